This design comes from an exercise in tuning for small area, a short achievable clock period and few clock cycles on the open sky130 flow, not from production work. RTL that was checked went through simulation tests only; none was proved equivalent to the original. The runs stand in the order in which they began. Some may have run side by side, so a run need not build on the results above it, and the first need not be the original design. Some runs may be left out. An edit can pass the tests and still lose a function that they never use. The RTL of runs 4 to 7 was laid out without a check of its function.

### flow/config.mk
export PLATFORM = sky130hd
export DESIGN_NAME = attention_score
export DESIGN_NICKNAME = attention_score
export VERILOG_FILES = /design/flow/design.v
export SDC_FILE = /design/flow/constraint.sdc
export NUM_CORES = 4
export LEC_CHECK = 0
export CAP_MARGIN = 20
export CORE_MARGIN = 2
export CORE_UTILIZATION = 40
export SLEW_MARGIN = 20
### flow/constraint.sdc
create_clock -name core_clock -period 10.5 [get_ports {clk}]
set_input_delay 2.1000 -clock core_clock [delete_from_list [all_inputs] [get_ports {clk}]]
set_output_delay 2.1000 -clock core_clock [all_outputs]
set_load 0.01 [all_outputs]
### flow/design.v
package att_pkg;
    typedef struct packed {
        logic                  sign;
        logic [5-1:0]  exp;
        logic [10-1:0] frac;
    } fp16_t;
    typedef logic [2-1:0] idx_t;
    typedef enum logic [1:0] {
        OP_WRITE_QUERY = 2'd0,
        OP_WRITE_KEY   = 2'd1,
        OP_RUN         = 2'd2,
        OP_READ_SCORE  = 2'd3
    } att_op_e;
    typedef struct packed {
        att_op_e op;
        idx_t    row;
        idx_t    col;
        fp16_t   data;
    } att_cmd_t;
    typedef struct packed {
        logic  en;
        idx_t  row;
        idx_t  col;
        fp16_t data;
    } elem_wr_t;
    typedef enum logic [2:0] {
        IDLE  = 3'd0,
        MAC   = 3'd1,
        DRAIN = 3'd2,
        SCALE = 3'd3,
        ACK   = 3'd4
    } seq_state_e;
endpackage
`timescale 1ns/1ns
module fp16_mul (
    input  logic           clk,
    input  logic           rst,
    input  att_pkg::fp16_t a,
    input  att_pkg::fp16_t b,
    output att_pkg::fp16_t p
);
    logic [2*10+1:0] prod;
    logic                    norm;
    logic [5+1:0]    e_sum;
    logic [5+1:0]    e_res;
    logic                    zero_in;
    att_pkg::fp16_t          p_next;
    always_comb begin
        zero_in = (a.exp == '0) || (b.exp == '0);
        prod    = {1'b1, a.frac} * {1'b1, b.frac};
        norm  = prod[2*10+1];
        e_sum = {2'b00, a.exp} + {2'b00, b.exp} + {{(5+1){1'b0}}, norm};
        e_res = e_sum - (5+2)'(15);
        p_next.sign = a.sign ^ b.sign;
        p_next.exp  = e_res[5-1:0];
        if (norm) begin
            p_next.frac = prod[2*10 -: 10];
        end else begin
            p_next.frac = prod[2*10-1 -: 10];
        end
        if (zero_in || e_sum <= (5+2)'(15)) begin
            p_next.exp  = '0;
            p_next.frac = '0;
        end else if (e_res >= {2'b00, {5{1'b1}}}) begin
            p_next.exp  = {5{1'b1}} - 1'b1;
            p_next.frac = '1;
        end
    end
    always_ff @(posedge clk) begin
        if (rst) begin
            p <= '0;
        end else begin
            p <= p_next;
        end
    end
endmodule
`timescale 1ns/1ns
module fp16_add (
    input  logic           clk,
    input  logic           rst,
    input  att_pkg::fp16_t a,
    input  att_pkg::fp16_t b,
    output att_pkg::fp16_t s
);
    localparam int MW     = 10 + 4;
    localparam int LOST_W = (1 << 5) - 1;
    att_pkg::fp16_t       an;
    att_pkg::fp16_t       bn;
    att_pkg::fp16_t       x;
    att_pkg::fp16_t       y;
    att_pkg::fp16_t       s_next;
    logic [5-1:0] d;
    logic [MW-1:0]        mx;
    logic [MW-1:0]        y_shift;
    logic [MW-1:0]        y_al;
    logic [LOST_W-1:0]    y_lost;
    logic [MW:0]          sum;
    logic [MW:0]          sum_norm;
    logic [3:0]           lz;
    logic [5+1:0] e_top;
    logic [5+1:0] e_res;
    function automatic logic [3:0] lead_zeros(input logic [MW:0] v);
        integer i;
        begin
            lead_zeros = 4'(MW + 1);
            for (i = 0; i <= MW; i = i + 1) begin
                if (v[i]) begin
                    lead_zeros = 4'(MW - i);
                end
            end
        end
    endfunction
    always_comb begin
        an = a;
        bn = b;
        if (a.exp == '0) begin
            an.frac = '0;
        end
        if (b.exp == '0) begin
            bn.frac = '0;
        end
        if ({bn.exp, bn.frac} > {an.exp, an.frac}) begin
            x = bn;
            y = an;
        end else begin
            x = an;
            y = bn;
        end
        mx = {|x.exp, x.frac, 3'b000};
        d  = x.exp - y.exp;
        {y_shift, y_lost} = {{|y.exp, y.frac, 3'b000}, {LOST_W{1'b0}}} >> d;
        y_al = y_shift | {{(MW-1){1'b0}}, |y_lost};
        if (x.sign == y.sign) begin
            sum = {1'b0, mx} + {1'b0, y_al};
        end else begin
            sum = {1'b0, mx} - {1'b0, y_al};
        end
        lz       = lead_zeros(sum);
        sum_norm = sum << lz;
        e_top    = {2'b00, x.exp} + 1'b1;
        e_res    = e_top - {3'b000, lz};
        s_next.sign = x.sign;
        s_next.exp  = e_res[5-1:0];
        s_next.frac = sum_norm[MW-1 -: 10];
        if (sum == '0) begin
            s_next      = '0;
            s_next.sign = x.sign & y.sign;
        end else if (e_top <= {3'b000, lz}) begin
            s_next.exp  = '0;
            s_next.frac = '0;
        end else if (e_res >= {2'b00, {5{1'b1}}}) begin
            s_next.exp  = {5{1'b1}} - 1'b1;
            s_next.frac = '1;
        end
    end
    always_ff @(posedge clk) begin
        if (rst) begin
            s <= '0;
        end else begin
            s <= s_next;
        end
    end
endmodule
`timescale 1ns/1ns
module matrix_store (
    input  logic               clk,
    input  logic               rst,
    input  att_pkg::elem_wr_t  query_wr,
    input  att_pkg::elem_wr_t  key_wr,
    input  att_pkg::elem_wr_t  score_wr,
    input  att_pkg::idx_t      q_row,
    input  att_pkg::idx_t      q_col,
    input  att_pkg::idx_t      k_row,
    input  att_pkg::idx_t      k_col,
    input  att_pkg::idx_t      s_row,
    input  att_pkg::idx_t      s_col,
    output att_pkg::fp16_t     q_elem,
    output att_pkg::fp16_t     k_elem,
    output att_pkg::fp16_t     s_elem
);
    localparam int N_ELEM = 4 * 4;
    logic [15:0] q_mem [N_ELEM];
    logic [15:0] k_mem [N_ELEM];
    logic [15:0] s_mem [N_ELEM];
    always_ff @(posedge clk) begin
        if (rst) begin
            for (int e = 0; e < N_ELEM; e++) begin
                q_mem[e] <= '0;
                k_mem[e] <= '0;
                s_mem[e] <= '0;
            end
        end else begin
            if (query_wr.en) begin
                q_mem[{query_wr.row, query_wr.col}] <= query_wr.data;
            end
            if (key_wr.en) begin
                k_mem[{key_wr.row, key_wr.col}] <= key_wr.data;
            end
            if (score_wr.en) begin
                s_mem[{score_wr.row, score_wr.col}] <= score_wr.data;
            end
        end
    end
    assign q_elem = q_mem[{q_row, q_col}];
    assign k_elem = k_mem[{k_row, k_col}];
    assign s_elem = s_mem[{s_row, s_col}];
endmodule
`timescale 1ns/1ns
module score_sequencer (
    input  logic               clk,
    input  logic               rst,
    input  att_pkg::att_cmd_t  cmd,
    input  logic               cmd_req,
    output logic               cmd_ack,
    output att_pkg::fp16_t     rsp_data,
    output att_pkg::elem_wr_t  query_wr,
    output att_pkg::elem_wr_t  key_wr,
    output att_pkg::elem_wr_t  score_wr,
    output att_pkg::idx_t      q_row,
    output att_pkg::idx_t      q_col,
    output att_pkg::idx_t      k_row,
    output att_pkg::idx_t      k_col,
    output att_pkg::idx_t      s_row,
    output att_pkg::idx_t      s_col,
    input  att_pkg::fp16_t     q_elem,
    input  att_pkg::fp16_t     k_elem,
    input  att_pkg::fp16_t     s_elem,
    output att_pkg::fp16_t     mul_a,
    output att_pkg::fp16_t     mul_b,
    input  att_pkg::fp16_t     mul_p,
    output att_pkg::fp16_t     add_a,
    output att_pkg::fp16_t     add_b,
    input  att_pkg::fp16_t     add_s
);
    localparam logic [2:0] LAST_STEP = (2+1)'(4);
    localparam att_pkg::idx_t       LAST_IDX  = att_pkg::idx_t'(4 - 1);
    att_pkg::seq_state_e state;
    att_pkg::att_cmd_t   cmd_q;
    att_pkg::idx_t       row_i;
    att_pkg::idx_t       col_k;
    att_pkg::idx_t       step_j;
    logic [2:0] step;
    logic                ack_arm;
    assign step_j = step[2-1:0];
    always_comb begin
        q_row = row_i;
        q_col = step_j;
        k_row = col_k;
        k_col = step_j;
        s_row = row_i;
        s_col = col_k;
        if (state == att_pkg::ACK) begin
            s_row = cmd_q.row;
            s_col = cmd_q.col;
        end
        mul_a = q_elem;
        mul_b = k_elem;
        if (state == att_pkg::SCALE) begin
            mul_a = s_elem;
            mul_b = 16'h3800;
        end
        add_a = (step == 1) ? '0 : add_s;
        add_b = mul_p;
    end
    always_ff @(posedge clk) begin
        query_wr.en <= 1'b0;
        key_wr.en   <= 1'b0;
        score_wr.en <= 1'b0;
        if (rst) begin
            state   <= att_pkg::IDLE;
            cmd_ack <= 1'b0;
            ack_arm <= 1'b0;
            row_i   <= '0;
            col_k   <= '0;
            step    <= '0;
        end else begin
            case (state)
                att_pkg::IDLE: begin
                    if (cmd_req) begin
                        cmd_q <= cmd;
                        row_i <= '0;
                        col_k <= '0;
                        step  <= '0;
                        state <= att_pkg::ACK;
                        case (cmd.op)
                            att_pkg::OP_WRITE_QUERY:
                                query_wr <= {1'b1, cmd.row, cmd.col, cmd.data};
                            att_pkg::OP_WRITE_KEY:
                                key_wr <= {1'b1, cmd.row, cmd.col, cmd.data};
                            att_pkg::OP_RUN:
                                state <= att_pkg::MAC;
                            default: ;
                        endcase
                    end
                end
                att_pkg::MAC: begin
                    step <= step + 1'b1;
                    if (step == LAST_STEP) begin
                        step  <= '0;
                        state <= att_pkg::DRAIN;
                    end
                end
                att_pkg::DRAIN: begin
                    score_wr <= {1'b1, row_i, col_k, add_s};
                    state    <= att_pkg::MAC;
                    col_k    <= col_k + 1'b1;
                    if (col_k == LAST_IDX) begin
                        col_k <= '0;
                        row_i <= row_i + 1'b1;
                        if (row_i == LAST_IDX) begin
                            row_i <= '0;
                            state <= att_pkg::SCALE;
                        end
                    end
                end
                att_pkg::SCALE: begin
                    if (step == '0) begin
                        step <= (2+1)'(1);
                    end else begin
                        step     <= '0;
                        score_wr <= {1'b1, row_i, col_k, mul_p};
                        col_k    <= col_k + 1'b1;
                        if (col_k == LAST_IDX) begin
                            col_k <= '0;
                            row_i <= row_i + 1'b1;
                            if (row_i == LAST_IDX) begin
                                row_i <= '0;
                                state <= att_pkg::ACK;
                            end
                        end
                    end
                end
                att_pkg::ACK: begin
                    if (cmd_q.op == att_pkg::OP_READ_SCORE) begin
                        rsp_data <= s_elem;
                    end
                    if (!cmd_ack) begin
                        ack_arm <= 1'b1;
                        if (ack_arm) begin
                            cmd_ack <= 1'b1;
                            ack_arm <= 1'b0;
                        end
                    end else if (!cmd_req) begin
                        cmd_ack <= 1'b0;
                        state   <= att_pkg::IDLE;
                    end
                end
                default: state <= att_pkg::IDLE;
            endcase
        end
    end
endmodule
`timescale 1ns/1ns
module attention_score (
    input  logic               clk,
    input  logic               rst,
    input  logic [21:0]        cmd,
    input  logic               cmd_req,
    output logic               cmd_ack,
    output logic [15:0]        rsp_data
);
    att_pkg::att_cmd_t cmd_s;
    att_pkg::fp16_t    rsp_s;
    assign cmd_s    = cmd;
    assign rsp_data = rsp_s;
    att_pkg::elem_wr_t query_wr;
    att_pkg::elem_wr_t key_wr;
    att_pkg::elem_wr_t score_wr;
    att_pkg::idx_t     q_row;
    att_pkg::idx_t     q_col;
    att_pkg::idx_t     k_row;
    att_pkg::idx_t     k_col;
    att_pkg::idx_t     s_row;
    att_pkg::idx_t     s_col;
    att_pkg::fp16_t    q_elem;
    att_pkg::fp16_t    k_elem;
    att_pkg::fp16_t    s_elem;
    att_pkg::fp16_t    mul_a;
    att_pkg::fp16_t    mul_b;
    att_pkg::fp16_t    mul_p;
    att_pkg::fp16_t    add_a;
    att_pkg::fp16_t    add_b;
    att_pkg::fp16_t    add_s;
    matrix_store store_i (
        .clk      (clk),
        .rst      (rst),
        .query_wr (query_wr),
        .key_wr   (key_wr),
        .score_wr (score_wr),
        .q_row    (q_row),
        .q_col    (q_col),
        .k_row    (k_row),
        .k_col    (k_col),
        .s_row    (s_row),
        .s_col    (s_col),
        .q_elem   (q_elem),
        .k_elem   (k_elem),
        .s_elem   (s_elem)
    );
    score_sequencer seq_i (
        .clk      (clk),
        .rst      (rst),
        .cmd      (cmd_s),
        .cmd_req  (cmd_req),
        .cmd_ack  (cmd_ack),
        .rsp_data (rsp_s),
        .query_wr (query_wr),
        .key_wr   (key_wr),
        .score_wr (score_wr),
        .q_row    (q_row),
        .q_col    (q_col),
        .k_row    (k_row),
        .k_col    (k_col),
        .s_row    (s_row),
        .s_col    (s_col),
        .q_elem   (q_elem),
        .k_elem   (k_elem),
        .s_elem   (s_elem),
        .mul_a    (mul_a),
        .mul_b    (mul_b),
        .mul_p    (mul_p),
        .add_a    (add_a),
        .add_b    (add_b),
        .add_s    (add_s)
    );
    fp16_mul mul_i (
        .clk (clk),
        .rst (rst),
        .a   (mul_a),
        .b   (mul_b),
        .p   (mul_p)
    );
    fp16_add add_i (
        .clk (clk),
        .rst (rst),
        .a   (add_a),
        .b   (add_b),
        .s   (add_s)
    );
endmodule
### flow/run.sh
#!/bin/bash
# synth_recipe.tcl (not shown) runs the flow's synth.tcl, then flattens the netlist and writes it again
# the make line also repeats each setting of config.mk as NAME=value (left out here)
make -C /OpenROAD-flow-scripts/flow DESIGN_CONFIG=/design/flow/config.mk WORK_HOME=/design/flow/orfs CLKGATE_MAP_FILE= SYNTH_SCRIPT=/design/flow/synth_recipe.tcl finish
==> reports/summary.txt, run 1 <==
Die Y - 351 µm
CP endpoint kind - flip-flop
Die Wd - 351 µm
leading area contributor after synthesis - edfxtp_1
Via density - 5.42
Worst Path Max Fanout - 16
Top Family by Delay on Critical Path - adder cells
Layout fillers - 10800
Yosys warnings - 4
first-pass GRT wire length - 194000 µm
area share of the largest cell type after synthesis - 53.0%
Worst Slack Setup Final - 0.656 ns
synthesized area - 48100 µm²
Worst-path clk slew - 0.07 ns
CP peak stage delay - 0.69 ns
CP max-delay cell - a21oi_1
initial antenna violation count - 6
Avg WL per Cell - 22.9 µm
Inserted Clock Buffers - 95
Initial DRC Count - 3013
die area - 123000 µm²
CP startpoint - seq_i.state[0]
CTS tree - built
Detailed Route WL - 129000 µm
DP Area - 50900 µm²
Seq/Total Area, Yosys - 55.0%
Setup CP Type - flip-flop to flip-flop
nets - 4164
Slew Viols, Final - 0
number of global-route vias before repair - 30300
CP arrival - 10.41 ns
Final Hold Viols - 0
H-tree Lvls - 3
Total Routing Usage GR - 20.8%
synth unique cells - 91
Min-Delay Path Class - flip-flop to flip-flop
FFs w/ async S/R, synth - 0%
synth top area cells - edfxtp_1 (53%), and2_1 (11%), mux4_2 (7.4%), fa_1 (3.4%), ha_1 (3.0%)
Starting Density - 40.2%
Startpoint Class - flip-flop
post-route design area - 54400 µm²
max_cap viols - 0
f_max - 102 MHz
CP Depth - 39
reg2reg start - seq_i.state[0]
Root Driver - clkbuf_16
ratio of cells with drive above 1 in the final layout - 14.9%
Max-slew headroom - 25.9%
drt drc - 0
Top-Level Pins - 42
CTS Sinks - 897
Worst Skew - 0.0428 ns
register area - 26500 µm²
IO Port Bufs - 41
DRT Pass-1 Iters - 6
syn nets - 4119
#FFs+latches synth - 897
gpl congestion - 0.908
RSZ-0062 raised after global routing - no
Vias - 30600
Final ANT Viol Nets - 0
area delta synth->final - 13.0%
status - complete, no violations
Reg2Reg Depth - 39
Post-Place Worst Slack - 0.0329 ns
Synth Instances - 3895
Critical Path RT - 11.07 ns
Critical path destination - mul_i.p[5]
Multi-input gate area - 20400 µm²
top post-synthesis cells by count - and2_1 (857), edfxtp_1 (850), nand2_1 (346)
number of synthesized flops with an enable pin - 850
pin count of the biggest net entering global routing - 110
Reg2Reg Setup Slack - 0.66 ns
Synth Flop Type - edfxtp_1
gr ovfl total - 0
Core ar. - 120000 µm²
final setup fails - 0
worst slew pin tran - 1.11 ns
# hold bufs at CTS - 0
Clock Path Buffers - 3
setup TNS - 0 ns
Final min period - 9.84 ns
Final period util - 93.7%
Cell Rows - 127
Worst Path Buf+Inv - 6
leading cell type by number of instances after synthesis - and2_1
clock latency on the worst-skew pair - 0.69 ns
HPWL Detailed - 86800 µm
mean post-synth cell area - 12.4 µm²
RR Endpoint - mul_i.p[5]
-- worst reg2reg max path: cells and delay by family, from the launching register on --
family,cells,cell delay (ns)
compound gates,11,2.43
xor+xnor,3,0.58
fa+ha+maj,8,2.85
buf+inv,6,1.12
flops,1,0.31
mux,1,0.62
simple gates,10,1.82
-- area by class of cell --
class,instances,share of cell area (%)
flip-flops and latches,897,48.7
multi-input cells,2594,37.5
clock buffers,127,4.83
well taps,1612,3.71
repair buffers,194,3.20
inverters,158,1.10
clock inverters,47,1.01
diodes,3,0.0138
-- metrics by stage --
step / hold slack, ns / utilization (%) / instances
2_1_floorplan: 0.459 / - / 3895
3_3_place_gp: 0.476 / 42.5 / 5445
3_5_place_dp: 0.481 / 42.5 / 5445
4_1_cts: 0.489 / 45.2 / 5620
5_1_grt: 0.544 / 45.5 / 5629
6_report: 0.486 / 45.5 / 5632
-- cells in the final DEF, fill, tap and decap left out, drive strengths merged, types with 13 or more instances in the layout --
master         synthesis  layout
clkbuf               198     130
or2                   67      67
nand2b                22      22
a311oi                36      36
mux4                 164     164
a31oi                 45      45
o211ai                14      14
inv                  157     159
buf                   48     151
and2                 859     859
mux2i                 41      41
xor2                  14      14
nor2                 170     170
a21o                  13      13
xnor2                 25      25
clkdlybuf4s50          0      40
ha                   117     117
o21ai                 61      61
nand2                346     346
edfxtp               850     850
nand3                 36      36
nor2b                 25      25
mux2                  13      13
fa                    82      82
a211oi                93      93
dfxtp                 47      47
and3                  18      18
clkinv                 1      35
nor3                  47      47
a21boi                18      18
a21oi                121     121
-- sequential cells by signal, summed over array words and instances (netlist names), 3 cells and up --
name and count:
add_i.s 16, mul_i.p 16, seq_i.cmd_q 6, seq_i.key_wr 21
seq_i.query_wr 21, seq_i.rsp_data 16, seq_i.score_wr 21, seq_i.state 3
seq_i.step 3, store_i.k_mem 256, store_i.q_mem 256, store_i.s_mem 256
-- worst min path at each step --
stage,start,endpoint,slack (ns),cells past startpoint
after CTS,seq_i.ack_arm,seq_i.ack_arm,0.49,2
after floorplan,seq_i.ack_arm,seq_i.ack_arm,0.46,2
after global routing,seq_i.ack_arm,seq_i.ack_arm,0.54,2
after global placement,seq_i.ack_arm,seq_i.ack_arm,0.48,2
final,seq_i.ack_arm,seq_i.ack_arm,0.49,2
after detailed placement,seq_i.ack_arm,seq_i.ack_arm,0.48,2
-- routing by layer --
layer  GRT usage, %  wire length, µm
met3           2.73             7460
met4           5.31             3060
met1           29.1            56400
met5              0               17
met2           34.3            62000
-- what timing repair did --
action | CTS | global route
gates cloned | 0 | 3
gates resized for setup | 0 | 36
setup buffers | 1 | 6
endpoints found under the setup margin | 1 | 25
pin swaps | 0 | 4
endpoints found under the hold margin | 0 | 0
-- cells by family after synthesis --
logic type / Yosys count / synth area share [%]
and+or+nand+nor: 1647 / 18.7
DFF: 897 / 55.0
AOI/OAI and AO/OA: 491 / 7.05
buffers and inverters: 404 / 3.24
muxes: 218 / 8.90
adders and majority gates: 199 / 6.45
xor gates and xnor gates: 39 / 0.710
Testbench counts, summed over its fixed seeds: cycles 14,528.
Power of run 1 is not shown: the default activity estimate is doubtful for this run.
==> inputs of run 2 (changes only) <==
==> flow/design.v (replaced) <==
package att_pkg;
    typedef enum logic [1:0] {
        OP_WRITE_QUERY = 2'd0,
        OP_WRITE_KEY   = 2'd1,
        OP_RUN         = 2'd2,
        OP_READ_SCORE  = 2'd3
    } att_op_e;
endpackage
module fp16_mul (
    input  logic [15:0] a,
    input  logic [15:0] b,
    output logic [15:0] p
);
    logic [21:0] prod;
    logic        norm;
    logic [6:0]  e_sum;
    logic [6:0]  e_res;
    always_comb begin
        prod  = {1'b1, a[9:0]} * {1'b1, b[9:0]};
        norm  = prod[21];
        e_sum = {2'b00, a[14:10]} + {2'b00, b[14:10]} + {6'd0, norm};
        e_res = e_sum - 7'd15;
        p[15]    = a[15] ^ b[15];
        p[14:10] = e_res[4:0];
        p[9:0]   = norm ? prod[20:11] : prod[19:10];
        if (a[14:10] == 5'd0 || b[14:10] == 5'd0 || e_sum <= 7'd15) begin
            p[14:0] = 15'd0;
        end else if (e_res >= 7'd31) begin
            p[14:0] = {5'd30, 10'h3ff};
        end
    end
endmodule
module fp16_add (
    input  logic        clk,
    input  logic [15:0] a,
    input  logic [15:0] b,
    output logic [15:0] s
);
    logic [15:0] x;
    logic [15:0] y;
    logic [4:0]  d;
    logic [13:0] mx;
    logic [13:0] y_shift;
    logic [30:0] y_lost;
    logic [13:0] y_al;
    logic [14:0] sum;
    always_comb begin
        logic [14:0] am;
        logic [14:0] bm;
        am = (a[14:10] == 5'd0) ? {a[14:10], 10'd0} : a[14:0];
        bm = (b[14:10] == 5'd0) ? {b[14:10], 10'd0} : b[14:0];
        if (bm > am) begin
            x = {b[15], bm};
            y = {a[15], am};
        end else begin
            x = {a[15], am};
            y = {b[15], bm};
        end
        mx = {|x[14:10], x[9:0], 3'b000};
        d  = x[14:10] - y[14:10];
        {y_shift, y_lost} = {{|y[14:10], y[9:0], 3'b000}, 31'd0} >> d;
        y_al = y_shift | {13'd0, |y_lost};
        if (x[15] == y[15]) sum = {1'b0, mx} + {1'b0, y_al};
        else                sum = {1'b0, mx} - {1'b0, y_al};
    end
    logic [14:0] sum_q;
    logic [4:0]  xe_q;
    logic        xs_q;
    logic        ys_q;
    always_ff @(posedge clk) begin
        sum_q <= sum;
        xe_q  <= x[14:10];
        xs_q  <= x[15];
        ys_q  <= y[15];
    end
    logic [3:0]  lz;
    logic [14:0] sum_norm;
    logic [6:0]  e_top;
    logic [6:0]  e_res;
    logic [15:0] s_next;
    always_comb begin
        lz = 4'd15;
        for (int i = 0; i <= 14; i++) begin
            if (sum_q[i]) lz = 4'(14 - i);
        end
        sum_norm = sum_q << lz;
        e_top = {2'b00, xe_q} + 7'd1;
        e_res = e_top - {3'b000, lz};
        s_next[15]    = xs_q;
        s_next[14:10] = e_res[4:0];
        s_next[9:0]   = sum_norm[13:4];
        if (sum_q == 15'd0) begin
            s_next = {xs_q & ys_q, 15'd0};
        end else if (e_top <= {3'b000, lz}) begin
            s_next[14:0] = 15'd0;
        end else if (e_res >= 7'd31) begin
            s_next[14:0] = {5'd30, 10'h3ff};
        end
    end
    always_ff @(posedge clk) begin
        s <= s_next;
    end
endmodule
module matrix_store #(
    parameter bit CLR = 1'b0
) (
    input  logic         clk,
    input  logic         rst,
    input  logic [15:0]  ins,
    input  logic [15:0]  din,
    output logic [255:0] slots
);
    logic [15:0] r [16];
    for (genvar p = 0; p < 16; p++) begin : g_slot
        logic [15:0] nx;
        assign nx = ins[p] ? din : r[(p + 1) % 16];
        always_ff @(posedge clk) begin
            if (CLR && rst) begin
                r[p] <= {6'd0, nx[9:0]};
            end else begin
                r[p] <= nx;
            end
        end
        assign slots[16*p +: 16] = r[p];
    end
endmodule
module score_sequencer (
    input  logic         clk,
    input  logic         rst,
    input  logic [21:0]  cmd,
    input  logic         cmd_req,
    output logic         cmd_ack,
    output logic [15:0]  rsp_data,
    output logic [15:0]  q_ins,
    output logic [15:0]  k_ins,
    output logic [15:0]  s_ins,
    output logic [15:0]  s_din,
    input  logic [255:0] q_slots,
    input  logic [255:0] k_slots,
    input  logic [255:0] s_slots
);
    localparam logic [3:0] PH_GO = 4'd2;
    logic [1:0] op;
    logic [3:0] addr;
    logic [3:0] hq;
    logic [3:0] hk;
    logic [3:0] hs;
    logic [1:0] rk;
    assign op   = cmd[21:20];
    assign addr = cmd[19:16];
    assign hq   = {cmd[18], cmd[17:16], cmd[19]};
    assign hk   = hq + 4'd1;
    assign rk   = cmd[19:18] ^ cmd[17:16];
    assign hs   = {cmd[18], 2'b00, cmd[19]} + {1'b0, rk, 1'b0} + 4'd14;
    logic [3:0] ph;
    logic       pend;
    logic       running;
    logic [6:0] t;
    logic       s_valid;
    logic       busy;
    logic [6:0] t_rdy;
    logic       rd_ok;
    logic       accept;
    logic       start;
    assign busy = pend | running;
    assign t_rdy = {1'b0, rk, cmd[18], 2'b00, cmd[19]} + 7'd11;
    assign rd_ok = !pend && (!running || t >= t_rdy);
    always_comb begin
        case (op)
            2'd0:    accept = !busy && ph == hq;
            2'd1:    accept = !busy && ph == hk;
            2'd2:    accept = !busy;
            default: accept = rd_ok;
        endcase
        accept = accept && cmd_req && !cmd_ack;
    end
    assign start = !running && (pend || (accept && op == 2'd2)) && ph == PH_GO;
    assign q_ins = {accept && op == 2'd0, 15'd0};
    assign k_ins = {accept && op == 2'd1, 15'd0};
    always_ff @(posedge clk) begin
        if (rst) begin
            ph      <= '0;
            cmd_ack <= 1'b0;
            pend    <= 1'b0;
            running <= 1'b0;
            t       <= '0;
            s_valid <= 1'b0;
        end else begin
            ph <= ph + 4'd1;
            if (cmd_ack) begin
                if (!cmd_req) cmd_ack <= 1'b0;
            end else if (accept) begin
                cmd_ack <= 1'b1;
            end
            if (accept && op == 2'd2) begin
                s_valid <= 1'b1;
                pend    <= 1'b1;
            end
            if (start) begin
                pend    <= 1'b0;
                running <= 1'b1;
                t       <= '0;
            end else if (running) begin
                t <= t + 7'd1;
                if (t == 7'd67) running <= 1'b0;
            end
        end
    end
    logic [1:0]  k;
    logic [15:0] q_tap;
    logic [15:0] k_tap;
    assign k     = t[5:4];
    assign q_tap = q_slots[16*13 +: 16];
    always_comb begin
        case ({k, t[0]})
            3'b000, 3'b001: k_tap = k_slots[16*14 +: 16];
            3'b010, 3'b011: k_tap = k_slots[16*6  +: 16];
            3'b100:         k_tap = k_slots[16*15 +: 16];
            3'b101:         k_tap = k_slots[16*13 +: 16];
            3'b110:         k_tap = k_slots[16*7  +: 16];
            default:        k_tap = k_slots[16*5  +: 16];
        endcase
    end
    logic [15:0] op_a;
    logic [15:0] op_b;
    logic [15:0] prod;
    logic [15:0] prod_q;
    logic [15:0] acc;
    logic [15:0] add_a;
    logic        v1, v2, v3, v4;
    logic        first1, first2;
    logic        last1, last2, last3, last4;
    logic [1:0]  k1, k2, k3, k4;
    always_ff @(posedge clk) begin
        op_a   <= q_tap;
        op_b   <= k_tap;
        first1 <= t[2:1] == 2'd0;
        last1  <= t[2:1] == 2'd3;
        k1     <= k;
        prod_q <= prod;
        first2 <= first1;
        last2  <= last1;
        k2     <= k1;
        last3  <= last2;
        k3     <= k2;
        last4  <= last3;
        k4     <= k3;
        if (rst) begin
            v1 <= 1'b0;
            v2 <= 1'b0;
            v3 <= 1'b0;
            v4 <= 1'b0;
        end else begin
            v1 <= running && !t[6];
            v2 <= v1;
            v3 <= v2;
            v4 <= v3;
        end
    end
    fp16_mul mul_i (
        .a (op_a),
        .b (op_b),
        .p (prod)
    );
    assign add_a = first2 ? 16'h0000 : acc;
    fp16_add add_i (
        .clk (clk),
        .a   (add_a),
        .b   (prod_q),
        .s   (acc)
    );
    assign s_din = (acc[14:10] <= 5'd1) ? {acc[15], 15'd0}
                                        : {acc[15], acc[14:10] - 5'd1, acc[9:0]};
    always_comb begin
        s_ins = '0;
        s_ins[{k4, 1'b0}] = v4 && last4;
    end
    logic [3:0] s_slot;
    assign s_slot = hs - ph;
    always_ff @(posedge clk) begin
        rsp_data <= s_valid ? s_slots[16*s_slot +: 16] : 16'h0000;
    end
endmodule
`timescale 1ns/1ns
module attention_score (
    input  logic               clk,
    input  logic               rst,
    input  logic [21:0]        cmd,
    input  logic               cmd_req,
    output logic               cmd_ack,
    output logic [15:0]        rsp_data
);
    logic [15:0]  q_ins;
    logic [15:0]  k_ins;
    logic [15:0]  s_ins;
    logic [15:0]  s_din;
    logic [255:0] q_slots;
    logic [255:0] k_slots;
    logic [255:0] s_slots;
    matrix_store #(.CLR(1'b1)) q_i (
        .clk   (clk),
        .rst   (rst),
        .ins   (q_ins),
        .din   (cmd[15:0]),
        .slots (q_slots)
    );
    matrix_store #(.CLR(1'b1)) k_i (
        .clk   (clk),
        .rst   (rst),
        .ins   (k_ins),
        .din   (cmd[15:0]),
        .slots (k_slots)
    );
    matrix_store #(.CLR(1'b0)) s_i (
        .clk   (clk),
        .rst   (rst),
        .ins   (s_ins),
        .din   (s_din),
        .slots (s_slots)
    );
    score_sequencer seq_i (
        .clk      (clk),
        .rst      (rst),
        .cmd      (cmd),
        .cmd_req  (cmd_req),
        .cmd_ack  (cmd_ack),
        .rsp_data (rsp_data),
        .q_ins    (q_ins),
        .k_ins    (k_ins),
        .s_ins    (s_ins),
        .s_din    (s_din),
        .q_slots  (q_slots),
        .k_slots  (k_slots),
        .s_slots  (s_slots)
    );
endmodule
==> run 2 against run 1 <==
  * Still clean on timing, DRC and antenna
  * Setup slack gained 0.23 ns
  * Sequential share of layout area down 0.056 points
  * Critical path depth is 8 lower
  * Via count shrank 35%
  * Core utilization increased by 0.42 points
  * Register-to-register slack improved by 0.23 ns
  * Synthesized area is 33% lower
  * Die area shrank 33%
==> reports/summary.txt, run 2 <==
Worst Skew - 0.0441 ns (was 0.0428 ns)
DRT Pass-1 Iters - 4 (was 6)
# hold bufs at CTS - 0 (unchanged)
Total Routing Usage GR - 16.1% (was 20.8%)
Clock Path Buffers - 3 (unchanged)
pin count of the biggest net entering global routing - 105 (was 110)
Startpoint Class - flip-flop (unchanged)
PostCTS Resize Cnt - 0 (unchanged)
Final period util - 91.6% (was 93.7%)
Post-Place Worst Slack - 0.940 ns (was 0.0329 ns)
first-pass GRT wire length - 108000 µm (was 194000 µm)
area delta synth->final - 14.0% (was 13.0%)
Vias - 19700 (was 30600)
worst slew pin tran - 1.11 ns (about the same)
area share of the largest cell type after synthesis - 55.4% (was 53.0%)
worst hold path startpoint - k_i.r[8][5] (was seq_i.ack_arm)
Worst-path clk slew - 0.07 ns (about the same)
Top Family by Delay on Critical Path - adder cells (unchanged)
status - complete, no violations (unchanged)
number of global-route vias before repair - 20400 (was 30300)
Root Driver - clkbuf_16 (unchanged)
final setup fails - 0 (unchanged)
Top Registers - k_i.r: 256 flops, s_i.r: 256 flops, q_i.r: 246 flops (was store_i.k_mem: 256 flops, store_i.q_mem: 256 flops, store_i.s_mem: 256 flops)
nets - 3122 (was 4164)
CP endpoint kind - flip-flop (unchanged)
CTS tree - built (unchanged)
f_max - 104 MHz (was 102 MHz)
leading area contributor after synthesis - dfxtp_1 (was edfxtp_1)
mean post-synth cell area - 11.3 µm² (was 12.4 µm²)
HPWL Detailed - 44200 µm (was 86800 µm)
IO Port Bufs - 41 (unchanged)
synth unique cells - 79 (was 91)
CTS Sinks - 893 (was 897)
synth top area cells - dfxtp_1 (55%), mux4_2 (6.2%), fa_1 (5.2%), ha_1 (4.8%), nor2b_1 (3.6%) (was edfxtp_1 (53%), and2_1 (11%), mux4_2 (7.4%), fa_1 (3.4%), ha_1 (3.0%))
gpl congestion - 0.850 (was 0.908)
Die Y - 288 µm (was 351 µm)
Reg2Reg Setup Slack - 0.89 ns (was 0.66 ns)
max_cap viols - 0 (unchanged)
ratio of cells with drive above 1 in the final layout - 11.0% (was 14.9%)
commonest non-fill, non-tap cell in the layout - dfxtp_1 (was and2_1)
Initial DRC Count - 1063 (was 3013)
Final ANT Viol Nets - 0 (unchanged)
Hold WS - 0.295 ns (was 0.486 ns)
Yosys warnings - 7 (was 4)
Avg WL per Cell - 16.3 µm (was 22.9 µm)
number of synthesized flops with an enable pin - 0 (was 850)
Worst Path Max Fanout - 14 (was 16)
Synth Instances - 2856 (was 3895)
Worst Path Buf+Inv - 8 (was 6)
RR Endpoint - seq_i.prod_q[4] (was mul_i.p[5])
Worst Slack Setup Final - 0.886 ns (was 0.656 ns)
Inserted Clock Buffers - 88 (was 95)
Layout fillers - 7396 (was 10800)
Hold EP - k_i.r[7][5] (was seq_i.ack_arm)
CP arrival - 10.06 ns (was 10.41 ns)
Seq/Total Area, Yosys - 55.4% (was 55.0%)
reg2reg start - seq_i.op_a[5] (was seq_i.state[0])
most frequent cells in the layout - dfxtp_1 (892), nand2_1 (271), inv_1 (195) (was and2_1 (857), edfxtp_1 (850), nand2_1 (343))
setup TNS - 0 ns (unchanged)
top post-synthesis cells by count - dfxtp_1 (893), nand2_1 (271), inv_1 (195) (was and2_1 (857), edfxtp_1 (850), nand2_1 (346))
Starting Density - 40.2% (about the same)
syn nets - 3090 (was 4119)
Final min period - 9.61 ns (was 9.84 ns)
Post-CTS Setup Bufs - 0 (was 1)
drt drc - 0 (unchanged)
Final Hold Viols - 0 (unchanged)
Multi-input gate area - 13200 µm² (was 20400 µm²)
Slew Viols, Final - 0 (unchanged)
Synth Flop Type - dfxtp_1 (was edfxtp_1)
Detailed Route WL - 65600 µm (was 129000 µm)
synthesized area - 32300 µm² (was 48100 µm²)
Top-Level Pins - 42 (unchanged)
RSZ-0062 raised after global routing - no (unchanged)
Reg2Reg Depth - 31 (was 39)
Min-Delay Path Class - flip-flop to flip-flop (unchanged)
gr ovfl total - 0 (unchanged)
Critical Path RT - 10.94 ns (was 11.07 ns)
Worst Hold Depth - 0 (was 2)
Setup CP Type - flip-flop to flip-flop (unchanged)
Core ar. - 80200 µm² (was 120000 µm²)
#FFs+latches synth - 893 (was 897)
Cell Rows - 104 (was 127)
H-tree Lvls - 3 (unchanged)
FFs w/ async S/R, synth - 0% (unchanged)
Max-slew headroom - 25.7% (was 25.9%)
die area - 82900 µm² (was 123000 µm²)
initial antenna violation count - 1 (was 6)
register area - 17900 µm² (was 26500 µm²)
CP peak stage delay - 0.77 ns (was 0.69 ns)
Die Wd - 288 µm (was 351 µm)
Via density - 4.90 (was 5.42)
CP max-delay cell - o31ai_1 (was a21oi_1)
clock latency on the worst-skew pair - 0.64 ns (was 0.69 ns)
leading cell type by number of instances after synthesis - dfxtp_1 (was and2_1)
## run 2: worst max-delay path by stage
stage | start | endpoint | slack (ns) | depth (start not counted)
finish | seq_i.op_a[5] | seq_i.prod_q[4] | 0.89 | 31
floorplan | seq_i.op_b[9] | seq_i.prod_q[4] | 1.96 | 31
global route | seq_i.op_a[5] | seq_i.prod_q[4] | 0.14 | 31
global placement | seq_i.op_a[5] | seq_i.prod_q[1] | 1.19 | 30
CTS | seq_i.op_a[5] | seq_i.prod_q[4] | 0.88 | 31
detailed placement | seq_i.op_a[5] | seq_i.prod_q[4] | 0.94 | 31
## run 2: area by class of cell
cell class | count | area share, %
sequential | 893 | 48.6
multi-input combinational | 1642 | 35.8
clock buffer | 126 | 7.03
tap | 1060 | 3.61
inverter | 197 | 2.01
timing repair buffer | 66 | 1.63
clock inverter | 38 | 1.29
antenna | 1 | 0.00680
## run 2: worst register-to-register path: cells and delay by family, from the launching register on
family	cells	cell delay, ns
xor gates and xnor gates	2	0.89
DFF	1	0.61
and+or+nand+nor	4	0.42
AOI/OAI and AO/OA	7	1.95
adders and majority gates	10	4.56
buffers and inverters	8	0.98
## run 2: routing by layer
| layer | GRT usage (%) | routed length [µm] |
|---|---|---|
| met5 | 0 | 20 |
| met4 | 5.69 | 1810 |
| met3 | 2.96 | 2820 |
| met2 | 25.9 | 30200 |
| met1 | 21.8 | 30700 |
## run 2: stage by stage
| step | util (%) | instance area, µm² | cells |
|---|---|---|---|
| after floorplan | - | 32300 | 2856 |
| after global placement | 42.1 | 33700 | 3858 |
| after detailed placement | 42.1 | 33700 | 3858 |
| after CTS | 45.9 | 36800 | 4022 |
| after global routing | 45.9 | 36800 | 4022 |
| final | 45.9 | 36800 | 4023 |
## run 2: cells by family (layout without fill, tap and decap cells)
logic type	Yosys count	in the layout	synth area share, %
muxes	190	190	9.54
AOI/OAI and AO/OA	396	396	7.51
xor gates and xnor gates	57	57	1.55
buffers and inverters	321	427	3.83
adders and majority gates	210	210	10.1
other	0	1	0
and+or+nand+nor	789	789	12.1
DFF	893	893	55.4
Testbench counts for the RTL of run 2, summed over its fixed seeds: cycles 7,340.
Power of run 2 is not shown: the default activity estimate is doubtful for this run.
==> inputs of run 3 (changes only) <==
--- a/flow/config.mk
+++ b/flow/config.mk
@@ -7,2 +7,3 @@
 export LEC_CHECK = 0
+export ABC_CLOCK_PERIOD_IN_PS = 4500
 export CAP_MARGIN = 20
@@ -10,2 +11,3 @@
 export CORE_UTILIZATION = 40
+export SETUP_SLACK_MARGIN = 5
 export SLEW_MARGIN = 20
==> run 3 against run 2 <==
  * Still clean on timing, DRC and antenna
  * Design area is 3.5% higher
  * Global-route usage is 0.54 points higher
  * Synthesized area stayed put
  * Hold slack hardly changed
  * Via count is 1.1% higher
  * Setup slack better by 2.4 ns
  * Synthesized cell count stayed put
  * Core utilization is 1.6 points higher
  * First-iteration DRC count is 16% lower
  * Flip-flop and latch count stayed put
  * Register-to-register slack better by 2.4 ns
  * Critical endpoint unchanged
  * Highest routed layer is now met4
==> reports/summary.txt, run 3 <==
syn nets - 3090 (unchanged)
gr ovfl total - 0 (unchanged)
H-tree Lvls - 3 (unchanged)
CTS tree - built (unchanged)
nets - 3191 (was 3122)
Layout fillers - 7243 (was 7396)
Vias - 19900 (was 19700)
Total Routing Usage GR - 16.7% (was 16.1%)
most frequent cells in the layout - dfxtp_1 (868), nand2_1 (252), nor2b_1 (187) (was dfxtp_1 (892), nand2_1 (271), inv_1 (195))
Startpoint Class - flip-flop (unchanged)
Final ANT Viol Nets - 0 (unchanged)
Via density - 4.89 (was 4.90)
Die Wd - 288 µm (unchanged)
area delta synth->final - 18.0% (was 14.0%)
Inserted Clock Buffers - 89 (was 88)
final setup fails - 0 (unchanged)
Setup CP Type - flip-flop to flip-flop (unchanged)
pin count of the biggest net entering global routing - 119 (was 105)
worst slew pin tran - 1.05 ns (was 1.11 ns)
Avg WL per Cell - 16.7 µm (was 16.3 µm)
Yosys warnings - 7 (unchanged)
Initial DRC Count - 894 (was 1063)
Worst-path clk slew - 0.06 ns (was 0.07 ns)
HPWL Detailed - 46300 µm (was 44200 µm)
top post-synthesis cells by count - dfxtp_1 (893), nand2_1 (271), inv_1 (195) (unchanged)
synthesized area - 32300 µm² (unchanged)
Min-Delay Path Class - flip-flop to flip-flop (unchanged)
Die Y - 288 µm (unchanged)
number of global-route vias before repair - 20700 (was 20400)
Top Family by Delay on Critical Path - adder cells (unchanged)
leading cell type by number of instances after synthesis - dfxtp_1 (unchanged)
Clock Path Buffers - 3 (unchanged)
CP endpoint kind - flip-flop (unchanged)
die area - 82900 µm² (unchanged)
Starting Density - 40.2% (unchanged)
Cell Rows - 104 (unchanged)
status - complete, no violations (unchanged)
leading area contributor after synthesis - dfxtp_1 (unchanged)
number of synthesized flops with an enable pin - 0 (unchanged)
CTS Sinks - 893 (unchanged)
Final Hold Viols - 0 (unchanged)
CP peak stage delay - 0.56 ns (was 0.77 ns)
Synth Flop Type - dfxtp_1 (unchanged)
Synth Instances - 2856 (unchanged)
gpl congestion - 0.849 (was 0.850)
CP arrival - 7.75 ns (was 10.06 ns)
ratio of cells with drive above 1 in the final layout - 17.4% (was 11.0%)
Critical Path RT - 11.02 ns (was 10.94 ns)
max_cap viols - 0 (unchanged)
clock latency on the worst-skew pair - 0.66 ns (was 0.64 ns)
synth top area cells - dfxtp_1 (55%), mux4_2 (6.2%), fa_1 (5.2%), ha_1 (4.8%), nor2b_1 (3.6%) (unchanged)
IO Port Bufs - 41 (unchanged)
initial antenna violation count - 0 (was 1)
Worst Path Max Fanout - 8 (was 14)
Top Registers - k_i.r: 256 flops, s_i.r: 256 flops, q_i.r: 246 flops (unchanged)
drt drc - 0 (unchanged)
Worst Path Buf+Inv - 6 (was 8)
Most Frequent Cell on Critical Path - fa_1
Slew Viols, Final - 0 (unchanged)
synth unique cells - 79 (unchanged)
Top-Level Pins - 42 (unchanged)
RSZ-0062 raised after global routing - yes (was no)
Max-slew headroom - 30.2% (was 25.7%)
Final min period - 7.24 ns (was 9.61 ns)
antenna cell count - 0 (was 1)
DRT Pass-1 Iters - 5 (was 4)
Worst Skew - 0.0460 ns (was 0.0441 ns)
mean post-synth cell area - 11.3 µm² (unchanged)
FFs w/ async S/R, synth - 0% (unchanged)
first-pass GRT wire length - 111000 µm (was 108000 µm)
Root Driver - clkbuf_16 (unchanged)
Seq/Total Area, Yosys - 55.4% (unchanged)
setup TNS - 0 ns (unchanged)
CP max-delay cell - fa_2 (was o31ai_1)
# hold bufs at CTS - 0 (unchanged)
area share of the largest cell type after synthesis - 55.4% (unchanged)
#FFs+latches synth - 893 (unchanged)
commonest non-fill, non-tap cell in the layout - dfxtp_1 (unchanged)
f_max - 138 MHz (was 104 MHz)
Detailed Route WL - 67900 µm (was 65600 µm)
Core ar. - 80200 µm² (unchanged)
Final period util - 68.9% (was 91.6%)
[run 3: cell counts after synthesis]
No cell type changed its count.
[run 3: final timing paths]
check | endpoint | startpoint | depth (start not counted) | slack [ns]
hold / removal | k_i.r[11][2] | k_i.r[12][2] | 0 | 0.30
setup / recovery | seq_i.prod_q[4] | seq_i.op_b[9] | 29 | 3.26
setup reg to reg | seq_i.prod_q[4] | seq_i.op_b[9] | 29 | 3.26
hold reg to reg | k_i.r[11][2] | k_i.r[12][2] | 0 | 0.30
[run 3: final cells by class]
class | instances | area (µm²) | share of cell area (%)
Timing Repair Buffer | 131 | 1130 | 2.96
Multi-Input combinational cell | 1644 | 13900 | 36.5
Sequential cell | 893 | 18000 | 47.2
Timing Repair inverter | 1 | 6.26 | 0.0164
Clock inverter | 27 | 470 | 1.24
Inverter | 197 | 757 | 1.99
Tap cell | 1060 | 1330 | 3.48
Clock buffer | 126 | 2550 | 6.69
[run 3: per-layer routing]
layer | share of wire [%] | track usage, % | routed length [µm] | vias to the layer above
li1 | - | - | - | 9742
met1 | 46 | 22.4 | 31600 | 9707
met2 | 48 | 27.8 | 32400 | 356
met3 | 3.6 | 2.47 | 2450 | 127
met4 | 2.3 | 5.13 | 1570 | 0
met5 | 0 | 0 | 0 | -
[run 3: stage by stage]
stage	utilization, %	area [µm²]	hold slack [ns]	worst slack (ns)	instances
floorplan	-	32600	0.310	3.21	2856
global placement	42.3	33900	0.310	2.45	3855
detailed placement	42.3	33900	0.312	2.22	3855
CTS	47.1	37800	0.294	3.27	4065
global route	47.5	38100	0.301	2.94	4079
finish	47.5	38100	0.295	3.26	4079
[run 3: logic make-up after synthesis]
logic type                 count (synthesis)  synth area share [%]
adders and majority gates                210                  10.1
and+or+nand+nor                          789                  12.1
muxes                                    190                  9.54
xor gates and xnor gates                  57                  1.55
buffers and inverters                    321                  3.83
AOI/OAI and AO/OA                        396                  7.51
DFF                                      893                  55.4
[run 3: timing repair]
item / CTS / global route
setup buffers: 54 / 14
resized for setup: 102 / 49
pin swaps: 33 / 23
endpoints found under the setup margin: 30 / 29
gates cloned: 3 / 0
Power of run 3 is not shown: the default activity estimate is doubtful for this run.
==> inputs of run 4 (changes only) <==
--- a/flow/design.v
+++ b/flow/design.v
@@ -9,2 +9,3 @@
 module fp16_mul (
+    input  logic        clk,
     input  logic [15:0] a,
@@ -13,2 +14,52 @@
 );
+    function automatic logic [43:0] csa(input logic [21:0] x, input logic [21:0] y,
+                                        input logic [21:0] z);
+        logic [21:0] s;
+        logic [21:0] c;
+        s = x ^ y ^ z;
+        c = ((x & y) | (x & z) | (y & z)) << 1;
+        csa = {s, c};
+    endfunction
+    logic [10:0] ma;
+    logic [10:0] mb;
+    logic [21:0] pp [11];
+    logic [21:0] l1 [8];
+    logic [21:0] l2 [6];
+    logic [21:0] l3 [4];
+    logic [21:0] l4 [3];
+    logic [21:0] row_s;
+    logic [21:0] row_c;
+    assign ma = {1'b1, a[9:0]};
+    assign mb = {1'b1, b[9:0]};
+    always_comb begin
+        for (int i = 0; i < 11; i++) begin
+            pp[i] = 22'(mb[i] ? ma : 11'd0) << i;
+        end
+        {l1[0], l1[1]} = csa(pp[0], pp[1], pp[2]);
+        {l1[2], l1[3]} = csa(pp[3], pp[4], pp[5]);
+        {l1[4], l1[5]} = csa(pp[6], pp[7], pp[8]);
+        l1[6] = pp[9];
+        l1[7] = pp[10];
+        {l2[0], l2[1]} = csa(l1[0], l1[1], l1[2]);
+        {l2[2], l2[3]} = csa(l1[3], l1[4], l1[5]);
+        l2[4] = l1[6];
+        l2[5] = l1[7];
+        {l3[0], l3[1]} = csa(l2[0], l2[1], l2[2]);
+        {l3[2], l3[3]} = csa(l2[3], l2[4], l2[5]);
+        {l4[0], l4[1]} = csa(l3[0], l3[1], l3[2]);
+        l4[2] = l3[3];
+        {row_s, row_c} = csa(l4[0], l4[1], l4[2]);
+    end
+    logic [21:0] s_q;
+    logic [21:0] c_q;
+    logic [5:0]  e_q;
+    logic        z_q;
+    logic        sg_q;
+    always_ff @(posedge clk) begin
+        s_q  <= row_s;
+        c_q  <= row_c;
+        e_q  <= {1'b0, a[14:10]} + {1'b0, b[14:10]};
+        z_q  <= (a[14:10] == 5'd0) || (b[14:10] == 5'd0);
+        sg_q <= a[15] ^ b[15];
+    end
     logic [21:0] prod;
@@ -17,16 +68,20 @@
     logic [6:0]  e_res;
+    logic [15:0] p_next;
     always_comb begin
-        prod  = {1'b1, a[9:0]} * {1'b1, b[9:0]};
+        prod  = s_q + c_q;
         norm  = prod[21];
-        e_sum = {2'b00, a[14:10]} + {2'b00, b[14:10]} + {6'd0, norm};
+        e_sum = {1'b0, e_q} + {6'd0, norm};
         e_res = e_sum - 7'd15;
-        p[15]    = a[15] ^ b[15];
-        p[14:10] = e_res[4:0];
-        p[9:0]   = norm ? prod[20:11] : prod[19:10];
-        if (a[14:10] == 5'd0 || b[14:10] == 5'd0 || e_sum <= 7'd15) begin
-            p[14:0] = 15'd0;
+        p_next[15]    = sg_q;
+        p_next[14:10] = e_res[4:0];
+        p_next[9:0]   = norm ? prod[20:11] : prod[19:10];
+        if (z_q || e_sum <= 7'd15) begin
+            p_next[14:0] = 15'd0;
         end else if (e_res >= 7'd31) begin
-            p[14:0] = {5'd30, 10'h3ff};
+            p_next[14:0] = {5'd30, 10'h3ff};
         end
     end
+    always_ff @(posedge clk) begin
+        p <= p_next;
+    end
 endmodule
@@ -38,28 +93,34 @@
 );
-    logic [15:0] x;
-    logic [15:0] y;
-    logic [4:0]  d;
+    logic [13:0] ma;
+    logic [13:0] mb;
+    logic [4:0]  d_ab;
+    logic [4:0]  d_ba;
+    logic [13:0] a_sh;
+    logic [13:0] b_sh;
+    logic        a_st;
+    logic        b_st;
+    logic        b_gt;
     logic [13:0] mx;
-    logic [13:0] y_shift;
-    logic [30:0] y_lost;
     logic [13:0] y_al;
+    logic        sub;
     logic [14:0] sum;
     always_comb begin
-        logic [14:0] am;
-        logic [14:0] bm;
-        am = (a[14:10] == 5'd0) ? {a[14:10], 10'd0} : a[14:0];
-        bm = (b[14:10] == 5'd0) ? {b[14:10], 10'd0} : b[14:0];
-        if (bm > am) begin
-            x = {b[15], bm};
-            y = {a[15], am};
+        ma   = {|a[14:10], a[9:0] & {10{|a[14:10]}}, 3'b000};
+        mb   = {|b[14:10], b[9:0] & {10{|b[14:10]}}, 3'b000};
+        d_ab = a[14:10] - b[14:10];
+        d_ba = b[14:10] - a[14:10];
+        a_sh = ma >> d_ba;
+        b_sh = mb >> d_ab;
+        a_st = |(ma & ~(14'h3fff << d_ba));
+        b_st = |(mb & ~(14'h3fff << d_ab));
+        b_gt = {b[14:10], mb[12:3]} > {a[14:10], ma[12:3]};
+        if (b_gt) begin
+            mx   = mb;
+            y_al = a_sh | {13'd0, a_st};
         end else begin
-            x = {a[15], am};
-            y = {b[15], bm};
+            mx   = ma;
+            y_al = b_sh | {13'd0, b_st};
         end
-        mx = {|x[14:10], x[9:0], 3'b000};
-        d  = x[14:10] - y[14:10];
-        {y_shift, y_lost} = {{|y[14:10], y[9:0], 3'b000}, 31'd0} >> d;
-        y_al = y_shift | {13'd0, |y_lost};
-        if (x[15] == y[15]) sum = {1'b0, mx} + {1'b0, y_al};
-        else                sum = {1'b0, mx} - {1'b0, y_al};
+        sub = a[15] ^ b[15];
+        sum = {1'b0, mx} + ({1'b0, y_al} ^ {15{sub}}) + {14'd0, sub};
     end
@@ -71,5 +132,5 @@
         sum_q <= sum;
-        xe_q  <= x[14:10];
-        xs_q  <= x[15];
-        ys_q  <= y[15];
+        xe_q  <= b_gt ? b[14:10] : a[14:10];
+        xs_q  <= b_gt ? b[15] : a[15];
+        ys_q  <= b_gt ? a[15] : b[15];
     end
@@ -223,6 +284,3 @@
     end
-    logic [15:0] op_a;
-    logic [15:0] op_b;
     logic [15:0] prod;
-    logic [15:0] prod_q;
     logic [15:0] acc;
@@ -234,4 +292,2 @@
     always_ff @(posedge clk) begin
-        op_a   <= q_tap;
-        op_b   <= k_tap;
         first1 <= t[2:1] == 2'd0;
@@ -239,3 +295,2 @@
         k1     <= k;
-        prod_q <= prod;
         first2 <= first1;
@@ -260,5 +315,6 @@
     fp16_mul mul_i (
-        .a (op_a),
-        .b (op_b),
-        .p (prod)
+        .clk (clk),
+        .a   (q_tap),
+        .b   (k_tap),
+        .p   (prod)
     );
@@ -268,3 +324,3 @@
         .a   (add_a),
-        .b   (prod_q),
+        .b   (prod),
         .s   (acc)
==> run 4 against run 3 <==
  * Via count down 0.30%
  * Clock-buffer cell count down 7
  * First-iteration DRC count up 20%
  * Still clean on timing, DRC and antenna
  * Design area down 2.6%
  * Clock skew up 0.0047 ns
  * Routed wire length up 1.5%
  * Highest routed layer is now met5
  * Register-to-register slack better by 2.0 ns
  * Synthesized area up 0.44%
  * Global-route usage up 0.13 points
  * Critical endpoint is now seq_i.mul_i.s_q[10]
  * Core utilization down 1.4 points
  * Final cell count down 2.0%
  * Hold slack better by 0.0011 ns
==> reports/summary.txt, run 4 <==
status - complete, no violations (unchanged)
Post-CTS Setup Bufs - 0 (was 54)
Min-Delay Path Class - flip-flop to flip-flop (unchanged)
antenna cell count - 0 (unchanged)
Worst Path Max Fanout - 32 (was 8)
FFs w/ async S/R, synth - 0% (unchanged)
IO Port Bufs - 41 (unchanged)
synthesized area - 32400 µm² (was 32300 µm²)
Top-Level Pins - 42 (unchanged)
H-tree Lvls - 3 (unchanged)
# hold bufs at CTS - 0 (unchanged)
Top Registers - k_i.r: 256 flops, q_i.r: 256 flops, s_i.r: 256 flops (was k_i.r: 256 flops, s_i.r: 256 flops, q_i.r: 246 flops)
Final period util - 50.1% (was 68.9%)
Root Driver - clkbuf_16 (unchanged)
CP arrival - 5.79 ns (was 7.75 ns)
die area - 83300 µm² (was 82900 µm²)
Via density - 4.97 (was 4.89)
CTS Sinks - 910 (was 893)
leading area contributor after synthesis - dfxtp_1 (unchanged)
Detailed Route WL - 68900 µm (was 67900 µm)
first-pass GRT wire length - 111000 µm (about the same)
Core ar. - 80400 µm² (was 80200 µm²)
clock latency on the worst-skew pair - 0.67 ns (was 0.66 ns)
RSZ-0062 raised after global routing - no (was yes)
ratio of cells with drive above 1 in the final layout - 11.6% (was 17.4%)
final setup fails - 0 (unchanged)
CTS tree - built (unchanged)
area delta synth->final - 14.4% (was 18.0%)
Cell Rows - 104 (unchanged)
Seq/Total Area, Yosys - 56.2% (was 55.4%)
RR Endpoint - seq_i.mul_i.s_q[10] (was seq_i.prod_q[4])
worst slew pin tran - 1.04 ns (was 1.05 ns)
Initial DRC Count - 1077 (was 894)
HPWL Detailed - 46800 µm (was 46300 µm)
Reg2Reg Setup Slack - 5.24 ns (was 3.26 ns)
pin count of the biggest net entering global routing - 166 (was 119)
gpl congestion - 0.863 (was 0.849)
leading cell type by number of instances after synthesis - dfxtp_1 (unchanged)
initial antenna violation count - 2 (was 0)
Die Y - 289 µm (was 288 µm)
Worst Hold Depth - 0 (unchanged)
syn nets - 3053 (was 3090)
commonest non-fill, non-tap cell in the layout - dfxtp_1 (unchanged)
Yosys warnings - 12 (was 7)
drt drc - 0 (unchanged)
Die Wd - 289 µm (was 288 µm)
Total Routing Usage GR - 16.8% (was 16.7%)
Final min period - 5.26 ns (was 7.24 ns)
f_max - 190 MHz (was 138 MHz)
Avg WL per Cell - 17.3 µm (was 16.7 µm)
Placed Cells - 3835 (was 3855)
fin cells - 3996 (was 4079)
Synth Instances - 2837 (was 2856)
Setup CP Type - flip-flop to flip-flop (unchanged)
Critical path destination - seq_i.mul_i.s_q[10] (was seq_i.prod_q[4])
Final Hold Viols - 0 (unchanged)
synth top area cells - dfxtp_1 (56%), mux4_2 (6.1%), fa_1 (5.5%), ha_1 (3.9%), nor2b_1 (3.7%) (was dfxtp_1 (55%), mux4_2 (6.2%), fa_1 (5.2%), ha_1 (4.8%), nor2b_1 (3.6%))
reg2reg start - seq_i.t[4] (was seq_i.op_b[9])
Worst Skew - 0.0507 ns (was 0.0460 ns)
Synth Flop Type - dfxtp_1 (unchanged)
area share of the largest cell type after synthesis - 56.2% (was 55.4%)
synth unique cells - 83 (was 79)
number of synthesized flops with an enable pin - 0 (unchanged)
Vias - 19900 (about the same)
mean post-synth cell area - 11.4 µm² (was 11.3 µm²)
setup TNS - 0 ns (unchanged)
nets - 3082 (was 3191)
top post-synthesis cells by count - dfxtp_1 (910), nand2_1 (282), nor2b_1 (192) (was dfxtp_1 (893), nand2_1 (271), inv_1 (195))
Critical Path RT - 11.03 ns (was 11.02 ns)
CP startpoint - seq_i.t[4] (was seq_i.op_b[9])
Clock Path Buffers - 3 (unchanged)
Max-slew headroom - 30.7% (was 30.2%)
Starting Density - 40.3% (was 40.2%)
Startpoint Class - flip-flop (unchanged)
Inserted Clock Buffers - 87 (was 89)
gr ovfl total - 0 (unchanged)
most frequent cells in the layout - dfxtp_1 (908), nand2_1 (281), nor2b_1 (192) (was dfxtp_1 (868), nand2_1 (252), nor2b_1 (187))
Worst-path clk slew - 0.06 ns (about the same)
number of global-route vias before repair - 20500 (was 20700)
#FFs+latches synth - 910 (was 893)
max_cap viols - 0 (unchanged)
Slew Viols, Final - 0 (unchanged)
DRT Pass-1 Iters - 5 (unchanged)
CP endpoint kind - flip-flop (unchanged)
Final ANT Viol Nets - 0 (unchanged)
Reg2Reg Depth - 12 (was 29)
==> run 4: changes by cell type after synthesis, sizes merged, moves of 11 or more <==
cell   before  now
dfxtp     893  910
a21oi      89  112
buf        14   26
xnor2      31   52
nand2     271  282
and2       60   46
ha        125  102
nor2      152  133
nand3      19   30
inv       197  142
==> run 4: layout make-up <==
type                    count  area (µm²)
fillers                  7240       43400
flip-flops and latches    910       18200
multi-input cells        1656       13300
clock buffers             119        2450
well taps                1060        1330
repair buffers             68         637
clock inverters            40         622
inverters                 143         537
==> run 4: worst min path at each step <==
stage / start / end / slack (ns)
2_1_floorplan: k_i.r[1][0] / k_i.r[0][0] / 0.31
3_3_place_gp: q_i.r[3][3] / q_i.r[2][3] / 0.31
3_5_place_dp: k_i.r[1][0] / k_i.r[0][0] / 0.31
4_1_cts: q_i.r[15][3] / q_i.r[14][3] / 0.30
5_1_grt: k_i.r[2][5] / k_i.r[1][5] / 0.31
6_report: k_i.r[2][5] / k_i.r[1][5] / 0.30
==> run 4: cell families after synthesis <==
group | after synthesis | share of synthesized area, %
AOI/OAI and AO/OA | 414 | 7.71
xor gates and xnor gates | 79 | 2.18
adders and majority gates | 191 | 9.44
buffers and inverters | 272 | 3.22
DFF | 910 | 56.2
muxes | 183 | 9.21
and+or+nand+nor | 788 | 12.0
==> run 4: worst max-delay path, stage by stage (launching register included) <==
cell	delay, ns
dfxtp_2	0.40
buf_4	0.31
nor2_1	0.56
buf_4	0.37
a22oi_1	0.14
a21oi_2	0.55
nand2_1	0.17
fa_1	0.53
fa_1	0.57
fa_1	0.45
fa_1	0.55
inv_1	0.05
fa_1	0.45
==> run 4: stage by stage <==
step	hold slack [ns]	util (%)	instance area, µm²	setup slack [ns]
2_1_floorplan	0.310	-	32400	5.08
3_3_place_gp	0.310	42.1	33900	4.67
3_5_place_dp	0.312	42.1	33900	4.63
4_1_cts	0.295	46.0	37000	5.03
5_1_grt	0.307	46.1	37100	5.00
6_report	0.296	46.1	37100	5.24
==> run 4: metal layers <==
layer,part of all wire (%),track usage [%],vias to the layer above
met1,46,22.4,9682
met2,46,26.7,450
met4,3.5,6.57,2
met5,0.019,0,-
met3,5.0,3.50,149
li1,-,-,9589
==> run 4: what timing repair did <==
action / CTS / global route
hold endpoints to repair: 0 / 0
gates resized for setup: 4 / 13
pin swaps: 0 / 1
endpoints found under the setup margin: 4 / 27
gates cloned: 0 / 1
Power of run 4 is not shown: the default activity estimate is doubtful for this run.
==> inputs of run 5 (changes only) <==
--- a/flow/design.v
+++ b/flow/design.v
@@ -170,3 +170,3 @@
     input  logic [15:0]  ins,
-    input  logic [15:0]  din,
+    input  logic [255:0] din,
     output logic [255:0] slots
@@ -176,3 +176,3 @@
         logic [15:0] nx;
-        assign nx = ins[p] ? din : r[(p + 1) % 16];
+        assign nx = ins[p] ? din[16*p +: 16] : r[(p + 1) % 16];
         always_ff @(posedge clk) begin
@@ -197,3 +197,3 @@
     output logic [15:0]  s_ins,
-    output logic [15:0]  s_din,
+    output logic [255:0] s_din,
     input  logic [255:0] q_slots,
@@ -202,16 +202,13 @@
 );
-    localparam logic [3:0] PH_GO = 4'd2;
+    localparam logic [3:0] PH_GO  = 4'd2;
+    localparam logic [6:0] T_LAST = 7'd35;
     logic [1:0] op;
-    logic [3:0] addr;
-    logic [3:0] hq;
-    logic [3:0] hk;
-    logic [3:0] hs;
     logic [1:0] rk;
-    assign op   = cmd[21:20];
-    assign addr = cmd[19:16];
-    assign hq   = {cmd[18], cmd[17:16], cmd[19]};
-    assign hk   = hq + 4'd1;
-    assign rk   = cmd[19:18] ^ cmd[17:16];
-    assign hs   = {cmd[18], 2'b00, cmd[19]} + {1'b0, rk, 1'b0} + 4'd14;
+    logic [5:0] t_rdy;
+    assign op = cmd[21:20];
+    assign rk    = cmd[19:18] ^ cmd[17:16];
+    assign t_rdy = {1'b0, rk[0], rk[1] ^ cmd[18], 2'b00, cmd[19]} + 6'd11;
     logic [3:0] ph;
+    logic [3:0] ph_m1;
+    logic [3:0] ph_s;
     logic       pend;
@@ -221,3 +218,2 @@
     logic       busy;
-    logic [6:0] t_rdy;
     logic       rd_ok;
@@ -225,9 +221,8 @@
     logic       start;
-    assign busy = pend | running;
-    assign t_rdy = {1'b0, rk, cmd[18], 2'b00, cmd[19]} + 7'd11;
-    assign rd_ok = !pend && (!running || t >= t_rdy);
+    assign busy  = pend | running;
+    assign rd_ok = !pend && (!running || t >= {1'b0, t_rdy});
     always_comb begin
         case (op)
-            2'd0:    accept = !busy && ph == hq;
-            2'd1:    accept = !busy && ph == hk;
+            2'd0:    accept = !busy && cmd[19:16] == {ph[0], ph[3], ph[2:1]};
+            2'd1:    accept = !busy && cmd[19:16] == {ph_m1[0], ph_m1[3], ph_m1[2:1]};
             2'd2:    accept = !busy;
@@ -242,3 +237,5 @@
         if (rst) begin
-            ph      <= '0;
+            ph      <= 4'd0;
+            ph_m1   <= 4'd15;
+            ph_s    <= 4'd14;
             cmd_ack <= 1'b0;
@@ -249,3 +246,5 @@
         end else begin
-            ph <= ph + 4'd1;
+            ph    <= ph + 4'd1;
+            ph_m1 <= ph_m1 + 4'd1;
+            ph_s  <= ph_s - 4'd1;
             if (cmd_ack) begin
@@ -265,3 +264,3 @@
                 t <= t + 7'd1;
-                if (t == 7'd67) running <= 1'b0;
+                if (t == T_LAST) running <= 1'b0;
             end
@@ -269,20 +268,21 @@
     end
-    logic [1:0]  k;
-    logic [15:0] q_tap;
-    logic [15:0] k_tap;
-    assign k     = t[5:4];
-    assign q_tap = q_slots[16*13 +: 16];
+    logic [15:0] qa_tap;
+    logic [15:0] ka_tap;
+    logic [15:0] qb_tap;
+    logic [15:0] kb_tap;
+    assign qa_tap = q_slots[16*13 +: 16];
+    assign qb_tap = q_slots[16*5  +: 16];
+    assign ka_tap = t[4] ? k_slots[16*6 +: 16] : k_slots[16*14 +: 16];
     always_comb begin
-        case ({k, t[0]})
-            3'b000, 3'b001: k_tap = k_slots[16*14 +: 16];
-            3'b010, 3'b011: k_tap = k_slots[16*6  +: 16];
-            3'b100:         k_tap = k_slots[16*15 +: 16];
-            3'b101:         k_tap = k_slots[16*13 +: 16];
-            3'b110:         k_tap = k_slots[16*7  +: 16];
-            default:        k_tap = k_slots[16*5  +: 16];
+        case ({t[4], t[0]})
+            2'b00:   kb_tap = k_slots[16*7  +: 16];
+            2'b01:   kb_tap = k_slots[16*5  +: 16];
+            2'b10:   kb_tap = k_slots[16*15 +: 16];
+            default: kb_tap = k_slots[16*13 +: 16];
         endcase
     end
-    logic [15:0] prod;
-    logic [15:0] acc;
-    logic [15:0] add_a;
+    logic [15:0] prod_a;
+    logic [15:0] prod_b;
+    logic [15:0] acc_a;
+    logic [15:0] acc_b;
     logic        v1, v2, v3, v4;
@@ -290,3 +290,3 @@
     logic        last1, last2, last3, last4;
-    logic [1:0]  k1, k2, k3, k4;
+    logic        k1, k2, k3, k4;
     always_ff @(posedge clk) begin
@@ -294,3 +294,3 @@
         last1  <= t[2:1] == 2'd3;
-        k1     <= k;
+        k1     <= t[4];
         first2 <= first1;
@@ -308,3 +308,3 @@
         end else begin
-            v1 <= running && !t[6];
+            v1 <= running && t[6:5] == 2'd0;
             v2 <= v1;
@@ -314,23 +314,43 @@
     end
-    fp16_mul mul_i (
+    fp16_mul mul_a (
         .clk (clk),
-        .a   (q_tap),
-        .b   (k_tap),
-        .p   (prod)
+        .a   (qa_tap),
+        .b   (ka_tap),
+        .p   (prod_a)
     );
-    assign add_a = first2 ? 16'h0000 : acc;
-    fp16_add add_i (
+    fp16_mul mul_b (
         .clk (clk),
-        .a   (add_a),
-        .b   (prod),
-        .s   (acc)
+        .a   (qb_tap),
+        .b   (kb_tap),
+        .p   (prod_b)
     );
-    assign s_din = (acc[14:10] <= 5'd1) ? {acc[15], 15'd0}
-                                        : {acc[15], acc[14:10] - 5'd1, acc[9:0]};
+    fp16_add add_a (
+        .clk (clk),
+        .a   (first2 ? 16'h0000 : acc_a),
+        .b   (prod_a),
+        .s   (acc_a)
+    );
+    fp16_add add_b (
+        .clk (clk),
+        .a   (first2 ? 16'h0000 : acc_b),
+        .b   (prod_b),
+        .s   (acc_b)
+    );
+    function automatic logic [15:0] half(input logic [15:0] v);
+        half = (v[14:10] <= 5'd1) ? {v[15], 15'd0} : {v[15], v[14:10] - 5'd1, v[9:0]};
+    endfunction
     always_comb begin
-        s_ins = '0;
-        s_ins[{k4, 1'b0}] = v4 && last4;
+        s_din = '0;
+        s_din[16*0  +: 16] = half(acc_a);
+        s_din[16*2  +: 16] = half(acc_a);
+        s_din[16*12 +: 16] = half(acc_b);
+        s_din[16*14 +: 16] = half(acc_b);
+        s_ins     = '0;
+        s_ins[0]  = v4 && last4 && !k4;
+        s_ins[2]  = v4 && last4 && k4;
+        s_ins[12] = v4 && last4 && !k4;
+        s_ins[14] = v4 && last4 && k4;
     end
     logic [3:0] s_slot;
-    assign s_slot = hs - ph;
+    assign s_slot = {cmd[18], rk, cmd[19]} + ph_s;
     always_ff @(posedge clk) begin
@@ -351,3 +371,3 @@
     logic [15:0]  s_ins;
-    logic [15:0]  s_din;
+    logic [255:0] s_din;
     logic [255:0] q_slots;
@@ -359,3 +379,3 @@
         .ins   (q_ins),
-        .din   (cmd[15:0]),
+        .din   ({16{cmd[15:0]}}),
         .slots (q_slots)
@@ -366,3 +386,3 @@
         .ins   (k_ins),
-        .din   (cmd[15:0]),
+        .din   ({16{cmd[15:0]}}),
         .slots (k_slots)
==> run 5 against run 4 <==
  * Die area rose by 30%
  * Critical path type unchanged
  * Final cell count up 37%
  * Clock-buffer cell count increased by 17
  * Synthesized area grew 30%
  * First-iteration DRC count rose by 56%
==> reports/summary.txt, run 5 <==
status - complete, no violations (unchanged)
commonest non-fill, non-tap cell in the layout - dfxtp_1 (unchanged)
RSZ-0062 raised after global routing - yes (was no)
area share of the largest cell type after synthesis - 47.7% (was 56.2%)
Root Driver - clkbuf_16 (unchanged)
max_cap viols - 0 (unchanged)
Starting Density - 40.2% (was 40.3%)
Most Frequent Cell on Critical Path - a21oi_1 (was fa_1)
worst slew pin tran - 1.12 ns (was 1.04 ns)
Slew Viols, Final - 0 (unchanged)
Final period util - 48.9% (was 50.1%)
synth unique cells - 84 (was 83)
# hold bufs at CTS - 0 (unchanged)
Synth Flop Type - dfxtp_1 (unchanged)
top post-synthesis cells by count - dfxtp_1 (1007), nand2_1 (386), inv_1 (258) (was dfxtp_1 (910), nand2_1 (282), nor2b_1 (192))
clock latency on the worst-skew pair - 0.69 ns (was 0.67 ns)
CP max-delay cell - a2111oi_0 (was fa_1)
pin count of the biggest net entering global routing - 122 (was 166)
CTS Sinks - 1007 (was 910)
Top Family by Delay on Critical Path - simple AND/OR/NAND/NOR gates (was adder cells)
Avg WL per Cell - 16.4 µm (was 17.3 µm)
gpl congestion - 0.869 (was 0.863)
area delta synth->final - 12.9% (was 14.4%)
Worst-path clk slew - 0.07 ns (was 0.06 ns)
synthesized area - 42200 µm² (was 32400 µm²)
Top Registers - k_i.r: 256 flops, q_i.r: 256 flops, s_i.r: 256 flops (unchanged)
mean post-synth cell area - 10.5 µm² (was 11.4 µm²)
IO Port Bufs - 41 (unchanged)
Worst Slack Setup Final - 5.36 ns (was 5.24 ns)
Total Routing Usage GR - 16.9% (was 16.8%)
Final Hold Viols - 0 (unchanged)
setup TNS - 0 ns (unchanged)
Critical Path RT - 11.12 ns (was 11.03 ns)
Top-Level Pins - 42 (unchanged)
leading area contributor after synthesis - dfxtp_1 (unchanged)
die area - 108000 µm² (was 83300 µm²)
initial antenna violation count - 1 (was 2)
Final ANT Viol Nets - 0 (unchanged)
drt drc - 0 (unchanged)
nets - 4411 (was 3082)
ratio of cells with drive above 1 in the final layout - 9.75% (was 11.6%)
Min-Delay Path Class - flip-flop to flip-flop (unchanged)
Detailed Route WL - 89900 µm (was 68900 µm)
Die Y - 329 µm (was 289 µm)
Post-Place Worst Slack - 4.84 ns (was 4.63 ns)
number of global-route vias before repair - 27600 (was 20500)
CP endpoint kind - flip-flop (unchanged)
Clock Path Buffers - 3 (unchanged)
most frequent cells in the layout - dfxtp_1 (1004), nand2_1 (385), inv_1 (257) (was dfxtp_1 (908), nand2_1 (281), nor2b_1 (192))
DRT Pass-1 Iters - 6 (was 5)
CP arrival - 5.75 ns (was 5.79 ns)
Worst Path Buf+Inv - 3 (unchanged)
Inserted Clock Buffers - 98 (was 87)
Core ar. - 105000 µm² (was 80400 µm²)
Seq/Total Area, Yosys - 47.7% (was 56.2%)
first-pass GRT wire length - 148000 µm (was 111000 µm)
CP Cell Sequence - clkinvlp_4 > buf_4 > nand2_1 > inv_1 > ha_1 > and3b_1 > or3_1 > and2_4 > a2111oi_0 > a21oi_1 > nor3_1 > a21oi_1 > xnor2_1 > ha_1 > o21ai_0 > nand2b_1 > nand2_1 > nor3_1 > and3_1 > nor3_2 > a21oi_1 > a21o_1 > a21oi_1 > xnor2_1 (was buf_4 > nor2_1 > buf_4 > a22oi_1 > a21oi_2 > nand2_1 > fa_1 > fa_1 > fa_1 > fa_1 > inv_1 > fa_1)
Cell Rows - 119 (was 104)
Layout fillers - 9802 (was 7240)
Placed Cells - 5308 (was 3835)
Max-slew headroom - 24.5% (was 30.7%)
synth top area cells - dfxtp_1 (48%), fa_1 (8.4%), ha_1 (5.5%), mux4_2 (4.9%), nand2_1 (3.4%) (was dfxtp_1 (56%), mux4_2 (6.1%), fa_1 (5.5%), ha_1 (3.9%), nor2b_1 (3.7%))
Worst Skew - 0.0484 ns (was 0.0507 ns)
Die Wd - 329 µm (was 289 µm)
fin cells - 5492 (was 3996)
Final min period - 5.14 ns (was 5.26 ns)
f_max - 195 MHz (was 190 MHz)
FFs w/ async S/R, synth - 0% (unchanged)
Yosys warnings - 12 (unchanged)
Via density - 4.99 (was 4.97)
CTS tree - built (unchanged)
Setup CP Type - flip-flop to flip-flop (unchanged)
Worst Path Max Fanout - 15 (was 32)
H-tree Lvls - 3 (unchanged)
HPWL Detailed - 63100 µm (was 46800 µm)
final setup fails - 0 (unchanged)
syn nets - 4394 (was 3053)
CP peak stage delay - 0.43 ns (was 0.57 ns)
Initial DRC Count - 1681 (was 1077)
leading cell type by number of instances after synthesis - dfxtp_1 (unchanged)
Synth Instances - 4007 (was 2837)
Vias - 27400 (was 19900)
Startpoint Class - flip-flop (unchanged)
#FFs+latches synth - 1007 (was 910)
number of synthesized flops with an enable pin - 0 (unchanged)
gr ovfl total - 0 (unchanged)
antenna cell count - 0 (unchanged)
run 5: cell count changes after synthesis, moves of 44 or more:
cell,before,now
fa_1,89,177
nor2_1,133,254
ha_1,102,185
mux2i_1,55,111
a21oi_1,111,155
inv_1,142,258
nand2_1,282,386
dfxtp_1,910,1007
run 5: logic make-up (layout without fill, tap and decap cells):
| family | count (synthesis) | count (layout) | share of synthesized area [%] |
|---|---|---|---|
| xor gates and xnor gates | 133 | 133 | 2.81 |
| adders and majority gates | 362 | 362 | 13.9 |
| buffers and inverters | 441 | 534 | 3.97 |
| muxes | 259 | 259 | 9.01 |
| and+or+nand+nor | 1225 | 1226 | 14.2 |
| DFF | 1007 | 1007 | 47.7 |
| AOI/OAI and AO/OA | 580 | 580 | 8.44 |
run 5: area by class of cell:
type	instances	area (µm²)	share of cell area (%)
Inverter	273	1030	2.16
Timing Repair Buffer	84	752	1.58
Tap cell	1391	1740	3.65
Multi-Input combinational cell	2560	20600	43.2
Clock inverter	41	708	1.49
Sequential cell	1007	20200	42.3
Clock buffer	136	2710	5.67
run 5: final timing paths:
kind / start / end / slack [ns] / cells after the start
hold / removal: q_i.r[3][0] / q_i.r[2][0] / 0.28 / 0
setup / recovery: seq_i.first2 / seq_i.add_b.sum_q[11] / 5.36 / 24
setup reg to reg: seq_i.first2 / seq_i.add_b.sum_q[11] / 5.36 / 24
hold reg to reg: q_i.r[3][0] / q_i.r[2][0] / 0.28 / 0
run 5: layer usage:
layer | vias to the layer above | part of all wire, % | global-route usage, %
li1 | 13600 | - | -
met1 | 13200 | 47 | 23.0
met2 | 475 | 46 | 27.8
met3 | 154 | 3.6 | 2.38
met4 | 0 | 2.6 | 5.11
met5 | - | 0 | 0
run 5: timing repair:
action | in CTS | in global routing
setup buffers | 0 | 6
gates cloned | 0 | 1
pin swaps | 0 | 2
setup endpoints to repair | 1 | 28
endpoints found under the hold margin | 0 | 0
gates resized for setup | 1 | 32
run 5: per-stage QoR:
step / util, % / area (µm²) / hold slack (ns)
finish: 45.4 / 47700 / 0.282
global placement: 42.0 / 44100 / 0.310
floorplan: - / 42200 / 0.310
global route: 45.4 / 47700 / 0.280
detailed placement: 42.0 / 44100 / 0.312
CTS: 45.3 / 47500 / 0.283
Power of run 5 is not shown: the default activity estimate is doubtful for this run.
==> inputs of run 6 (changes only) <==
--- a/flow/design.v
+++ b/flow/design.v
@@ -31,2 +31,7 @@
     logic [21:0] row_c;
+    logic [21:0] prod;
+    logic        norm;
+    logic [6:0]  e_sum;
+    logic [6:0]  e_res;
+    logic [15:0] p_next;
     assign ma = {1'b1, a[9:0]};
@@ -51,29 +56,10 @@
         {row_s, row_c} = csa(l4[0], l4[1], l4[2]);
-    end
-    logic [21:0] s_q;
-    logic [21:0] c_q;
-    logic [5:0]  e_q;
-    logic        z_q;
-    logic        sg_q;
-    always_ff @(posedge clk) begin
-        s_q  <= row_s;
-        c_q  <= row_c;
-        e_q  <= {1'b0, a[14:10]} + {1'b0, b[14:10]};
-        z_q  <= (a[14:10] == 5'd0) || (b[14:10] == 5'd0);
-        sg_q <= a[15] ^ b[15];
-    end
-    logic [21:0] prod;
-    logic        norm;
-    logic [6:0]  e_sum;
-    logic [6:0]  e_res;
-    logic [15:0] p_next;
-    always_comb begin
-        prod  = s_q + c_q;
+        prod  = row_s + row_c;
         norm  = prod[21];
-        e_sum = {1'b0, e_q} + {6'd0, norm};
+        e_sum = {2'b00, a[14:10]} + {2'b00, b[14:10]} + {6'd0, norm};
         e_res = e_sum - 7'd15;
-        p_next[15]    = sg_q;
+        p_next[15]    = a[15] ^ b[15];
         p_next[14:10] = e_res[4:0];
         p_next[9:0]   = norm ? prod[20:11] : prod[19:10];
-        if (z_q || e_sum <= 7'd15) begin
+        if (a[14:10] == 5'd0 || b[14:10] == 5'd0 || e_sum <= 7'd15) begin
             p_next[14:0] = 15'd0;
@@ -93,12 +79,10 @@
 );
-    logic [13:0] ma;
-    logic [13:0] mb;
-    logic [4:0]  d_ab;
-    logic [4:0]  d_ba;
-    logic [13:0] a_sh;
-    logic [13:0] b_sh;
-    logic        a_st;
-    logic        b_st;
+    logic [14:0] am;
+    logic [14:0] bm;
     logic        b_gt;
+    logic [14:0] xm;
+    logic [14:0] ym;
+    logic [4:0]  d;
     logic [13:0] mx;
+    logic [13:0] my;
     logic [13:0] y_al;
@@ -107,20 +91,13 @@
     always_comb begin
-        ma   = {|a[14:10], a[9:0] & {10{|a[14:10]}}, 3'b000};
-        mb   = {|b[14:10], b[9:0] & {10{|b[14:10]}}, 3'b000};
-        d_ab = a[14:10] - b[14:10];
-        d_ba = b[14:10] - a[14:10];
-        a_sh = ma >> d_ba;
-        b_sh = mb >> d_ab;
-        a_st = |(ma & ~(14'h3fff << d_ba));
-        b_st = |(mb & ~(14'h3fff << d_ab));
-        b_gt = {b[14:10], mb[12:3]} > {a[14:10], ma[12:3]};
-        if (b_gt) begin
-            mx   = mb;
-            y_al = a_sh | {13'd0, a_st};
-        end else begin
-            mx   = ma;
-            y_al = b_sh | {13'd0, b_st};
-        end
-        sub = a[15] ^ b[15];
-        sum = {1'b0, mx} + ({1'b0, y_al} ^ {15{sub}}) + {14'd0, sub};
+        am   = {a[14:10], a[9:0] & {10{|a[14:10]}}};
+        bm   = {b[14:10], b[9:0] & {10{|b[14:10]}}};
+        b_gt = bm > am;
+        xm   = b_gt ? bm : am;
+        ym   = b_gt ? am : bm;
+        d    = xm[14:10] - ym[14:10];
+        mx   = {|xm[14:10], xm[9:0], 3'b000};
+        my   = {|ym[14:10], ym[9:0], 3'b000};
+        y_al = (my >> d) | {13'd0, |(my & ~(14'h3fff << d))};
+        sub  = a[15] ^ b[15];
+        sum  = {1'b0, mx} + ({1'b0, y_al} ^ {15{sub}}) + {14'd0, sub};
     end
@@ -132,3 +109,3 @@
         sum_q <= sum;
-        xe_q  <= b_gt ? b[14:10] : a[14:10];
+        xe_q  <= xm[14:10];
         xs_q  <= b_gt ? b[15] : a[15];
@@ -203,9 +180,9 @@
     localparam logic [3:0] PH_GO  = 4'd2;
-    localparam logic [6:0] T_LAST = 7'd35;
+    localparam logic [6:0] T_LAST = 7'd66;
     logic [1:0] op;
     logic [1:0] rk;
-    logic [5:0] t_rdy;
+    logic [6:0] t_rdy;
     assign op = cmd[21:20];
     assign rk    = cmd[19:18] ^ cmd[17:16];
-    assign t_rdy = {1'b0, rk[0], rk[1] ^ cmd[18], 2'b00, cmd[19]} + 6'd11;
+    assign t_rdy = {1'b0, rk, cmd[18], 2'b00, cmd[19]} + 7'd10;
     logic [3:0] ph;
@@ -222,3 +199,3 @@
     assign busy  = pend | running;
-    assign rd_ok = !pend && (!running || t >= {1'b0, t_rdy});
+    assign rd_ok = !pend && (!running || t >= t_rdy);
     always_comb begin
@@ -239,3 +216,3 @@
             ph_m1   <= 4'd15;
-            ph_s    <= 4'd14;
+            ph_s    <= 4'd13;
             cmd_ack <= 1'b0;
@@ -268,25 +245,23 @@
     end
-    logic [15:0] qa_tap;
-    logic [15:0] ka_tap;
-    logic [15:0] qb_tap;
-    logic [15:0] kb_tap;
-    assign qa_tap = q_slots[16*13 +: 16];
-    assign qb_tap = q_slots[16*5  +: 16];
-    assign ka_tap = t[4] ? k_slots[16*6 +: 16] : k_slots[16*14 +: 16];
+    logic [1:0]  k;
+    logic [15:0] q_tap;
+    logic [15:0] k_tap;
+    assign k     = t[5:4];
+    assign q_tap = q_slots[16*13 +: 16];
     always_comb begin
-        case ({t[4], t[0]})
-            2'b00:   kb_tap = k_slots[16*7  +: 16];
-            2'b01:   kb_tap = k_slots[16*5  +: 16];
-            2'b10:   kb_tap = k_slots[16*15 +: 16];
-            default: kb_tap = k_slots[16*13 +: 16];
+        case ({k, t[0]})
+            3'b000, 3'b001: k_tap = k_slots[16*14 +: 16];
+            3'b010, 3'b011: k_tap = k_slots[16*6  +: 16];
+            3'b100:         k_tap = k_slots[16*15 +: 16];
+            3'b101:         k_tap = k_slots[16*13 +: 16];
+            3'b110:         k_tap = k_slots[16*7  +: 16];
+            default:        k_tap = k_slots[16*5  +: 16];
         endcase
     end
-    logic [15:0] prod_a;
-    logic [15:0] prod_b;
-    logic [15:0] acc_a;
-    logic [15:0] acc_b;
-    logic        v1, v2, v3, v4;
-    logic        first1, first2;
-    logic        last1, last2, last3, last4;
-    logic        k1, k2, k3, k4;
+    logic [15:0] prod;
+    logic [15:0] acc;
+    logic        v1, v2, v3;
+    logic        first1;
+    logic        last1, last2, last3;
+    logic [1:0]  k1, k2, k3;
     always_ff @(posedge clk) begin
@@ -294,4 +269,3 @@
         last1  <= t[2:1] == 2'd3;
-        k1     <= t[4];
-        first2 <= first1;
+        k1     <= k;
         last2  <= last1;
@@ -300,4 +274,2 @@
         k3     <= k2;
-        last4  <= last3;
-        k4     <= k3;
         if (rst) begin
@@ -306,48 +278,27 @@
             v3 <= 1'b0;
-            v4 <= 1'b0;
         end else begin
-            v1 <= running && t[6:5] == 2'd0;
+            v1 <= running && !t[6];
             v2 <= v1;
             v3 <= v2;
-            v4 <= v3;
         end
     end
-    fp16_mul mul_a (
-        .clk (clk),
-        .a   (qa_tap),
-        .b   (ka_tap),
-        .p   (prod_a)
-    );
-    fp16_mul mul_b (
-        .clk (clk),
-        .a   (qb_tap),
-        .b   (kb_tap),
-        .p   (prod_b)
-    );
-    fp16_add add_a (
+    fp16_mul mul_i (
         .clk (clk),
-        .a   (first2 ? 16'h0000 : acc_a),
-        .b   (prod_a),
-        .s   (acc_a)
+        .a   (q_tap),
+        .b   (k_tap),
+        .p   (prod)
     );
-    fp16_add add_b (
+    fp16_add add_i (
         .clk (clk),
-        .a   (first2 ? 16'h0000 : acc_b),
-        .b   (prod_b),
-        .s   (acc_b)
+        .a   (first1 ? 16'h0000 : acc),
+        .b   (prod),
+        .s   (acc)
     );
-    function automatic logic [15:0] half(input logic [15:0] v);
-        half = (v[14:10] <= 5'd1) ? {v[15], 15'd0} : {v[15], v[14:10] - 5'd1, v[9:0]};
-    endfunction
+    logic [15:0] half;
+    assign half = (acc[14:10] <= 5'd1) ? {acc[15], 15'd0}
+                                       : {acc[15], acc[14:10] - 5'd1, acc[9:0]};
     always_comb begin
-        s_din = '0;
-        s_din[16*0  +: 16] = half(acc_a);
-        s_din[16*2  +: 16] = half(acc_a);
-        s_din[16*12 +: 16] = half(acc_b);
-        s_din[16*14 +: 16] = half(acc_b);
-        s_ins     = '0;
-        s_ins[0]  = v4 && last4 && !k4;
-        s_ins[2]  = v4 && last4 && k4;
-        s_ins[12] = v4 && last4 && !k4;
-        s_ins[14] = v4 && last4 && k4;
+        s_din = {16{half}};
+        s_ins = '0;
+        s_ins[{k3, 1'b0}] = v3 && last3;
     end
==> run 6 against run 5 <==
  * Flip-flop and latch count shrank 133
  * Still clean on timing, DRC and antenna
  * Highest routed layer unchanged
  * Clock skew shrank 0.0085 ns
  * Synthesized cell count shrank 29%
==> reports/summary.txt, run 6 <==
Max-slew headroom - 29.7% (was 24.5%)
Reg2Reg Depth - 35 (was 24)
Yosys warnings - 12 (unchanged)
area share of the largest cell type after synthesis - 54.8% (was 47.7%)
Min-Delay Path Class - flip-flop to flip-flop (unchanged)
Worst Hold Depth - 0 (unchanged)
synth top area cells - dfxtp_1 (55%), fa_1 (5.5%), mux4_2 (4.7%), ha_1 (3.8%), nor2b_1 (3.6%) (was dfxtp_1 (48%), fa_1 (8.4%), ha_1 (5.5%), mux4_2 (4.9%), nand2_1 (3.4%))
FFs w/ async S/R, synth - 0% (unchanged)
drt drc - 0 (unchanged)
status - complete, no violations (unchanged)
Die Y - 287 µm (was 329 µm)
DRT Pass-1 Iters - 5 (was 6)
mean post-synth cell area - 11.2 µm² (was 10.5 µm²)
max_cap viols - 0 (unchanged)
initial antenna violation count - 1 (unchanged)
Layout fillers - 6983 (was 9802)
H-tree Lvls - 3 (unchanged)
Core ar. - 79000 µm² (was 105000 µm²)
worst slew pin tran - 1.05 ns (was 1.12 ns)
reg2reg start - seq_i.t[4] (was seq_i.first2)
Top-Level Pins - 42 (unchanged)
Inserted Clock Buffers - 85 (was 98)
register area - 17500 µm² (was 20200 µm²)
antenna cell count - 0 (unchanged)
Vias - 20500 (was 27400)
post-route design area - 37900 µm² (was 47700 µm²)
Post-Place Worst Slack - 1.36 ns (was 4.84 ns)
fin cells - 4081 (was 5492)
Via density - 5.02 (was 4.99)
CP max-delay cell - fa_2 (was a2111oi_0)
gr ovfl total - 0 (unchanged)
number of global-route vias before repair - 20800 (was 27600)
Starting Density - 40.5% (was 40.2%)
CTS Sinks - 874 (was 1007)
Final min period - 7.34 ns (was 5.14 ns)
die area - 82200 µm² (was 108000 µm²)
Detailed Route WL - 71000 µm (was 89900 µm)
Clock Path Buffers - 3 (unchanged)
Reg2Reg Setup Slack - 3.16 ns (was 5.36 ns)
ratio of cells with drive above 1 in the final layout - 17.3% (was 9.75%)
Initial DRC Count - 1125 (was 1681)
area delta synth->final - 18.7% (was 12.9%)
CP arrival - 7.87 ns (was 5.75 ns)
nets - 3172 (was 4411)
commonest non-fill, non-tap cell in the layout - dfxtp_1 (unchanged)
Seq/Total Area, Yosys - 54.8% (was 47.7%)
clock latency on the worst-skew pair - 0.63 ns (was 0.69 ns)
setup TNS - 0 ns (unchanged)
top post-synthesis cells by count - dfxtp_1 (874), nand2_1 (240), nor2b_1 (185) (was dfxtp_1 (1007), nand2_1 (386), inv_1 (258))
Worst Path Max Fanout - 10 (was 15)
DP Area - 33700 µm² (was 44100 µm²)
Synth Instances - 2858 (was 4007)
Die Wd - 287 µm (was 329 µm)
worst hold path startpoint - q_i.r[6][1] (was q_i.r[3][0])
HPWL Detailed - 46400 µm (was 63100 µm)
Most Frequent Cell on Critical Path - fa_2 (was a21oi_1)
first-pass GRT wire length - 113000 µm (was 148000 µm)
Slew Viols, Final - 0 (unchanged)
number of synthesized flops with an enable pin - 0 (unchanged)
Top Registers - k_i.r: 256 flops, q_i.r: 256 flops, s_i.r: 256 flops (unchanged)
Startpoint Class - flip-flop (unchanged)
synthesized area - 32000 µm² (was 42200 µm²)
Cell Rows - 103 (was 119)
Setup CP Type - flip-flop to flip-flop (unchanged)
Worst Skew - 0.0399 ns (was 0.0484 ns)
Avg WL per Cell - 17.4 µm (was 16.4 µm)
syn nets - 3066 (was 4394)
#FFs+latches synth - 874 (was 1007)
CP peak stage delay - 0.57 ns (was 0.43 ns)
Final Hold Viols - 0 (unchanged)
Worst Slack Setup Final - 3.16 ns (was 5.36 ns)
Total Routing Usage GR - 17.2% (was 16.9%)
synth unique cells - 91 (was 84)
gpl congestion - 0.850 (was 0.869)
CTS tree - built (unchanged)
Final period util - 69.9% (was 48.9%)
leading cell type by number of instances after synthesis - dfxtp_1 (unchanged)
Multi-input gate area - 14400 µm² (was 20600 µm²)
pin count of the biggest net entering global routing - 137 (was 122)
CP startpoint - seq_i.t[4] (was seq_i.first2)
Placed Cells - 3838 (was 5308)
Final ANT Viol Nets - 0 (unchanged)
# hold bufs at CTS - 0 (unchanged)
f_max - 136 MHz (was 195 MHz)
Worst-path clk slew - 0.07 ns (about the same)
Critical Path RT - 11.04 ns (was 11.12 ns)
leading area contributor after synthesis - dfxtp_1 (unchanged)
CP endpoint kind - flip-flop (unchanged)
RSZ-0062 raised after global routing - yes (unchanged)
final setup fails - 0 (unchanged)
most frequent cells in the layout - dfxtp_1 (869), nand2_1 (229), nor2b_1 (184) (was dfxtp_1 (1004), nand2_1 (385), inv_1 (257))
Synth Flop Type - dfxtp_1 (unchanged)
Root Driver - clkbuf_16 (unchanged)
IO Port Bufs - 41 (unchanged)
[run 6: kinds of logic (layout without fill, tap and decap cells)]
family          count (synthesis)  in the layout  synth area share [%]
fa+ha+maj                     183            183                  9.21
flops                         874            874                  54.8
xor+xnor                       69             69                  1.89
buf+inv                       275            443                  3.33
simple gates                  807            808                  12.9
mux                           177            177                  8.27
compound gates                473            477                  9.63
[run 6: repair_timing]
item	CTS	global route
setup endpoints to repair	31	30
setup buffers	63	17
pin swaps	52	39
gates resized for setup	107	39
cloned	9	0
[run 6: worst max-delay path, delay by kind of cell, from the launching register on]
| family | cells | cell delay, ns |
|---|---|---|
| fa+ha+maj | 8 | 3.03 |
| simple gates | 7 | 0.79 |
| mux | 1 | 0.10 |
| compound gates | 10 | 1.81 |
| flops | 1 | 0.41 |
| xor+xnor | 1 | 0.21 |
| buf+inv | 8 | 0.90 |
[run 6: final timing paths]
kind	endpoint
hold / removal	q_i.r[5][1]
setup / recovery	seq_i.mul_i.p[10]
setup reg to reg	seq_i.mul_i.p[10]
hold reg to reg	q_i.r[5][1]
[run 6: per-layer routing]
| metal | vias to the layer above | global-route usage (%) | routed length (µm) |
|---|---|---|---|
| met3 | 144 | 3.36 | 3220 |
| met4 | 0 | 6.37 | 1990 |
| met5 | - | 0 | 0 |
| met1 | 9938 | 23.0 | 33200 |
| li1 | 9958 | - | - |
| met2 | 450 | 27.6 | 32600 |
[run 6: metrics by stage]
| step | util, % | hold slack, ns |
|---|---|---|
| final | 48.0 | 0.309 |
| after global routing | 48.0 | 0.312 |
| after CTS | 47.6 | 0.313 |
| after detailed placement | 42.6 | 0.312 |
| after global placement | 42.6 | 0.310 |
| after floorplan | - | 0.310 |
[run 6: cell type report]
class | instances | area share (%)
clock inverter | 37 | 0.907
timing repair buffer | 146 | 3.63
sequential | 874 | 46.2
inverter | 143 | 1.43
tap | 1050 | 3.46
clock buffer | 117 | 6.48
multi-input combinational | 1714 | 37.9
Power of run 6 is not shown: the default activity estimate is doubtful for this run.
==> inputs of run 7 (changes only) <==
--- a/flow/design.v
+++ b/flow/design.v
@@ -31,7 +31,2 @@
     logic [21:0] row_c;
-    logic [21:0] prod;
-    logic        norm;
-    logic [6:0]  e_sum;
-    logic [6:0]  e_res;
-    logic [15:0] p_next;
     assign ma = {1'b1, a[9:0]};
@@ -56,10 +51,29 @@
         {row_s, row_c} = csa(l4[0], l4[1], l4[2]);
-        prod  = row_s + row_c;
+    end
+    logic [21:0] s_q;
+    logic [21:0] c_q;
+    logic [5:0]  e_q;
+    logic        z_q;
+    logic        sg_q;
+    always_ff @(posedge clk) begin
+        s_q  <= row_s;
+        c_q  <= row_c;
+        e_q  <= {1'b0, a[14:10]} + {1'b0, b[14:10]};
+        z_q  <= (a[14:10] == 5'd0) || (b[14:10] == 5'd0);
+        sg_q <= a[15] ^ b[15];
+    end
+    logic [21:0] prod;
+    logic        norm;
+    logic [6:0]  e_sum;
+    logic [6:0]  e_res;
+    logic [15:0] p_next;
+    always_comb begin
+        prod  = s_q + c_q;
         norm  = prod[21];
-        e_sum = {2'b00, a[14:10]} + {2'b00, b[14:10]} + {6'd0, norm};
+        e_sum = {1'b0, e_q} + {6'd0, norm};
         e_res = e_sum - 7'd15;
-        p_next[15]    = a[15] ^ b[15];
+        p_next[15]    = sg_q;
         p_next[14:10] = e_res[4:0];
         p_next[9:0]   = norm ? prod[20:11] : prod[19:10];
-        if (a[14:10] == 5'd0 || b[14:10] == 5'd0 || e_sum <= 7'd15) begin
+        if (z_q || e_sum <= 7'd15) begin
             p_next[14:0] = 15'd0;
@@ -79,10 +93,12 @@
 );
-    logic [14:0] am;
-    logic [14:0] bm;
+    logic [13:0] ma;
+    logic [13:0] mb;
+    logic [4:0]  d_ab;
+    logic [4:0]  d_ba;
+    logic [13:0] a_sh;
+    logic [13:0] b_sh;
+    logic        a_st;
+    logic        b_st;
     logic        b_gt;
-    logic [14:0] xm;
-    logic [14:0] ym;
-    logic [4:0]  d;
     logic [13:0] mx;
-    logic [13:0] my;
     logic [13:0] y_al;
@@ -91,13 +107,20 @@
     always_comb begin
-        am   = {a[14:10], a[9:0] & {10{|a[14:10]}}};
-        bm   = {b[14:10], b[9:0] & {10{|b[14:10]}}};
-        b_gt = bm > am;
-        xm   = b_gt ? bm : am;
-        ym   = b_gt ? am : bm;
-        d    = xm[14:10] - ym[14:10];
-        mx   = {|xm[14:10], xm[9:0], 3'b000};
-        my   = {|ym[14:10], ym[9:0], 3'b000};
-        y_al = (my >> d) | {13'd0, |(my & ~(14'h3fff << d))};
-        sub  = a[15] ^ b[15];
-        sum  = {1'b0, mx} + ({1'b0, y_al} ^ {15{sub}}) + {14'd0, sub};
+        ma   = {|a[14:10], a[9:0] & {10{|a[14:10]}}, 3'b000};
+        mb   = {|b[14:10], b[9:0] & {10{|b[14:10]}}, 3'b000};
+        d_ab = a[14:10] - b[14:10];
+        d_ba = b[14:10] - a[14:10];
+        a_sh = ma >> d_ba;
+        b_sh = mb >> d_ab;
+        a_st = |(ma & ~(14'h3fff << d_ba));
+        b_st = |(mb & ~(14'h3fff << d_ab));
+        b_gt = {b[14:10], mb[12:3]} > {a[14:10], ma[12:3]};
+        if (b_gt) begin
+            mx   = mb;
+            y_al = a_sh | {13'd0, a_st};
+        end else begin
+            mx   = ma;
+            y_al = b_sh | {13'd0, b_st};
+        end
+        sub = a[15] ^ b[15];
+        sum = {1'b0, mx} + ({1'b0, y_al} ^ {15{sub}}) + {14'd0, sub};
     end
@@ -109,3 +132,3 @@
         sum_q <= sum;
-        xe_q  <= xm[14:10];
+        xe_q  <= b_gt ? b[14:10] : a[14:10];
         xs_q  <= b_gt ? b[15] : a[15];
@@ -180,3 +203,3 @@
     localparam logic [3:0] PH_GO  = 4'd2;
-    localparam logic [6:0] T_LAST = 7'd66;
+    localparam logic [6:0] T_LAST = 7'd67;
     logic [1:0] op;
@@ -186,3 +209,3 @@
     assign rk    = cmd[19:18] ^ cmd[17:16];
-    assign t_rdy = {1'b0, rk, cmd[18], 2'b00, cmd[19]} + 7'd10;
+    assign t_rdy = {1'b0, rk, cmd[18], 2'b00, cmd[19]} + 7'd11;
     logic [3:0] ph;
@@ -216,3 +239,3 @@
             ph_m1   <= 4'd15;
-            ph_s    <= 4'd13;
+            ph_s    <= 4'd14;
             cmd_ack <= 1'b0;
@@ -262,6 +285,6 @@
     logic [15:0] acc;
-    logic        v1, v2, v3;
-    logic        first1;
-    logic        last1, last2, last3;
-    logic [1:0]  k1, k2, k3;
+    logic        v1, v2, v3, v4;
+    logic        first1, first2;
+    logic        last1, last2, last3, last4;
+    logic [1:0]  k1, k2, k3, k4;
     always_ff @(posedge clk) begin
@@ -272,4 +295,7 @@
         k2     <= k1;
+        first2 <= first1;
         last3  <= last2;
         k3     <= k2;
+        last4  <= last3;
+        k4     <= k3;
         if (rst) begin
@@ -278,2 +304,3 @@
             v3 <= 1'b0;
+            v4 <= 1'b0;
         end else begin
@@ -282,2 +309,3 @@
             v3 <= v2;
+            v4 <= v3;
         end
@@ -292,3 +320,3 @@
         .clk (clk),
-        .a   (first1 ? 16'h0000 : acc),
+        .a   (first2 ? 16'h0000 : acc),
         .b   (prod),
@@ -302,3 +330,3 @@
         s_ins = '0;
-        s_ins[{k3, 1'b0}] = v3 && last3;
+        s_ins[{k4, 1'b0}] = v4 && last4;
     end
==> run 7 against run 6 <==
  * Routed wire length is 3.1% lower
  * Clock skew is 0.028 ns higher
  * Clock-buffer cell count is 17 higher
  * Synthesized cell count is 3.6% higher
  * Largest cell class unchanged
  * Global-route usage is 0.81 points lower
  * Final cell count is 1.4% higher
  * Non-clock buffer count is 74 lower
  * Via count is 0.76% higher
  * First-iteration DRC count is 7.6% higher
  * Core utilization is 2.0 points lower
  * Still clean
==> reports/summary.txt, run 7 <==
status - complete, no violations (unchanged)
clock latency on the worst-skew pair - 0.66 ns (was 0.63 ns)
H-tree Lvls - 3 (unchanged)
nets - 3213 (was 3172)
max_cap viols - 0 (unchanged)
CTS Sinks - 918 (was 874)
gr ovfl total - 0 (unchanged)
commonest non-fill, non-tap cell in the layout - dfxtp_1 (unchanged)
Final ANT Viol Nets - 0 (unchanged)
RR Endpoint - seq_i.add_i.sum_q[14] (was seq_i.mul_i.p[10])
Top Family by Delay on Critical Path - simple AND/OR/NAND/NOR gates (was adder cells)
ratio of cells with drive above 1 in the final layout - 11.0% (was 17.3%)
number of global-route vias before repair - 21500 (was 20800)
Post-CTS Setup Bufs - 0 (was 63)
Total Routing Usage GR - 16.4% (was 17.2%)
leading area contributor after synthesis - dfxtp_1 (unchanged)
first-pass GRT wire length - 114000 µm (was 113000 µm)
pin count of the biggest net entering global routing - 133 (was 137)
Max-slew headroom - 31.5% (was 29.7%)
top post-synthesis cells by count - dfxtp_1 (918), nand2_1 (297), nor2b_1 (191) (was dfxtp_1 (874), nand2_1 (240), nor2b_1 (185))
drt drc - 0 (unchanged)
Worst Skew - 0.0684 ns (was 0.0399 ns)
Min-Delay Path Class - flip-flop to flip-flop (unchanged)
# hold bufs at CTS - 0 (unchanged)
Root Driver - clkbuf_16 (unchanged)
Yosys warnings - 12 (unchanged)
Initial DRC Count - 1210 (was 1125)
most frequent cells in the layout - dfxtp_1 (917), nand2_1 (296), nor2b_1 (191) (was dfxtp_1 (869), nand2_1 (229), nor2b_1 (184))
Final period util - 50.1% (was 69.9%)
gpl congestion - 0.877 (was 0.850)
f_max - 190 MHz (was 136 MHz)
setup TNS - 0 ns (unchanged)
final setup fails - 0 (unchanged)
Final Hold Viols - 0 (unchanged)
Worst Path Buf+Inv - 1 (was 8)
CP startpoint - seq_i.add_i.s[12] (was seq_i.t[4])
Slew Viols, Final - 0 (unchanged)
Setup CP Type - flip-flop to flip-flop (unchanged)
CP Cell Sequence - nor3_1 > a21oi_1 > buf_4 > nand2_1 > ha_1 > a21o_1 > a211o_1 > o221ai_4 > a31oi_4 > nor4_1 > a31oi_1 > xnor2_1 > ha_1 > or3_1 > or3_1 > a31oi_2 > o31ai_1 > or4_1 > and3_1
synthesized area - 33100 µm² (was 32000 µm²)
Startpoint Class - flip-flop (unchanged)
Avg WL per Cell - 16.6 µm (was 17.4 µm)
Seq/Total Area, Yosys - 55.6% (was 54.8%)
Reg2Reg Setup Slack - 5.23 ns (was 3.16 ns)
#FFs+latches synth - 918 (was 874)
Worst Path Max Fanout - 24 (was 10)
Synth Instances - 2962 (was 2858)
synth unique cells - 85 (was 91)
Die Wd - 291 µm (was 287 µm)
Critical path destination - seq_i.add_i.sum_q[14] (was seq_i.mul_i.p[10])
Final min period - 5.27 ns (was 7.34 ns)
synth top area cells - dfxtp_1 (56%), fa_1 (5.4%), mux4_2 (5.1%), ha_1 (3.9%), nor2b_1 (3.6%) (was dfxtp_1 (55%), fa_1 (5.5%), mux4_2 (4.7%), ha_1 (3.8%), nor2b_1 (3.6%))
number of synthesized flops with an enable pin - 0 (unchanged)
HPWL Detailed - 45000 µm (was 46400 µm)
RSZ-0062 raised after global routing - yes (unchanged)
area share of the largest cell type after synthesis - 55.6% (was 54.8%)
CP peak stage delay - 0.45 ns (was 0.57 ns)
mean post-synth cell area - 11.2 µm² (about the same)
CP Depth - 19 (was 35)
Top-Level Pins - 42 (unchanged)
Synth Flop Type - dfxtp_1 (unchanged)
IO Port Bufs - 41 (unchanged)
Layout fillers - 7475 (was 6983)
initial antenna violation count - 0 (was 1)
Vias - 20600 (was 20500)
Reg2Reg Depth - 19 (was 35)
antenna cell count - 0 (unchanged)
worst slew pin tran - 1.03 ns (was 1.05 ns)
Starting Density - 40.3% (was 40.5%)
CTS tree - built (unchanged)
Critical Path RT - 11.01 ns (was 11.04 ns)
Clock Path Buffers - 3 (unchanged)
DRT Pass-1 Iters - 5 (unchanged)
die area - 84900 µm² (was 82200 µm²)
FFs w/ async S/R, synth - 0% (unchanged)
area delta synth->final - 14.2% (was 18.7%)
leading cell type by number of instances after synthesis - dfxtp_1 (unchanged)
CP max-delay cell - or3_1 (was fa_2)
Die Y - 291 µm (was 287 µm)
Detailed Route WL - 68800 µm (was 71000 µm)
CP arrival - 5.78 ns (was 7.87 ns)
CP endpoint kind - flip-flop (unchanged)
Via density - 4.99 (was 5.02)
Worst-path clk slew - 0.06 ns (was 0.07 ns)
Cell Rows - 105 (was 103)
Core ar. - 82000 µm² (was 79000 µm²)
reg2reg start - seq_i.add_i.s[12] (was seq_i.t[4])
syn nets - 3178 (was 3066)
Top Registers - k_i.r: 256 flops, q_i.r: 256 flops, s_i.r: 256 flops (unchanged)
Inserted Clock Buffers - 91 (was 85)
==> run 7: cell types whose count changed in the layout (fill, tap and decap cells not counted), sizes merged, moves of 17 or more <==
cell / previous run / this run
and3: 8 / 27
a211oi: 48 / 7
buf: 104 / 32
nand2: 240 / 298
clkbuf: 117 / 134
dfxtp: 874 / 918
nand3: 35 / 57
==> run 7: worst reg2reg max path, delay by kind of cell (launching register included) <==
kind	cells	cell delay, ns
AO/OA/AOI/OAI	8	1.64
buffers and inverters	1	0.30
XOR/XNOR	1	0.16
AND/OR/NAND/NOR	7	2.02
flip-flops	1	0.42
adder cells (fa/ha/maj)	2	0.60
==> run 7: worst min path at each step <==
stage	startpoint	slack [ns]	to	depth (start not counted)
global placement	q_i.r[15][3]	0.31	q_i.r[14][3]	0
CTS	k_i.r[4][9]	0.32	k_i.r[3][9]	0
floorplan	k_i.r[1][0]	0.31	k_i.r[0][0]	0
global route	k_i.r[9][2]	0.33	k_i.r[8][2]	0
detailed placement	q_i.r[12][8]	0.31	q_i.r[11][8]	0
finish	s_i.r[13][11]	0.32	s_i.r[12][11]	0
==> run 7: metrics by stage <==
| step | setup WS [ns] | area [µm²] | util (%) | cells | hold WS (ns) |
|---|---|---|---|---|---|
| 4_1_cts | 5.00 | 37600 | 45.9 | 4139 | 0.318 |
| 5_1_grt | 4.94 | 37700 | 46.0 | 4140 | 0.327 |
| 6_report | 5.23 | 37700 | 46.0 | 4140 | 0.318 |
| 2_1_floorplan | 5.14 | 33100 | - | 2962 | 0.310 |
| 3_3_place_gp | 4.49 | 34600 | 42.2 | 3972 | 0.310 |
| 3_5_place_dp | 4.45 | 34600 | 42.2 | 3972 | 0.312 |
==> run 7: cell families after synthesis <==
kind of cell	share of synthesized area, %
AOI/OAI and AO/OA	7.39
buffers and inverters	3.38
muxes	8.21
DFF	55.6
adders and majority gates	9.25
xor gates and xnor gates	2.37
and+or+nand+nor	13.8
==> run 7: what timing repair did <==
item	in CTS	in global routing
gates cloned	1	1
setup endpoints to repair	3	38
gates resized for setup	1	14
pin swaps	1	1
==> run 7: cell type report <==
type	instances	area, µm²	area share (%)
clock buffers	134	2650	7.02
multi-input cells	1757	13700	36.4
clock inverters	32	410	1.09
flip-flops and latches	918	18400	48.7
repair buffers	72	648	1.72
well taps	1070	1340	3.55
inverters	157	589	1.56
==> run 7: metal layers <==
metal | vias to the layer above | global-route usage [%] | part of all wire (%)
met2 | 415 | 28.1 | 49
met5 | - | 0 | 0
met1 | 10100 | 21.2 | 45
met3 | 130 | 2.50 | 3.7
met4 | 0 | 5.20 | 2.5
li1 | 10000 | - | -
Power of run 7 is not shown: the default activity estimate is doubtful for this run.

-- re-timing with driven ports --
The flow's constraints put no driver on any port. The routed layouts listed below were extracted and timed again, unchanged, in two steps.
Step 1: set_driving_cell puts a clkbuf_16 on clk and a buf_2 on each other input, an assumption about the parent block.
Step 2 times the ports against the registers' clock, not the clock port: input delays grow and output delays shrink by t, the midpoint of the rising clock arrivals with the driver on.
Three values: ideal ports, drivers, drivers and shift; two values: the first two.
run	t (ns)	setup WS [ns]	clock arrival spread, ns	pins driven straight from the clock port
run 1	0.750	0.656 / 0.656 / 0.656	0.053 / 0.053	1
run 2	0.690	0.886 / 0.886 / 0.886	0.064 / 0.065	1
run 3	0.696	3.264 / 3.264 / 3.264	0.059 / 0.059	1
run 4	0.706	5.241 / 5.241 / 4.696	0.062 / 0.062	1
run 5	0.738	5.364 / 5.364 / 4.877	0.052 / 0.051	1
run 6	0.672	3.161 / 3.161 / 3.161	0.042 / 0.042	1
run 7	0.690	5.235 / 5.235 / 4.736	0.072 / 0.072	1
After both steps every run listed still meets setup and hold. The setup slack of run 4, which loses most, moves by 0.000 ns with the drivers and by -0.545 ns with both steps.
